Context: an optimization exercise on an open-source flow, tuned for small area. The choices shown serve that exercise and are no tape-out recipe. Where RTL was checked, it was by simulation tests only, not by an equivalence proof against the original. Runs are listed by start time; runs that overlapped did not see each other's results, and the first one shown may already differ from the original design. Not every run is shown, and edits may drop behaviour that the tests do not exercise. No functional check of the RTL was part of runs 2, 4 and 5. Power and IR drop assume default switching activity.

$ cat flow/design.v
module sisc_mc_core #(
  parameter int DATA_W = 32,
  parameter int REG_AW = 4
) (
  input  logic              clk,
  input  logic              rst,
  input  logic [31:0]       ir,
  input  logic              ir_valid,
  output logic              ir_ready,
  output logic              busy,
  output logic              halted,
  output logic [3:0]        stat,
  output logic              illegal,
  input  logic [REG_AW-1:0] dbg_addr,
  output logic [DATA_W-1:0] dbg_data
);
  localparam int NREG = 2 ** REG_AW;
  localparam int SW   = $clog2(DATA_W);
  localparam int MSB  = DATA_W - 1;
  localparam logic [2:0] IDLE      = 3'd0;
  localparam logic [2:0] DECODE    = 3'd1;
  localparam logic [2:0] EXECUTE   = 3'd2;
  localparam logic [2:0] WRITEBACK = 3'd3;
  localparam logic [2:0] HALTED    = 3'd4;
  typedef logic [DATA_W-1:0] word_t;
  logic [2:0]        state_r;
  logic [2:0]        stateNext_s;
  logic              irReady_r;
  logic              busy_r;
  logic              halted_r;
  logic [31:0]       irLatch_r;
  word_t             opA_r;
  word_t             opB_r;
  word_t             result_r;
  logic [3:0]        flags_r;
  logic              aluOk_r;
  logic              illegal_r;
  logic [3:0]        stat_r;
  word_t             regFile_r [NREG];
  logic [3:0]        opField_s;
  logic [3:0]        mmField_s;
  logic [REG_AW-1:0] rdField_s;
  logic [REG_AW-1:0] rsField_s;
  logic [REG_AW-1:0] rtField_s;
  word_t             immExt_s;
  word_t             aluRes_s;
  logic              aluC_s;
  logic              aluV_s;
  logic              aluLegal_s;
  logic              illegalOp_s;
  logic [DATA_W:0]   sumWide_s;
  logic [DATA_W:0]   shlWide_s;
  logic [DATA_W:0]   shrWide_s;
  logic [SW-1:0]     shAmt_s;
  assign opField_s = irLatch_r[31:28];
  assign mmField_s = irLatch_r[27:24];
  assign rdField_s = irLatch_r[20 +: REG_AW];
  assign rsField_s = irLatch_r[16 +: REG_AW];
  assign rtField_s = irLatch_r[12 +: REG_AW];
  assign immExt_s  = word_t'($signed(irLatch_r[15:0]));
  assign illegalOp_s = (opField_s != 4'h0) && !aluLegal_s;
  assign ir_ready     = irReady_r;
  assign busy         = busy_r;
  assign halted       = halted_r;
  assign stat         = stat_r;
  assign illegal      = illegal_r;
  assign dbg_data     = regFile_r[dbg_addr];
  always_comb begin
    stateNext_s = state_r;
    case (state_r)
      IDLE: begin
        if (ir_valid) begin
          stateNext_s = DECODE;
        end else begin
          stateNext_s = IDLE;
        end
      end
      DECODE: begin
        if (opField_s == 4'hF) begin
          stateNext_s = HALTED;
        end else begin
          stateNext_s = EXECUTE;
        end
      end
      EXECUTE:   stateNext_s = WRITEBACK;
      WRITEBACK: stateNext_s = IDLE;
      HALTED:    stateNext_s = HALTED;
      default:   stateNext_s = IDLE;
    endcase
  end
  always_comb begin
    aluRes_s   = {DATA_W{1'b0}};
    aluC_s     = 1'b0;
    aluV_s     = 1'b0;
    aluLegal_s = 1'b0;
    sumWide_s  = {(DATA_W + 1){1'b0}};
    shlWide_s  = {(DATA_W + 1){1'b0}};
    shrWide_s  = {(DATA_W + 1){1'b0}};
    shAmt_s    = opB_r[SW-1:0];
    if ((opField_s == 4'h1) || (opField_s == 4'h2)) begin
      case (mmField_s)
        4'h1: begin
          sumWide_s  = {1'b0, opA_r} + {1'b0, opB_r};
          aluRes_s   = sumWide_s[DATA_W-1:0];
          aluC_s     = sumWide_s[DATA_W];
          aluV_s     = (opA_r[MSB] == opB_r[MSB]) && (aluRes_s[MSB] != opA_r[MSB]);
          aluLegal_s = 1'b1;
        end
        4'h2: begin
          sumWide_s  = {1'b0, opA_r} + {1'b0, ~opB_r} + {{DATA_W{1'b0}}, 1'b1};
          aluRes_s   = sumWide_s[DATA_W-1:0];
          aluC_s     = sumWide_s[DATA_W];
          aluV_s     = (opA_r[MSB] != opB_r[MSB]) && (aluRes_s[MSB] != opA_r[MSB]);
          aluLegal_s = 1'b1;
        end
        4'h3: begin
          aluRes_s   = opA_r & opB_r;
          aluLegal_s = 1'b1;
        end
        4'h4: begin
          aluRes_s   = opA_r | opB_r;
          aluLegal_s = 1'b1;
        end
        4'h5: begin
          aluRes_s   = opA_r ^ opB_r;
          aluLegal_s = 1'b1;
        end
        4'h6: begin
          aluRes_s   = ~opA_r;
          aluLegal_s = 1'b1;
        end
        4'h7: begin
          shlWide_s  = {1'b0, opA_r} << shAmt_s;
          aluRes_s   = shlWide_s[DATA_W-1:0];
          aluC_s     = shlWide_s[DATA_W];
          aluLegal_s = 1'b1;
        end
        4'h8: begin
          shrWide_s  = {opA_r, 1'b0} >> shAmt_s;
          aluRes_s   = shrWide_s[DATA_W:1];
          aluC_s     = shrWide_s[0];
          aluLegal_s = 1'b1;
        end
        default: aluLegal_s = 1'b0;
      endcase
    end else begin
      aluLegal_s = 1'b0;
    end
  end
  always_ff @(posedge clk or posedge rst) begin
    if (rst) begin
      state_r   <= IDLE;
      irReady_r <= 1'b1;
      busy_r    <= 1'b0;
      halted_r  <= 1'b0;
    end else begin
      state_r   <= stateNext_s;
      irReady_r <= (stateNext_s == IDLE);
      busy_r    <= (stateNext_s == DECODE) || (stateNext_s == EXECUTE) ||
                   (stateNext_s == WRITEBACK);
      halted_r  <= (stateNext_s == HALTED);
    end
  end
  always_ff @(posedge clk or posedge rst) begin
    if (rst) begin
      irLatch_r <= 32'h0000_0000;
      opA_r     <= {DATA_W{1'b0}};
      opB_r     <= {DATA_W{1'b0}};
      result_r  <= {DATA_W{1'b0}};
      flags_r   <= 4'h0;
      aluOk_r   <= 1'b0;
      illegal_r <= 1'b0;
    end else begin
      if ((state_r == IDLE) && ir_valid) begin
        irLatch_r <= ir;
      end
      if (state_r == DECODE) begin
        opA_r <= regFile_r[rsField_s];
        opB_r <= (opField_s == 4'h2) ? immExt_s : regFile_r[rtField_s];
      end
      if (state_r == EXECUTE) begin
        result_r <= aluRes_s;
        flags_r  <= {aluC_s, aluV_s, aluRes_s[MSB], (aluRes_s == {DATA_W{1'b0}})};
        aluOk_r  <= aluLegal_s;
      end
      illegal_r <= (state_r == EXECUTE) && illegalOp_s;
    end
  end
  always_ff @(posedge clk or posedge rst) begin
    if (rst) begin
      for (int i = 0; i < NREG; i++) begin
        regFile_r[i] <= {DATA_W{1'b0}};
      end
    end else if ((state_r == WRITEBACK) && aluOk_r && (rdField_s != {REG_AW{1'b0}})) begin
      regFile_r[rdField_s] <= result_r;
    end
  end
  always_ff @(posedge clk or posedge rst) begin
    if (rst) begin
      stat_r <= 4'h0;
    end else if ((state_r == WRITEBACK) && aluOk_r) begin
      stat_r <= flags_r;
    end
  end
endmodule
$ cat flow/run.sh
#!/bin/bash
# synth_recipe.tcl (not shown) runs the flow's synth.tcl, then flattens the netlist and writes it again
# the make line also repeats each setting of config.mk as NAME=value (left out here)
make -C /OpenROAD-flow-scripts/flow DESIGN_CONFIG=/design/flow/config.mk WORK_HOME=/design/flow/orfs CLKGATE_MAP_FILE= SYNTH_SCRIPT=/design/flow/synth_recipe.tcl finish
$ cat flow/config.mk
export PLATFORM = sky130hd
export DESIGN_NAME = sisc_mc_core
export DESIGN_NICKNAME = sisc_mc_core
export VERILOG_FILES = /design/flow/design.v
export SDC_FILE = /design/flow/constraint.sdc
export NUM_CORES = 4
export LEC_CHECK = 0
export CAP_MARGIN = 20
export CORE_MARGIN = 2
export CORE_UTILIZATION = 30
export SLEW_MARGIN = 20
$ cat flow/constraint.sdc
create_clock -name core_clock -period 10.0 [get_ports {clk}]
set_input_delay 2.0000 -clock core_clock [delete_from_list [all_inputs] [get_ports {clk}]]
set_output_delay 2.0000 -clock core_clock [all_outputs]
set_load 0.01 [all_outputs]
==> results of run 1 <==
==> kinds of logic (layout without fill, tap and decap cells) <==
kind of cell	after synthesis	in the layout	share of synthesized area
AO/OA/AOI/OAI	1524	1524	0.248
flip-flops	655	655	0.377
multiplexers	675	675	0.181
AND/OR/NAND/NOR	950	950	0.108
XOR/XNOR	21	21	0.00423
adder cells (fa/ha/maj)	108	108	0.0314
buffers and inverters	545	427	0.0506
==> layout make-up <==
type	count	area, sq um	share of cell area
multi-input cells	3278	25400	0.520
flip-flops and latches	655	16400	0.336
well taps	1903	2380	0.0488
clock buffers	104	2180	0.0447
repair buffers	191	1690	0.0346
clock inverters	36	433	0.00887
inverters	96	364	0.00746
==> sequential cells by signal, summed over array words and instances (netlist names) <==
name / cells
aluOk_r: 1
busy_r: 1
flags_r: 4
halted_r: 1
illegal_r: 1
irLatch_r: 32
irReady_r: 1
opA_r: 32
opB_r: 32
regFile_r: 512
result_r: 31
stat_r: 4
state_r: 3
==> worst paths after layout <==
path	start	endpoint	slack (ps)	cells after the start
hold / removal	regFile_r[0][24]$_DFFE_PP0P_	regFile_r[0][24]$_DFFE_PP0P_	430	0
setup / recovery	dbg_addr[1]	dbg_data[29]	2250	8
hold reg to reg	regFile_r[0][24]$_DFFE_PP0P_	regFile_r[0][24]$_DFFE_PP0P_	430	0
setup reg to reg	opB_r[1]$_DFFE_PP0P_	flags_r[0]$_DFFE_PP0P_	4050	13
max in group asynchronous	rst	opB_r[1]$_DFFE_PP0P_	6420	4
min in group asynchronous	rst	regFile_r[6][15]$_DFFE_PP0P_	1940	3
==> metrics by stage <==
stage                     std cells  worst slack (ps)  cell area [sq um]
after CTS                      6262              2470              48800
after global placement         6122              2570              46200
after floorplan                4478              -952              43500
after global routing           6263              2270              48800
final                          6263              2250              48800
after detailed placement       6122              2470              46200
==> power breakdown <==
| group | internal [uW] | total [uW] | leakage [uW] | switching [uW] |
|---|---|---|---|---|
| Clock | 1660 | 2930 | 0.00126 | 1270 |
| Sequential | 2870 | 3560 | 0.00904 | 690 |
| Combinational | 2110 | 7120 | 0.00971 | 5000 |
| Total | 6640 | 13600 | 0.0200 | 6960 |
==> metal layers <==
| metal | GRT usage | up-vias | part of all wire |
|---|---|---|---|
| met2 | 0.398 | 3911 | 0.41 |
| met3 | 0.116 | 1089 | 0.15 |
| met1 | 0.353 | 21119 | 0.37 |
| met4 | 0.140 | 16 | 0.066 |
| li1 | - | 16947 | - |
| met5 | 0.00682 | - | 0.0011 |
==> Yosys cell counts, types with 26 or more instances <==
cell type,number,share of area
a211oi_1,36,0.0062
a21oi_1,237,0.027
a221oi_1,80,0.016
a22o_1,78,0.016
a22oi_1,565,0.098
a31oi_1,26,0.0037
buf_1,64,0.0055
buf_2,36,0.0041
clkbuf_1,331,0.029
dfrtp_1,654,0.38
ha_1,106,0.030
inv_1,89,0.0077
mux2_2,549,0.14
mux2i_1,84,0.019
mux4_2,31,0.016
nand2_1,191,0.016
nand2b_1,35,0.0050
nand3_1,106,0.012
nand4_1,144,0.021
nor2_1,249,0.021
nor2b_1,28,0.0040
nor3_1,88,0.010
o21ai_0,190,0.022
o221ai_1,49,0.0099
o22a_1,37,0.0074
o22ai_1,48,0.0069
==> load_flow_metrics.sql, run 1 <==
INSERT INTO impl_metrics (metric_group, metric, value, unit) VALUES
('clock_tree', 'ctsLongestPathBuffers', '3', ''),
('worst_setup_path', 'crit_path_top_delay_cell', 'nor2_4', ''),
('final_layout', 'nets', '4446', ''),
('power_and_ir_drop', 'post-layout-total-power', '13600', 'uW'),
('final_layout', 'final_layout_size_suffix_gt1_frac', '0.217', ''),
('timing', 'timing.final.hold_violations', '0', ''),
('timing', 'layout_worst_path_cycle_share', '0.775', ''),
('timing', 'timing.setup.tns', '0', 'ps'),
('worst_setup_path', 'cp_max_fo', '25', ''),
('worst_setup_path', 'arrival', '5750', 'ps'),
('die', 'fp.dieArea', '0.148', 'sq mm'),
('logic_synthesis', 'synthesis.yosys.warnings', '2', ''),
('logic_synthesis', 'syn_avg_cell_area', '9.71', 'sq um'),
('final_layout', 'area_growth', '12.2', '%'),
('drt', 'routed_wl', '213000', 'um'),
('logic_synthesis', 'syn_inst', '4478', ''),
('clock_tree', 'insertion_delay', '690', 'ps'),
('power_and_ir_drop', 'power_density', '279', 'mW/mm^2'),
('logic_synthesis', 'async_reset_ff_frac', '1.00', ''),
('final_layout', 'n_antenna_cell', '0', ''),
('global_route', 'grt_max_degree', '164', ''),
('worst_setup_path', 'timing_worst_setup_path_type', 'input port to primary output', ''),
('global_route', 'grt.total_usage', '0.277', ''),
('drt', 'avgRoutedWirePerCell', '34.0', 'um'),
('die', 'floorplan.rows', '139', ''),
('drt', 'first_iter_violations', '8030', ''),
('clock_tree', 'tritoncts_sink_count', '655', ''),
('clock_tree', 'h-tree-depth', '3', ''),
('clock_tree', 'cts_root_buf', 'clkbuf_16', ''),
('logic_synthesis', 'synth.lib_cells_used.distinct', '100', ''),
('timing', 'finalClockSkew', '64.5', 'ps'),
('worst_setup_path', 'worst_setup_path_start_kind', 'input port', ''),
('global_route', 'grt_overflow', '0', ''),
('placement', 'post-dp-hpwl', '130000', 'um'),
('worst_setup_path', 'timing.critical_path.slowest_cell_delay', '1020', 'ps'),
('power_and_ir_drop', 'worst_ir_drop_vdd', '217', 'uV'),
('global_route', 'wire_length_of_the_first_global_routing_pass', '302000', 'um'),
('worst_setup_path', 'crit_path_end_kind', 'primary output', ''),
('logic_synthesis', 'synth.net_count', '4625', ''),
('timing', 'final_max_slew_viol_count', '0', ''),
('final_layout', 'num-fill-cells', '14519', ''),
('worst_setup_path', 'cp_top_family', 'buffers and inverters', ''),
('power_and_ir_drop', 'power.leakage', '0.0200', 'uW'),
('clock_tree', 'worst_setup_hold_path_clk_slew', '60', 'ps'),
('timing', 'maxClockFrequency', '129', 'MHz'),
('worst_setup_path', 'worst-path-buf-inv', '3', ''),
('logic_synthesis', 'yosys_register_bits', '655', ''),
('clock_tree', 'post-cts-setup-buffers', '0', ''),
('final_layout', 'layout.cells.most_common', 'dfrtp_1', ''),
('job', 'number_of_max_cap_violations', '0', ''),
('worst_setup_path', 'cp_cell_sequence', 'clkdlybuf4s50_1 > nand2b_1 > nor2_4 > buf_4 > a22oi_1 > nand4_1 > o22a_1 > clkdlybuf4s50_1', ''),
('worst_setup_path', 'critPathMostFrequentCell', 'clkdlybuf4s50_1', ''),
('logic_synthesis', 'ys_dominant_reg_cell', 'dfrtp_1', ''),
('status', 'status', 'no timing/DRC/antenna violations', ''),
('global_route', 'grt_pass1_vias', '41188', ''),
('timing', 'number_of_setup_violations_in_the_final_report', '0', ''),
('die', 'start_util', '0.302', ''),
('clock_tree', 'cts_tree', 'done', ''),
('timing', 'post-route-min-period', '7750', 'ps'),
('clock_tree', 'cts_inserted_buffers', '77', ''),
('die', 'io-pin-count', '79', ''),
('worst_setup_path', 'required', '8000', 'ps'),
('placement', 'buffer_ports.inserted', '78', ''),
('drt', 'route.vias.total', '43082', ''),
('global_route', 'antenna_found_initial', '11', ''),
('die', 'coreArea', '0.144', 'sq mm'),
('final_layout', 'finalCoreUtilization', '0.339', ''),
('drt', 'first_pass_iters', '12', ''),
('clock_tree', 'hold_buf_cts', '0', ''),
('logic_synthesis', 'synth-edff-count', '0', ''),
('hold_path', 'min_path_type', 'register to register', '');
==> run 2: changes to the inputs <==
==> flow/design.v (replaced) <==
module sisc_mc_core #(
  parameter int DATA_W = 32,
  parameter int REG_AW = 4
) (
  input  logic              clk,
  input  logic              rst,
  input  logic [31:0]       ir,
  input  logic              ir_valid,
  output logic              ir_ready,
  output logic              busy,
  output logic              halted,
  output logic [3:0]        stat,
  output logic              illegal,
  input  logic [REG_AW-1:0] dbg_addr,
  output logic [DATA_W-1:0] dbg_data
);
  localparam int NREG = 2 ** REG_AW;
  localparam int SW   = $clog2(DATA_W);
  localparam int MSB  = DATA_W - 1;
  typedef logic [DATA_W-1:0] word_t;
  logic [2:0]  state_r;
  logic        sIdle, sDec, sExe, sWb;
  assign sIdle = (state_r == 3'b000);
  assign sDec  = (state_r == 3'b001);
  assign sExe  = (state_r == 3'b011);
  assign sWb   = (state_r == 3'b010);
  assign ir_ready = sIdle;
  assign busy     = state_r[0] | state_r[1];
  assign halted   = state_r[2];
  logic [3:0]  op_r, mm_r, rd_r, rs_r;
  logic [15:0] imm_r;
  always_ff @(posedge clk) begin
    if (sIdle) begin
      op_r  <= ir[31:28];
      mm_r  <= ir[27:24];
      rd_r  <= ir[23:20];
      rs_r  <= ir[19:16];
      imm_r <= ir[15:0];
    end
  end
  always_ff @(posedge clk or posedge rst) begin
    if (rst) begin
      state_r <= 3'b000;
    end else begin
      case (state_r)
        3'b000:  state_r <= ir_valid ? 3'b001 : 3'b000;
        3'b001:  state_r <= (op_r == 4'hF) ? 3'b100 : 3'b011;
        3'b011:  state_r <= 3'b010;
        3'b010:  state_r <= 3'b000;
        3'b100:  state_r <= 3'b100;
        default: state_r <= 3'b000;
      endcase
    end
  end
  word_t           regData_r [1:NREG-1];
  logic [NREG-1:0] regValid_r;
  always_comb begin
    dbg_data = regData_r[(dbg_addr == '0) ? REG_AW'(1) : dbg_addr];
    if (!regValid_r[dbg_addr]) dbg_data = '0;
  end
  logic [REG_AW-1:0] rAddr_s;
  word_t             rData_s;
  assign rAddr_s = sWb ? imm_r[15:12] : rs_r;
  always_comb begin
    rData_s = regData_r[(rAddr_s == '0) ? REG_AW'(1) : rAddr_s];
    if (!regValid_r[rAddr_s]) rData_s = '0;
  end
  word_t opA_r;
  always_ff @(posedge clk) begin
    opA_r <= rData_s;
  end
  logic  isAlu, legal;
  word_t A, B, aluRes_s;
  logic  aluC_s, aluV_s;
  logic [SW-1:0]   shAmt_s;
  assign isAlu = (op_r == 4'h1) || (op_r == 4'h2);
  assign legal = isAlu && (mm_r >= 4'h1) && (mm_r <= 4'h8);
  assign A = opA_r;
  assign B = (op_r == 4'h2) ? word_t'($signed(imm_r)) : rData_s;
  assign shAmt_s = B[SW-1:0];
  logic  isSub, isShl;
  word_t bx, aRev, shIn, shOut, shOutRev;
  logic [DATA_W:0] sum_s, shWide_s;
  function automatic word_t rev(input word_t x);
    for (int i = 0; i < DATA_W; i++) rev[i] = x[DATA_W-1-i];
  endfunction
  assign isSub = (mm_r == 4'h2);
  assign isShl = (mm_r == 4'h7);
  assign bx    = B ^ {DATA_W{isSub}};
  assign sum_s = {1'b0, A} + {1'b0, bx} + {{DATA_W{1'b0}}, isSub};
  assign shIn  = isShl ? rev(A) : A;
  assign shWide_s = {shIn, 1'b0} >> shAmt_s;
  assign shOut = shWide_s[DATA_W:1];
  assign shOutRev = rev(shOut);
  always_comb begin
    aluRes_s = '0;
    aluC_s   = 1'b0;
    aluV_s   = 1'b0;
    case (mm_r)
      4'h1, 4'h2: begin
        aluRes_s = sum_s[DATA_W-1:0];
        aluC_s   = sum_s[DATA_W];
        aluV_s   = (A[MSB] == bx[MSB]) && (aluRes_s[MSB] != A[MSB]);
      end
      4'h3: aluRes_s = A & B;
      4'h4: aluRes_s = A | B;
      4'h5: aluRes_s = A ^ B;
      4'h6: aluRes_s = ~A;
      4'h7: begin
        aluRes_s = shOutRev;
        aluC_s   = shWide_s[0];
      end
      4'h8: begin
        aluRes_s = shOut;
        aluC_s   = shWide_s[0];
      end
      default: ;
    endcase
  end
  logic commit;
  assign commit  = sWb && legal;
  assign illegal = sWb && !legal && (op_r != 4'h0);
  always_ff @(posedge clk or posedge rst) begin
    if (rst) begin
      regValid_r <= '0;
    end else if (commit && (rd_r != '0)) begin
      regValid_r[rd_r] <= 1'b1;
    end
  end
  always_ff @(posedge clk) begin
    if (commit && (rd_r != '0)) begin
      regData_r[rd_r] <= aluRes_s;
    end
  end
  logic [3:0] stat_r;
  always_ff @(posedge clk or posedge rst) begin
    if (rst) begin
      stat_r <= 4'h0;
    end else if (commit) begin
      stat_r <= {aluC_s, aluV_s, aluRes_s[MSB], (aluRes_s == '0)};
    end
  end
  assign stat = stat_r;
endmodule
==> load_flow_metrics.sql, run 2 <==
INSERT INTO impl_metrics (metric_group, metric, value, unit) VALUES
('clock_tree', 'cts_inserted_buffers', '66', ''),
('clock_tree', 'ctsLongestPathBuffers', '3', ''),
('clock_tree', 'tritoncts_sink_count', '567', ''),
('power_and_ir_drop', 'power_density', '376', 'mW/mm^2'),
('logic_synthesis', 'yosysSeqAreaShare', '0.471', ''),
('timing', 'post-route-min-period', '9130', 'ps'),
('die', 'fp.dieArea', '0.120', 'sq mm'),
('clock_tree', 'post-cts-setup-buffers', '0', ''),
('power_and_ir_drop', 'worst_ir_drop_vdd', '176', 'uV'),
('timing', 'finalClockSkew', '16.6', 'ps'),
('logic_synthesis', 'async_reset_ff_frac', '0.0406', ''),
('drt', 'route.antenna.remaining_nets', '0', ''),
('drt', 'drc_errors', '0', ''),
('drt', 'first_iter_violations', '3335', ''),
('timing', 'number_of_setup_violations_in_the_final_report', '0', ''),
('logic_synthesis', 'synthesis.area', '0.0353', 'sq mm'),
('logic_synthesis', 'synth_largest_area_cell', 'edfxtp_1', ''),
('drt', 'first_pass_iters', '6', ''),
('hold_path', 'min_path_type', 'register to register', ''),
('logic_synthesis', 'syn_avg_cell_area', '10.8', 'sq um'),
('logic_synthesis', 'synth_top_area_frac', '0.436', ''),
('clock_tree', 'cts_root_buf', 'clkbuf_16', ''),
('timing', 'tightest_slew', '1150', 'ps'),
('worst_setup_path', 'worstRegToRegCells', '28', ''),
('worst_setup_path', 'crit_path_end_kind', 'register', ''),
('worst_setup_path', 'reg2reg_to', 'stat_r[0]$_DFFE_PP0P_', ''),
('logic_synthesis', 'synth_commonest_cells', '512 x edfxtp_1, 431 x nand2_1, 238 x a21oi_1', ''),
('die', 'die_height', '347', 'um'),
('logic_synthesis', 'ys_dominant_reg_cell', 'edfxtp_1', ''),
('job', 'number_of_max_cap_violations', '0', ''),
('final_layout', 'final_layout_size_suffix_gt1_frac', '0.126', ''),
('global_route', 'wire_length_of_the_first_global_routing_pass', '187000', 'um'),
('clock_tree', 'hold_buf_cts', '0', ''),
('final_layout', 'largest_reg_flops', '480', ''),
('logic_synthesis', 'synth-edff-count', '512', ''),
('logic_synthesis', 'syn_inst', '3277', ''),
('final_layout', 'finish.cell_count_without_fillers', '4858', ''),
('worst_setup_path', 'critical_path.reg2reg.startpoint', 'state_r[2]$_DFF_PP0_', ''),
('timing', 'grt_setup_unrepaired', 'false', ''),
('die', 'die_w', '347', 'um'),
('final_layout', 'layout.cells.most_common', 'edfxtp_1', ''),
('timing', 'timing.setup.tns', '0', 'ps'),
('timing', 'layout_worst_path_cycle_share', '0.913', ''),
('clock_tree', 'worst_setup_hold_path_clk_slew', '60', 'ps'),
('global_route', 'grt.total_usage', '0.207', ''),
('global_route', 'grt_pass1_vias', '27231', ''),
('logic_synthesis', 'most_frequent_cell_after_synthesis', 'edfxtp_1', ''),
('worst_setup_path', 'setup.worst_path.end', 'stat_r[0]$_DFFE_PP0P_', ''),
('final_layout', 'layout_common_cells', '512 x edfxtp_1, 431 x nand2_1, 235 x a21oi_1', ''),
('clock_tree', 'h-tree-depth', '3', ''),
('worst_setup_path', 'worst_setup_path_start_kind', 'register', ''),
('placement', 'post-dp-hpwl', '82500', 'um'),
('logic_synthesis', 'yosys_register_bits', '567', ''),
('worst_setup_path', 'timing_worst_setup_path_type', 'register to register', ''),
('drt', 'route.vias.total', '28492', ''),
('worst_setup_path', 'timing.critical_path.slowest_cell_delay', '780', 'ps'),
('clock_tree', 'insertion_delay', '640', 'ps'),
('final_layout', 'most_flops_register', 'regData_r', ''),
('drt', 'routed_wl', '128000', 'um'),
('power_and_ir_drop', 'power.leakage', '0.0146', 'uW'),
('logic_synthesis', 'synth.lib_cells_used.distinct', '105', ''),
('clock_tree', 'cts_tree', 'done', ''),
('global_route', 'grt_max_degree', '168', ''),
('global_route', 'antenna_found_initial', '7', ''),
('worst_setup_path', 'rrSetupSlack', '870', 'ps'),
('worst_setup_path', 'required', '10540', 'ps'),
('die', 'floorplan.rows', '125', ''),
('timing', 'maxClockFrequency', '110', 'MHz'),
('logic_synthesis', 'yosys-top-cells-area', 'edfxtp_1 44%, mux4_2 7.0%, mux2i_1 5.1%, nand2_1 4.6%, ha_1 3.8%', ''),
('final_layout', 'nets', '3428', ''),
('logic_synthesis', 'synthesis.yosys.warnings', '1', ''),
('worst_setup_path', 'crit_path_top_delay_cell', 'o311ai_0', ''),
('final_layout', 'area_growth', '13.5', '%'),
('global_route', 'grt_overflow', '0', ''),
('placement', 'gp_congestion', '1.02', ''),
('die', 'coreArea', '0.116', 'sq mm'),
('hold_path', 'timing.hold.worst.start', 'regValid_r[0]$_DFFE_PP0P_', ''),
('timing', 'relSlewSlack', '0.233', ''),
('drt', 'avgRoutedWirePerCell', '26.3', 'um'),
('worst_setup_path', 'arrival', '9670', 'ps'),
('logic_synthesis', 'synth.net_count', '3423', ''),
('status', 'status', 'no timing/DRC/antenna violations', ''),
('die', 'start_util', '0.303', ''),
('placement', 'buffer_ports.inserted', '78', ''),
('placement', 'post-place-cells', '4738', ''),
('worst_setup_path', 'startpoint', 'state_r[2]$_DFF_PP0_', ''),
('worst_setup_path', 'cp_max_fo', '24', ''),
('timing', 'timing.final.hold_violations', '0', ''),
('drt', 'post_drt_via_cell_ratio', '5.86', ''),
('die', 'io-pin-count', '79', ''),
('timing', 'final_max_slew_viol_count', '0', ''),
('clock_tree', 'quantity_of_gates_resized_following_cts', '0', ''),
('final_layout', 'biggestRegsByFlops', 'regData_r (480), opA_r (32)', '');
[run 2: cell count changes after synthesis, moves of 79 or more]
cell	previous run	this run
a211oi_1	36	127
a22oi_1	565	20
clkbuf_1	331	162
dfrtp_1	654	23
edfxtp_1	0	512
mux2_2	549	29
mux2i_1	84	179
mux4_2	31	110
nand2_1	191	431
nand4_1	144	9
o21ai_0	190	103
[run 2: how the worst min path moves through the flow]
stage                                             to  slack [ps]  depth (start not counted)
after global placement     regValid_r[0]$_DFFE_PP0P_         420                          0
after floorplan           regValid_r[13]$_DFFE_PP0P_         450                          1
after global routing       regValid_r[0]$_DFFE_PP0P_         450                          0
after CTS                  regValid_r[0]$_DFFE_PP0P_         440                          0
after detailed placement   regValid_r[0]$_DFFE_PP0P_         420                          0
final                      regValid_r[0]$_DFFE_PP0P_         440                          0
[run 2: cells by family after synthesis]
logic type,after synthesis,share of synthesized area
AO/OA/AOI/OAI,855,0.168
XOR/XNOR,58,0.0144
adder cells (fa/ha/maj),108,0.0385
buffers and inverters,358,0.0418
flip-flops,567,0.471
multiplexers,329,0.135
AND/OR/NAND/NOR,1002,0.131
[run 2: metal layers]
layer / global-route usage / routed length [um] / up-vias / share of wire
met3: 0.0407 / 12000 / 260 / 0.094
met1: 0.280 / 53200 / 14305 / 0.42
met2: 0.328 / 58000 / 1411 / 0.45
met4: 0.0786 / 4600 / 2 / 0.036
met5: 0 / 13 / - / 0.00010
li1: - / - / 12514 / -
[run 2: report_power, final]
group,leakage [uW],switching [uW],internal [uW]
registers,0.00529,243,3400
clock network,0.00104,1020,1380
logic,0.00824,6170,2820
total,0.0146,7430,7600
[run 2: final cells by class]
type	count	area [sq um]
Tap cell	1524	1910
Fill cell	11562	76300
Multi-Input combinational cell	2352	17300
Sequential cell	567	16600
Inverter	117	443
Clock buffer	83	1780
Antenna cell	3	7.51
Clock inverter	34	369
Timing Repair Buffer	178	1580
[run 2: worst max-delay path: cells and delay by family, from the launching register on]
| family | cells | cell delay (ps) |
|---|---|---|
| AOI/OAI and AO/OA | 11 | 4090 |
| and+or+nand+nor | 12 | 2940 |
| buffers and inverters | 2 | 700 |
| DFF | 1 | 470 |
| adders and majority gates | 1 | 420 |
| xor gates and xnor gates | 2 | 370 |
[run 2: per-stage QoR]
step	power, uW	hold slack, ps	utilization	worst slack, ps	area (sq um)
finish	15000	440	0.344	872	40000
global route	15800	453	0.344	278	40000
CTS	14800	437	0.344	889	40000
detailed placement	12400	419	0.325	964	37900
global placement	12400	418	0.325	1100	37900
floorplan	9260	455	-	2020	35300
==> run 3: changes to the inputs <==
--- a/flow/design.v
+++ b/flow/design.v
@@ -54,16 +54,21 @@
   end
   word_t           regData_r [1:NREG-1];
   logic [NREG-1:0] regValid_r;
-  always_comb begin
-    dbg_data = regData_r[(dbg_addr == '0) ? REG_AW'(1) : dbg_addr];
-    if (!regValid_r[dbg_addr]) dbg_data = '0;
-  end
+  logic [NREG-1:0]   dbgSel_s, rSel_s;
   logic [REG_AW-1:0] rAddr_s;
   word_t             rData_s;
   assign rAddr_s = sWb ? imm_r[15:12] : rs_r;
   always_comb begin
-    rData_s = regData_r[(rAddr_s == '0) ? REG_AW'(1) : rAddr_s];
-    if (!regValid_r[rAddr_s]) rData_s = '0;
+    for (int k = 0; k < NREG; k++) begin
+      dbgSel_s[k] = (dbg_addr == k) && regValid_r[k];
+      rSel_s[k]   = (rAddr_s == k) && regValid_r[k];
+    end
+    dbg_data = '0;
+    rData_s  = '0;
+    for (int k = 1; k < NREG; k++) begin
+      dbg_data = dbg_data | (regData_r[k] & {DATA_W{dbgSel_s[k]}});
+      rData_s  = rData_s | (regData_r[k] & {DATA_W{rSel_s[k]}});
+    end
   end
   word_t opA_r;
   always_ff @(posedge clk) begin
==> load_flow_metrics.sql, run 3 <==
INSERT INTO impl_metrics (metric_group, metric, value, unit) VALUES
('final_layout', 'nets', '2828', ''),
('die', 'die_height', '323', 'um'),
('power_and_ir_drop', 'power.leakage', '0.0119', 'uW'),
('logic_synthesis', 'synth-edff-count', '512', ''),
('timing', 'layout_worst_path_cycle_share', '0.783', ''),
('hold_path', 'min_delay_worst_endpoint', 'stat_r[1]$_DFFE_PP0P_', ''),
('clock_tree', 'quantity_of_gates_resized_following_cts', '0', ''),
('hold_path', 'min_path_cells', '2', ''),
('logic_synthesis', 'yosysSeqAreaShare', '0.543', ''),
('die', 'start_util', '0.304', ''),
('placement', 'gp_congestion', '1.01', ''),
('logic_synthesis', 'synth.net_count', '2800', ''),
('timing', 'timing.setup.tns', '0', 'ps'),
('hold_path', 'timing.hold.worst.start', 'stat_r[1]$_DFFE_PP0P_', ''),
('global_route', 'grt_overflow', '0', ''),
('clock_tree', 'cts_inserted_buffers', '60', ''),
('logic_synthesis', 'most_frequent_cell_after_synthesis', 'edfxtp_1', ''),
('clock_tree', 'cts_root_buf', 'clkbuf_16', ''),
('clock_tree', 'cts_tree', 'done', ''),
('logic_synthesis', 'synth_commonest_cells', '512 x edfxtp_1, 295 x a22oi_1, 191 x nand2_1', ''),
('clock_tree', 'ctsLongestPathBuffers', '3', ''),
('global_route', 'wire_length_of_the_first_global_routing_pass', '182000', 'um'),
('timing', 'finalClockSkew', '52.1', 'ps'),
('global_route', 'grt_max_degree', '55', ''),
('timing', 'final_max_slew_viol_count', '0', ''),
('drt', 'route.antenna.remaining_nets', '0', ''),
('final_layout', 'biggestRegsByFlops', 'regData_r (480), opA_r (32), imm_r (16)', ''),
('status', 'status', 'no timing/DRC/antenna violations', ''),
('clock_tree', 'tritoncts_sink_count', '566', ''),
('drt', 'post_drt_via_cell_ratio', '6.43', ''),
('global_route', 'antenna_found_initial', '10', ''),
('timing', 'timing.final.hold_violations', '0', ''),
('power_and_ir_drop', 'worst_ir_drop_vdd', '149', 'uV'),
('clock_tree', 'h-tree-depth', '2', ''),
('worst_setup_path', 'worst_setup_path_start_kind', 'register', ''),
('die', 'fp.dieArea', '0.104', 'sq mm'),
('worst_setup_path', 'crit_path_top_delay_cell', 'o21ai_4', ''),
('timing', 'relSlewSlack', '0.148', ''),
('logic_synthesis', 'yosys_register_bits', '566', ''),
('logic_synthesis', 'syn_inst', '2655', ''),
('final_layout', 'finish.cell_count_without_fillers', '4092', ''),
('timing', 'post-route-min-period', '7830', 'ps'),
('worst_setup_path', 'worstRegToRegCells', '26', ''),
('worst_setup_path', 'cp_top_family', 'compound AO/OA/AOI/OAI gates', ''),
('hold_path', 'min_path_type', 'register to register', ''),
('final_layout', 'area_growth', '14.8', '%'),
('drt', 'route.vias.total', '26324', ''),
('logic_synthesis', 'synth_top_area_frac', '0.504', ''),
('final_layout', 'largest_reg_flops', '480', ''),
('timing', 'tightest_slew', '1280', 'ps'),
('worst_setup_path', 'rrSetupSlack', '2170', 'ps'),
('logic_synthesis', 'synthesis.area', '0.0305', 'sq mm'),
('clock_tree', 'hold_buf_cts', '0', ''),
('placement', 'dp_slack', '2430', 'ps'),
('drt', 'first_pass_iters', '9', ''),
('clock_tree', 'insertion_delay', '670', 'ps'),
('timing', 'grt_setup_unrepaired', 'false', ''),
('worst_setup_path', 'critical_path.reg2reg.startpoint', 'state_r[2]$_DFF_PP0_', ''),
('worst_setup_path', 'timing.critical_path.slowest_cell_delay', '690', 'ps'),
('worst_setup_path', 'worst-path-buf-inv', '3', ''),
('drt', 'first_iter_violations', '5383', ''),
('final_layout', 'layout.cells.most_common', 'edfxtp_1', ''),
('die', 'floorplan.rows', '116', ''),
('final_layout', 'most_flops_register', 'regData_r', ''),
('worst_setup_path', 'crit_path_end_kind', 'register', ''),
('drt', 'drc_errors', '0', ''),
('drt', 'routed_wl', '130000', 'um'),
('global_route', 'grt.total_usage', '0.241', ''),
('logic_synthesis', 'yosys-top-cells-area', 'edfxtp_1 50%, a22oi_1 7.3%, ha_1 4.3%, nand2_1 2.4%, nor2_1 2.1%', ''),
('timing', 'fin_ws', '2170', 'ps'),
('power_and_ir_drop', 'power_density', '226', 'mW/mm^2'),
('final_layout', 'final_layout_size_suffix_gt1_frac', '0.0992', ''),
('logic_synthesis', 'synthesis.yosys.warnings', '1', ''),
('worst_setup_path', 'timing_worst_setup_path_type', 'register to register', ''),
('job', 'number_of_max_cap_violations', '0', ''),
('placement', 'buffer_ports.inserted', '78', ''),
('worst_setup_path', 'arrival', '8410', 'ps'),
('die', 'die_w', '323', 'um'),
('final_layout', 'finalCoreUtilization', '0.349', ''),
('global_route', 'grt_pass1_vias', '24775', ''),
('drt', 'avgRoutedWirePerCell', '31.7', 'um'),
('die', 'coreArea', '0.100', 'sq mm'),
('logic_synthesis', 'async_reset_ff_frac', '0.0389', ''),
('clock_tree', 'worst_setup_hold_path_clk_slew', '70', 'ps'),
('final_layout', 'layout_common_cells', '512 x edfxtp_1, 295 x a22oi_1, 191 x nand2_1', ''),
('logic_synthesis', 'synth.lib_cells_used.distinct', '84', ''),
('timing', 'maxClockFrequency', '128', 'MHz'),
('placement', 'post-place-cells', '3978', ''),
('worst_setup_path', 'required', '10580', 'ps'),
('worst_setup_path', 'timing.critical_path.depth', '26', ''),
('worst_setup_path', 'reg2reg_to', 'stat_r[0]$_DFFE_PP0P_', ''),
('worst_setup_path', 'cp_max_fo', '23', ''),
('placement', 'post-dp-hpwl', '81000', 'um'),
('logic_synthesis', 'ys_dominant_reg_cell', 'edfxtp_1', ''),
('logic_synthesis', 'syn_avg_cell_area', '11.5', 'sq um'),
('logic_synthesis', 'synth_largest_area_cell', 'edfxtp_1', ''),
('power_and_ir_drop', 'post-layout-total-power', '7900', 'uW'),
('die', 'io-pin-count', '79', ''),
('clock_tree', 'post-cts-setup-buffers', '0', ''),
('timing', 'number_of_setup_violations_in_the_final_report', '0', '');
run 3: report_power, final:
part	switching (uW)	leakage, uW	internal (uW)	total [uW]
Sequential	195	0.00530	2920	3120
Combinational	1750	0.00565	740	2490
Clock	997	0.000967	1290	2290
run 3: worst reg2reg max path: cells and delay by family (launching register included):
kind                     cells  cell delay [ps]
AO/OA/AOI/OAI               11             3600
adder cells (fa/ha/maj)      1              480
buffers and inverters        3              660
flip-flops                   1              440
multiplexers                 2              670
AND/OR/NAND/NOR              9             1920
run 3: per-layer routing:
layer  up-vias  global-route usage  share of wire
li1      10736                   -              -
met3       481              0.0618           0.13
met4         8               0.127          0.059
met2      2265               0.358           0.42
met1     12834               0.322           0.38
met5         -                   0         0.0013
run 3: final cells by class:
type	instances	area, sq um
Fill cell	9975	65400
Sequential cell	566	16600
Multi-Input combinational cell	1812	13000
Tap cell	1357	1700
Clock buffer	73	1580
Timing Repair Buffer	157	1370
Clock inverter	37	428
Inverter	86	328
Antenna cell	4	10.0
run 3: metrics by stage:
step                      area (sq um)  hold WS, ps
after detailed placement         33000          487
after global placement           33000          486
final                            35000          493
after CTS                        35000          503
after floorplan                  30500          434
after global routing             35000          529
run 3: cell families (layout without fill, tap and decap cells):
| family | after synthesis | in the layout | share of synthesized area |
|---|---|---|---|
| AO/OA/AOI/OAI | 896 | 896 | 0.221 |
| AND/OR/NAND/NOR | 691 | 691 | 0.115 |
| flip-flops | 566 | 566 | 0.543 |
| buffers and inverters | 277 | 353 | 0.0367 |
| adder cells (fa/ha/maj) | 107 | 107 | 0.0441 |
| multiplexers | 65 | 65 | 0.0248 |
| XOR/XNOR | 53 | 53 | 0.0152 |
| other | 0 | 4 | 0 |
run 3: worst max path at each step:
| stage | from | endpoint | slack, ps |
|---|---|---|---|
| floorplan | state_r[2]$_DFF_PP0_ | stat_r[0]$_DFFE_PP0P_ | 3690 |
| global placement | state_r[2]$_DFF_PP0_ | stat_r[0]$_DFFE_PP0P_ | 2280 |
| detailed placement | state_r[2]$_DFF_PP0_ | stat_r[0]$_DFFE_PP0P_ | 2430 |
| CTS | state_r[2]$_DFF_PP0_ | stat_r[0]$_DFFE_PP0P_ | 2360 |
| global route | state_r[2]$_DFF_PP0_ | stat_r[0]$_DFFE_PP0P_ | 1840 |
| finish | state_r[2]$_DFF_PP0_ | stat_r[0]$_DFFE_PP0P_ | 2170 |
==> run 4: changes to the inputs <==
==> flow/design.v (replaced) <==
module sisc_mc_core #(
  parameter int DATA_W = 32,
  parameter int REG_AW = 4
) (
  input  logic              clk,
  input  logic              rst,
  input  logic [31:0]       ir,
  input  logic              ir_valid,
  output logic              ir_ready,
  output logic              busy,
  output logic              halted,
  output logic [3:0]        stat,
  output logic              illegal,
  input  logic [REG_AW-1:0] dbg_addr,
  output logic [DATA_W-1:0] dbg_data
);
  localparam int NREG = 2 ** REG_AW;
  localparam int SW   = $clog2(DATA_W);
  localparam int MSB  = DATA_W - 1;
  typedef logic [DATA_W-1:0] word_t;
  logic [2:0] state_r;
  logic       sIdle, sDec, sExe, sWb;
  assign sIdle = ~(state_r[2] | state_r[1] | state_r[0]);
  assign sDec  = ~state_r[1] & state_r[0];
  assign sExe  = state_r[1] & state_r[0];
  assign sWb   = state_r[1] & ~state_r[0];
  assign ir_ready = sIdle;
  assign busy     = state_r[1] | state_r[0];
  assign halted   = state_r[2];
  logic [3:0]  rd_r, rs_r;
  logic [15:0] imm_r;
  logic [2:0]  m_r;
  logic        legal_r, isImm_r, halt_r, nop_r;
  logic [3:0]  irOp, irMm;
  assign irOp = ir[31:28];
  assign irMm = ir[27:24];
  always_ff @(posedge clk) begin
    if (sIdle) begin
      rd_r    <= ir[23:20];
      rs_r    <= ir[19:16];
      imm_r   <= ir[15:0];
      m_r     <= irMm[2:0];
      legal_r <= ((irOp == 4'h1) || (irOp == 4'h2)) && (irMm >= 4'h1) && (irMm <= 4'h8);
      isImm_r <= (irOp == 4'h2);
      halt_r  <= (irOp == 4'hF);
      nop_r   <= (irOp == 4'h0);
    end
  end
  always_ff @(posedge clk or posedge rst) begin
    if (rst) begin
      state_r <= 3'b000;
    end else begin
      case (state_r)
        3'b000:  state_r <= ir_valid ? 3'b001 : 3'b000;
        3'b001:  state_r <= halt_r ? 3'b100 : 3'b011;
        3'b011:  state_r <= 3'b010;
        3'b010:  state_r <= 3'b000;
        3'b100:  state_r <= 3'b100;
        default: state_r <= 3'b000;
      endcase
    end
  end
  logic fAdd, fSub, fAnd, fOr, fNot, fShl, fShr;
  assign fAdd = (m_r == 3'd1);
  assign fSub = (m_r == 3'd2);
  assign fAnd = (m_r == 3'd3);
  assign fOr  = (m_r == 3'd4);
  assign fNot = (m_r == 3'd6);
  assign fShl = (m_r == 3'd7);
  assign fShr = (m_r == 3'd0);
  logic bZero;      
  assign bZero = fNot | fShl | fShr;
  word_t           regData_r [1:NREG-1];
  logic [NREG-1:1] regValid_r;
  logic [NREG-1:0] valid_s;
  assign valid_s = {regValid_r, 1'b0};
  always_comb begin
    dbg_data = '0;
    for (int k = 1; k < NREG; k++)
      dbg_data = dbg_data | (regData_r[k] & {DATA_W{(dbg_addr == k) && valid_s[k]}});
  end
  logic [3:0] rAddr_s;
  logic       immEn_s;
  word_t      immX_s, rData_s;
  assign rAddr_s = sExe ? rs_r : ((isImm_r || (sWb && bZero)) ? 4'h0 : imm_r[15:12]);
  assign immEn_s = isImm_r && !sExe && !(sWb && bZero);
  assign immX_s  = word_t'($signed(imm_r)) & {DATA_W{immEn_s}};
  always_comb begin
    rData_s = immX_s;
    for (int k = 1; k < NREG; k++)
      rData_s = rData_s | (regData_r[k] & {DATA_W{(rAddr_s == k) && valid_s[k]}});
  end
  logic [SW-1:0]   amt_r;
  word_t           opA_r;
  logic            shC_r;
  logic [DATA_W+1:0] shV_s;
  always_comb begin
    shV_s = {1'b0, rData_s, 1'b0};
    for (int k = 0; k < SW; k++) begin
      if (fShl && amt_r[k])      shV_s = shV_s << (1 << k);
      else if (fShr && amt_r[k]) shV_s = shV_s >> (1 << k);
    end
  end
  always_ff @(posedge clk) begin
    amt_r <= rData_s[SW-1:0];
    opA_r <= shV_s[DATA_W:1];
    shC_r <= shV_s[DATA_W+1] | shV_s[0];
  end
  logic       inv_s, selSum, cG, selAnd;
  word_t      A, bx, p, g, res_s;
  logic [DATA_W:0] c;
  word_t      cx;
  assign inv_s  = fSub | fNot;
  assign selSum = fAdd | fSub;
  assign cG     = fAnd | fOr;
  assign selAnd = fAnd;
  assign A  = opA_r;
  assign bx = rData_s ^ {DATA_W{inv_s}};
  assign p  = A ^ bx;
  assign g  = A & bx;
  always_comb begin
    c[0] = fSub;
    for (int i = 0; i < DATA_W; i++) c[i+1] = g[i] | (p[i] & c[i]);
  end
  assign cx    = (c[DATA_W-1:0] & {DATA_W{selSum}}) | (g & {DATA_W{cG}}) | (p & {DATA_W{selAnd}});
  assign res_s = p ^ cx;
  logic aluC, aluV;
  assign aluC = selSum ? c[DATA_W] : ((fShl | fShr) & shC_r);
  assign aluV = selSum & (c[DATA_W] ^ c[DATA_W-1]);
  logic commit;
  assign commit  = sWb && legal_r;
  assign illegal = sWb && !legal_r && !nop_r;
  always_ff @(posedge clk or posedge rst) begin
    if (rst) begin
      regValid_r <= '0;
    end else begin
      for (int k = 1; k < NREG; k++)
        if (commit && (rd_r == k)) regValid_r[k] <= 1'b1;
    end
  end
  always_ff @(posedge clk) begin
    for (int k = 1; k < NREG; k++)
      if (commit && (rd_r == k)) regData_r[k] <= res_s;
  end
  logic [3:0] stat_r;
  always_ff @(posedge clk or posedge rst) begin
    if (rst) begin
      stat_r <= 4'h0;
    end else if (commit) begin
      stat_r <= {aluC, aluV, res_s[MSB], (res_s == '0)};
    end
  end
  assign stat = stat_r;
endmodule
--- a/flow/config.mk
+++ b/flow/config.mk
@@ -5,6 +5,7 @@
 export SDC_FILE = /design/flow/constraint.sdc
 export NUM_CORES = 4
 export LEC_CHECK = 0
+export ABC_AREA = 1
 export CAP_MARGIN = 20
 export CORE_MARGIN = 2
 export CORE_UTILIZATION = 30
==> load_flow_metrics.sql, run 4 <==
INSERT INTO impl_metrics (metric_group, metric, value, unit) VALUES
('status', 'status', 'no timing/DRC/antenna violations', ''),
('final_layout', 'layout_common_cells', '708 x nand2_1, 511 x edfxtp_1, 305 x inv_1', ''),
('logic_synthesis', 'most_frequent_cell_after_synthesis', 'nand2_1', ''),
('clock_tree', 'worst_setup_hold_path_clk_slew', '60', 'ps'),
('worst_setup_path', 'crit_path_top_delay_cell', 'o21ai_1', ''),
('placement', 'placed_area', '0.0307', 'sq mm'),
('die', 'die_w', '308', 'um'),
('logic_synthesis', 'synthesis.area', '0.0277', 'sq mm'),
('power_and_ir_drop', 'power.leakage', '0.0119', 'uW'),
('global_route', 'grt.total_usage', '0.223', ''),
('global_route', 'antenna_found_initial', '5', ''),
('worst_setup_path', 'worst_setup_path_start_kind', 'register', ''),
('job', 'number_of_max_cap_violations', '0', ''),
('die', 'die_height', '308', 'um'),
('timing', 'finalClockSkew', '51.5', 'ps'),
('global_route', 'grt_max_degree', '34', ''),
('clock_tree', 'h-tree-depth', '2', ''),
('final_layout', 'layout.cells.most_common', 'nand2_1', ''),
('worst_setup_path', 'timing_worst_setup_path_type', 'register to register', ''),
('clock_tree', 'tritoncts_sink_count', '571', ''),
('drt', 'post_drt_via_cell_ratio', '5.71', ''),
('worst_setup_path', 'cp_top_family', 'simple AND/OR/NAND/NOR gates', ''),
('final_layout', 'nets', '2952', ''),
('global_route', 'grt_overflow', '0', ''),
('timing', 'timing.final.hold_violations', '0', ''),
('logic_synthesis', 'synth.net_count', '2807', ''),
('clock_tree', 'post-cts-setup-buffers', '0', ''),
('timing', 'number_of_setup_violations_in_the_final_report', '0', ''),
('clock_tree', 'cts_root_buf', 'clkbuf_16', ''),
('worst_setup_path', 'worst-path-buf-inv', '3', ''),
('drt', 'first_iter_violations', '3291', ''),
('logic_synthesis', 'ys_dominant_reg_cell', 'edfxtp_1', ''),
('die', 'floorplan.rows', '111', ''),
('logic_synthesis', 'syn_avg_cell_area', '10.1', 'sq um'),
('logic_synthesis', 'synth.lib_cells_used.distinct', '50', ''),
('worst_setup_path', 'arrival', '9570', 'ps'),
('timing', 'post-route-min-period', '9070', 'ps'),
('timing', 'layout_worst_path_cycle_share', '0.907', ''),
('clock_tree', 'insertion_delay', '660', 'ps'),
('drt', 'routed_wl', '108000', 'um'),
('placement', 'buffer_ports.inserted', '78', ''),
('worst_setup_path', 'timing.critical_path.slowest_cell_delay', '840', 'ps'),
('worst_setup_path', 'critPathMostFrequentCell', 'nand2_1', ''),
('timing', 'grt_setup_unrepaired', 'false', ''),
('placement', 'post-place-cells', '4007', ''),
('timing', 'final_max_slew_viol_count', '0', ''),
('logic_synthesis', 'synth_largest_area_cell', 'edfxtp_1', ''),
('timing', 'tightest_slew', '1090', 'ps'),
('logic_synthesis', 'yosysSeqAreaShare', '0.601', ''),
('logic_synthesis', 'syn_inst', '2736', ''),
('logic_synthesis', 'synth_commonest_cells', '708 x nand2_1, 511 x edfxtp_1, 305 x inv_1', ''),
('final_layout', 'most_flops_register', 'regData_r', ''),
('power_and_ir_drop', 'worst_ir_drop_vdd', '336', 'uV'),
('drt', 'route.antenna.remaining_nets', '0', ''),
('logic_synthesis', 'synth_top_area_frac', '0.554', ''),
('logic_synthesis', 'yosys_register_bits', '571', ''),
('timing', 'whs', '493', 'ps'),
('final_layout', 'biggestRegsByFlops', 'regData_r (480), opA_r (32), imm_r (16)', ''),
('final_layout', 'finish.cell_count_without_fillers', '4113', ''),
('die', 'io-pin-count', '79', ''),
('final_layout', 'area_growth', '17.7', '%'),
('clock_tree', 'ctsLongestPathBuffers', '3', ''),
('logic_synthesis', 'yosys-top-cells-area', 'edfxtp_1 55%, nand2_1 9.6%, a221oi_1 4.1%, inv_1 4.1%, dfxtp_1 2.7%', ''),
('final_layout', 'largest_reg_flops', '480', ''),
('clock_tree', 'cts_inserted_buffers', '58', ''),
('global_route', 'grt_pass1_vias', '22144', ''),
('clock_tree', 'cts_tree', 'done', ''),
('worst_setup_path', 'required', '10510', 'ps'),
('worst_setup_path', 'rrSetupSlack', '930', 'ps'),
('logic_synthesis', 'synthesis.yosys.warnings', '2', ''),
('placement', 'gp_congestion', '0.934', ''),
('final_layout', 'final_layout_size_suffix_gt1_frac', '0.0937', ''),
('global_route', 'wire_length_of_the_first_global_routing_pass', '154000', 'um'),
('worst_setup_path', 'crit_path_end_kind', 'register', ''),
('die', 'coreArea', '0.0915', 'sq mm'),
('placement', 'post-dp-hpwl', '71900', 'um'),
('drt', 'first_pass_iters', '6', ''),
('power_and_ir_drop', 'power_density', '327', 'mW/mm^2'),
('drt', 'drc_errors', '0', ''),
('logic_synthesis', 'synth-edff-count', '511', ''),
('timing', 'timing.setup.tns', '0', 'ps'),
('drt', 'route.vias.total', '23472', ''),
('drt', 'avgRoutedWirePerCell', '26.1', 'um'),
('logic_synthesis', 'async_reset_ff_frac', '0.0385', ''),
('final_layout', 'final_area', '0.0326', 'sq mm'),
('worst_setup_path', 'cp_max_fo', '16', ''),
('die', 'fp.dieArea', '0.0948', 'sq mm'),
('hold_path', 'min_path_type', 'register to register', ''),
('timing', 'relSlewSlack', '0.258', ''),
('timing', 'maxClockFrequency', '110', 'MHz'),
('die', 'start_util', '0.303', ''),
('power_and_ir_drop', 'post-layout-total-power', '10700', 'uW');
run 4: cell count changes after synthesis, moves of 32 or more:
cell,change
ha_1,-73
and3_1,-61
clkbuf_1,-38
a221oi_1,+61
a22oi_1,-252
a22o_1,-40
o22ai_1,+57
a222oi_1,-64
inv_1,+223
nor2_1,-45
a21o_1,-32
nand2_1,+517
nand3_1,+82
run 4: power by group:
group	leakage, uW	internal, uW	total [uW]	switching, uW
registers	0.00526	3860	3970	111
clock network	0.000904	1200	2180	981
logic	0.00574	1230	4510	3280
total	0.0119	6290	10700	4370
run 4: logic make-up (layout without fill, tap and decap cells):
family / count (synthesis) / count (layout) / synth area share
buffers and inverters: 437 / 626 / 0.0596
XOR/XNOR: 39 / 39 / 0.0123
other: 0 / 2 / 0
AND/OR/NAND/NOR: 1049 / 1049 / 0.156
adder cells (fa/ha/maj): 32 / 32 / 0.0145
AO/OA/AOI/OAI: 594 / 594 / 0.151
flip-flops: 571 / 571 / 0.601
multiplexers: 14 / 14 / 0.00506
run 4: metal layers:
metal | part of all wire | routed length, um | track usage
met4 | 0.046 | 4980 | 0.0961
met1 | 0.39 | 42300 | 0.301
met2 | 0.44 | 47400 | 0.343
met3 | 0.12 | 12800 | 0.0476
met5 | 0.00012 | 13 | 0
run 4: metrics by stage:
| step | setup WS, ps | util |
|---|---|---|
| finish | 935 | 0.356 |
| global route | 46.2 | 0.356 |
| CTS | 1140 | 0.356 |
| detailed placement | 1170 | 0.335 |
| global placement | 1280 | 0.335 |
| floorplan | 2850 | - |
run 4: timing repair:
action                                  CTS  global route
endpoints found under the setup margin    0             1
resized for setup                         0             1
hold buffers                              0             0
run 4: path summary, 6_finish.rpt:
| path | from | to | depth (start not counted) |
|---|---|---|---|
| max | state_r[1]$_DFF_PP0_ | stat_r[0]$_DFFE_PP0P_ | 78 |
| min | regValid_r[10]$_DFFE_PP0P_ | regValid_r[10]$_DFFE_PP0P_ | 2 |
| max reg2reg | state_r[1]$_DFF_PP0_ | stat_r[0]$_DFFE_PP0P_ | 78 |
| min reg2reg | regValid_r[10]$_DFFE_PP0P_ | regValid_r[10]$_DFFE_PP0P_ | 2 |
| max in group asynchronous | rst | stat_r[3]$_DFFE_PP0P_ | 3 |
| min in group asynchronous | rst | regValid_r[2]$_DFFE_PP0P_ | 3 |
run 4: cell type report:
cell class / count / area (sq um)
Inverter: 320 / 1200
Clock inverter: 37 / 392
Sequential cell: 571 / 16700
Timing Repair Buffer: 202 / 1710
Multi-Input combinational cell: 1728 / 9650
Antenna cell: 2 / 5.00
Fill cell: 9030 / 58900
Clock buffer: 67 / 1490
Tap cell: 1186 / 1480
run 4: worst register-to-register path, delay by kind of cell, from the launching register on:
family	cells	cell delay, ps
and+or+nand+nor	69	5860
xor gates and xnor gates	1	210
AOI/OAI and AO/OA	4	1520
buffers and inverters	3	680
DFF	1	380
adders and majority gates	1	280
==> run 5: changes to the inputs <==
--- a/flow/design.v
+++ b/flow/design.v
@@ -74,59 +74,97 @@
   logic [NREG-1:1] regValid_r;
   logic [NREG-1:0] valid_s;
   assign valid_s = {regValid_r, 1'b0};
-  always_comb begin
-    dbg_data = '0;
-    for (int k = 1; k < NREG; k++)
-      dbg_data = dbg_data | (regData_r[k] & {DATA_W{(dbg_addr == k) && valid_s[k]}});
+  logic [NREG-1:1] dbgSel_s;
+  always_comb
+    for (int k = 1; k < NREG; k++) dbgSel_s[k] = (dbg_addr == k) && regValid_r[k];
+  for (genvar i = 0; i < DATA_W; i++) begin : g_dbg
+    logic [4:0] y;
+    for (genvar j = 0; j < 5; j++) begin : g_grp
+      sisc_aoi222 u_aoi (
+        .a1(regData_r[3*j+1][i]), .a2(dbgSel_s[3*j+1]),
+        .b1(regData_r[3*j+2][i]), .b2(dbgSel_s[3*j+2]),
+        .c1(regData_r[3*j+3][i]), .c2(dbgSel_s[3*j+3]), .y(y[j]));
+    end
+    sisc_nand5 u_or (.a(y[0]), .b(y[1]), .c(y[2]), .d(y[3]), .e(y[4]), .y(dbg_data[i]));
   end
   logic [3:0] rAddr_s;
   logic       immEn_s;
-  word_t      immX_s, rData_s;
+  word_t      immX_s, rDataN_s;    
   assign rAddr_s = sExe ? rs_r : ((isImm_r || (sWb && bZero)) ? 4'h0 : imm_r[15:12]);
   assign immEn_s = isImm_r && !sExe && !(sWb && bZero);
   assign immX_s  = word_t'($signed(imm_r)) & {DATA_W{immEn_s}};
-  always_comb begin
-    rData_s = immX_s;
-    for (int k = 1; k < NREG; k++)
-      rData_s = rData_s | (regData_r[k] & {DATA_W{(rAddr_s == k) && valid_s[k]}});
-  end
-  logic [SW-1:0]   amt_r;
+  logic [NREG-1:1] rSel_s;
+  always_comb
+    for (int k = 1; k < NREG; k++) rSel_s[k] = (rAddr_s == k) && regValid_r[k];
+  for (genvar i = 0; i < DATA_W; i++) begin : g_rd
+    logic [4:0] y;
+    for (genvar j = 0; j < 5; j++) begin : g_grp
+      sisc_aoi222 u_aoi (
+        .a1(regData_r[3*j+1][i]), .a2(rSel_s[3*j+1]),
+        .b1(regData_r[3*j+2][i]), .b2(rSel_s[3*j+2]),
+        .c1(regData_r[3*j+3][i]), .c2(rSel_s[3*j+3]), .y(y[j]));
+    end
+    sisc_and6 u_or (.a(y[0]), .b(y[1]), .c(y[2]), .d(y[3]), .e(y[4]), .f(~immX_s[i]),
+                    .y(rDataN_s[i]));
+  end
+  localparam int SHN = DATA_W + 2;
+  logic [SW-1:0]   amtN_r;       
   word_t           opA_r;
   logic            shC_r;
-  logic [DATA_W+1:0] shV_s;
+  logic [SHN-1:0]  shV_s [SW+1];
+  logic [SW-1:0]   shN_s, shL_s, shR_s;
   always_comb begin
-    shV_s = {1'b0, rData_s, 1'b0};
     for (int k = 0; k < SW; k++) begin
-      if (fShl && amt_r[k])      shV_s = shV_s << (1 << k);
-      else if (fShr && amt_r[k]) shV_s = shV_s >> (1 << k);
+      shL_s[k] = fShl & ~amtN_r[k];
+      shR_s[k] = fShr & ~amtN_r[k];
+      shN_s[k] = ~(shL_s[k] | shR_s[k]);
+    end
+  end
+  assign shV_s[0] = {1'b1, rDataN_s, 1'b1};
+  for (genvar k = 0; k < SW; k++) begin : g_sh
+    localparam int D = 1 << k;
+    localparam bit INV_IN = (k % 2 == 0);
+    for (genvar j = 0; j < SHN; j++) begin : g_bit
+      localparam int JL = j - D;
+      localparam int JR = j + D;
+      localparam bit NC = (k == 0) && (j == 0 || j == SHN - 1);
+      localparam bit LC = (JL < 0) || ((k == 0) && (JL == 0 || JL == SHN - 1));
+      localparam bit RC = (JR > SHN - 1) || ((k == 0) && (JR == 0 || JR == SHN - 1));
+      localparam logic [2:0] REAL = {~RC, ~LC, ~NC};
+      localparam logic [2:0] CTRL = {RC & INV_IN, LC & INV_IN, NC & INV_IN};
+      sisc_aoi3 #(.REAL(REAL), .CTRL(CTRL)) u_aoi (
+        .d({shV_s[k][(JR > SHN - 1) ? j : JR], shV_s[k][(JL < 0) ? j : JL], shV_s[k][j]}),
+        .s({shR_s[k], shL_s[k], shN_s[k]}),
+        .y(shV_s[k+1][j]));
     end
   end
   always_ff @(posedge clk) begin
-    amt_r <= rData_s[SW-1:0];
-    opA_r <= shV_s[DATA_W:1];
-    shC_r <= shV_s[DATA_W+1] | shV_s[0];
+    amtN_r <= rDataN_s[SW-1:0];
+    opA_r  <= shV_s[SW][DATA_W:1];
+    shC_r  <= shV_s[SW][DATA_W+1] | shV_s[SW][0];
   end
   logic       inv_s, selSum, cG, selAnd;
-  word_t      A, bx, p, g, res_s;
-  logic [DATA_W:0] c;
-  word_t      cx;
+  word_t      res_s;
+  logic [DATA_W:0] cc;    
   assign inv_s  = fSub | fNot;
   assign selSum = fAdd | fSub;
   assign cG     = fAnd | fOr;
   assign selAnd = fAnd;
-  assign A  = opA_r;
-  assign bx = rData_s ^ {DATA_W{inv_s}};
-  assign p  = A ^ bx;
-  assign g  = A & bx;
-  always_comb begin
-    c[0] = fSub;
-    for (int i = 0; i < DATA_W; i++) c[i+1] = g[i] | (p[i] & c[i]);
-  end
-  assign cx    = (c[DATA_W-1:0] & {DATA_W{selSum}}) | (g & {DATA_W{cG}}) | (p & {DATA_W{selAnd}});
-  assign res_s = p ^ cx;
+  assign cc[0]  = fSub;
+  for (genvar i = 0; i < DATA_W; i++) begin : g_alu
+    logic bx;
+    sisc_xnor2 u_bx (.a(rDataN_s[i]), .b(inv_s), .y(bx));
+    if (i % 2 == 0) begin : g_even
+      sisc_alu_even u_bit (.a(opA_r[i]), .b(bx), .c(cc[i]), .selSum(selSum), .cG(cG),
+                           .selAnd(selAnd), .nco(cc[i+1]), .res(res_s[i]));
+    end else begin : g_odd
+      sisc_alu_odd u_bit (.a(opA_r[i]), .b(bx), .nc(cc[i]), .nSelSum(~selSum), .nCG(~cG),
+                          .selAnd(selAnd), .co(cc[i+1]), .res(res_s[i]));
+    end
+  end
   logic aluC, aluV;
-  assign aluC = selSum ? c[DATA_W] : ((fShl | fShr) & shC_r);
-  assign aluV = selSum & (c[DATA_W] ^ c[DATA_W-1]);
+  assign aluC = selSum ? cc[DATA_W] : ((fShl | fShr) & shC_r);
+  assign aluV = selSum & ~(cc[DATA_W] ^ cc[DATA_W-1]);
   logic commit;
   assign commit  = sWb && legal_r;
   assign illegal = sWb && !legal_r && !nop_r;
@@ -152,3 +190,113 @@
   end
   assign stat = stat_r;
 endmodule
+module sisc_aoi222 (
+  input  logic a1, a2, b1, b2, c1, c2,
+  output logic y
+);
+  assign y = ~((a1 & a2) | (b1 & b2) | (c1 & c2));
+endmodule
+module sisc_nand5 (
+  input  logic a, b, c, d, e,
+  output logic y
+);
+  assign y = ~(a & b & c & d & e);
+endmodule
+module sisc_and6 (
+  input  logic a, b, c, d, e, f,
+  output logic y
+);
+  assign y = a & b & c & d & e & f;
+endmodule
+module sisc_aoi3 #(
+  parameter logic [2:0] REAL = 3'b111,
+  parameter logic [2:0] CTRL = 3'b000
+) (
+  input  logic [2:0] d,
+  input  logic [2:0] s,
+  output logic       y
+);
+  logic [2:0] t;
+  for (genvar i = 0; i < 3; i++) begin : g_t
+    if (REAL[i]) begin : g_r
+      assign t[i] = d[i] & s[i];
+    end else if (CTRL[i]) begin : g_c
+      assign t[i] = s[i];
+    end else begin : g_z
+      assign t[i] = 1'b0;
+    end
+  end
+  assign y = ~|t;
+endmodule
+module sisc_xnor2 (
+  input  logic a, b,
+  output logic y
+);
+  assign y = ~(a ^ b);
+endmodule
+module sisc_xor2 (
+  input  logic a, b,
+  output logic y
+);
+  assign y = a ^ b;
+endmodule
+module sisc_nand2 (
+  input  logic a, b,
+  output logic y
+);
+  assign y = ~(a & b);
+endmodule
+module sisc_nor2 (
+  input  logic a, b,
+  output logic y
+);
+  assign y = ~(a | b);
+endmodule
+module sisc_ha (
+  input  logic a, b,
+  output logic s, c
+);
+  assign s = a ^ b;
+  assign c = a & b;
+endmodule
+module sisc_a21oi (
+  input  logic a1, a2, b1,
+  output logic y
+);
+  assign y = ~((a1 & a2) | b1);
+endmodule
+module sisc_o21ai (
+  input  logic a1, a2, b1,
+  output logic y
+);
+  assign y = ~((a1 | a2) & b1);
+endmodule
+module sisc_o221ai (
+  input  logic a1, a2, b1, b2, c1,
+  output logic y
+);
+  assign y = ~((a1 | a2) & (b1 | b2) & c1);
+endmodule
+module sisc_alu_even (
+  input  logic a, b, c, selSum, cG, selAnd,
+  output logic nco, res
+);
+  logic p, g, ncx;
+  sisc_ha     u_ha  (.a(a), .b(b), .s(p), .c(g));
+  sisc_a21oi  u_cy  (.a1(p), .a2(c), .b1(g), .y(nco));
+  sisc_aoi222 u_cx  (.a1(c), .a2(selSum), .b1(g), .b2(cG), .c1(p), .c2(selAnd), .y(ncx));
+  sisc_xnor2  u_res (.a(p), .b(ncx), .y(res));
+endmodule
+module sisc_alu_odd (
+  input  logic a, b, nc, nSelSum, nCG, selAnd,
+  output logic co, res
+);
+  logic ng, k, p, npa, cx;
+  sisc_nand2  u_ng  (.a(a), .b(b), .y(ng));
+  sisc_nor2   u_k   (.a(a), .b(b), .y(k));
+  sisc_xor2   u_p   (.a(a), .b(b), .y(p));
+  sisc_o21ai  u_cy  (.a1(k), .a2(nc), .b1(ng), .y(co));
+  sisc_nand2  u_pa  (.a(p), .b(selAnd), .y(npa));
+  sisc_o221ai u_cx  (.a1(nc), .a2(nSelSum), .b1(ng), .b2(nCG), .c1(npa), .y(cx));
+  sisc_xor2   u_res (.a(p), .b(cx), .y(res));
+endmodule
--- a/flow/config.mk
+++ b/flow/config.mk
@@ -5,8 +5,9 @@
 export SDC_FILE = /design/flow/constraint.sdc
 export NUM_CORES = 4
 export LEC_CHECK = 0
-export ABC_AREA = 1
 export CAP_MARGIN = 20
 export CORE_MARGIN = 2
 export CORE_UTILIZATION = 30
 export SLEW_MARGIN = 20
+export SYNTH_HIERARCHICAL = 1
+export SYNTH_MINIMUM_KEEP_SIZE = 0
==> load_flow_metrics.sql, run 5 <==
INSERT INTO impl_metrics (metric_group, metric, value, unit) VALUES
('die', 'io-pin-count', '79', ''),
('hold_path', 'min_path_type', 'register to register', ''),
('worst_setup_path', 'cp_max_fo', '29', ''),
('global_route', 'grt_overflow', '0', ''),
('clock_tree', 'cts_tree', 'done', ''),
('timing', 'fin_ws', '706', 'ps'),
('placement', 'buffer_ports.inserted', '78', ''),
('job', 'number_of_max_cap_violations', '0', ''),
('final_layout', 'largest_reg_flops', '480', ''),
('clock_tree', 'insertion_delay', '630', 'ps'),
('worst_setup_path', 'worst-path-buf-inv', '1', ''),
('power_and_ir_drop', 'total_switching_power', '4660', 'uW'),
('worst_setup_path', 'required', '10510', 'ps'),
('worst_setup_path', 'timing_worst_setup_path_type', 'register to register', ''),
('power_and_ir_drop', 'power.internal', '7150', 'uW'),
('timing', 'maxClockFrequency', '108', 'MHz'),
('clock_tree', 'ctsLongestPathBuffers', '3', ''),
('global_route', 'antenna_found_initial', '1', ''),
('die', 'fp.dieArea', '0.0872', 'sq mm'),
('power_and_ir_drop', 'share_clk_of_total_power', '0.188', ''),
('clock_tree', 'worst_setup_hold_path_clk_slew', '60', 'ps'),
('global_route', 'grt_pass1_vias', '19300', ''),
('clock_tree', 'tritoncts_sink_count', '571', ''),
('timing', 'number_of_setup_violations_in_the_final_report', '0', ''),
('drt', 'first_iter_violations', '4857', ''),
('die', 'coreArea', '0.0838', 'sq mm'),
('drt', 'drc_errors', '0', ''),
('die', 'floorplan.rows', '106', ''),
('worst_setup_path', 'cp_top_family', 'compound AO/OA/AOI/OAI gates', ''),
('final_layout', 'n_antenna_cell', '0', ''),
('timing', 'finalClockSkew', '29.3', 'ps'),
('drt', 'route.antenna.remaining_nets', '0', ''),
('logic_synthesis', 'synthesis.area', '0.0255', 'sq mm'),
('die', 'die_w', '295', 'um'),
('worst_setup_path', 'crit_path_end_kind', 'register', ''),
('power_and_ir_drop', 'combinational_fraction_of_design_power', '0.439', ''),
('status', 'status', 'no timing/DRC/antenna violations', ''),
('power_and_ir_drop', 'switching_share', '0.395', ''),
('global_route', 'wire_length_of_the_first_global_routing_pass', '129000', 'um'),
('drt', 'route.vias.total', '19611', ''),
('power_and_ir_drop', 'power.sequential.fraction', '0.373', ''),
('worst_setup_path', 'critPathMostFrequentCell', 'a21oi_2', ''),
('final_layout', 'finalCoreUtilization', '0.365', ''),
('timing', 'layout_worst_path_cycle_share', '0.929', ''),
('logic_synthesis', 'syn_inst', '1629', ''),
('logic_synthesis', 'synth.net_count', '1684', ''),
('global_route', 'grt.total_usage', '0.198', ''),
('placement', 'post-dp-hpwl', '58300', 'um'),
('power_and_ir_drop', 'power_density', '386', 'mW/mm^2'),
('clock_tree', 'cts_inserted_buffers', '59', ''),
('power_and_ir_drop', 'worst_ir_drop_vdd', '236', 'uV'),
('logic_synthesis', 'syn_avg_cell_area', '15.6', 'sq um'),
('drt', 'post_drt_via_cell_ratio', '6.47', ''),
('placement', 'dp_slack', '279', 'ps'),
('drt', 'first_pass_iters', '15', ''),
('timing', 'whs', '514', 'ps'),
('power_and_ir_drop', 'power.leakage', '0.00966', 'uW'),
('final_layout', 'area_growth', '20.1', '%'),
('timing', 'relSlewSlack', '0.287', ''),
('placement', 'gp_congestion', '0.913', ''),
('worst_setup_path', 'arrival', '9800', 'ps'),
('worst_setup_path', 'timing.critical_path.slowest_cell_delay', '550', 'ps'),
('drt', 'routed_wl', '89600', 'um'),
('die', 'start_util', '0.304', ''),
('worst_setup_path', 'crit_path_top_delay_cell', 'nor2_1', ''),
('drt', 'avgRoutedWirePerCell', '29.5', 'um'),
('clock_tree', 'h-tree-depth', '2', ''),
('die', 'die_height', '295', 'um'),
('final_layout', 'nets', '1909', ''),
('final_layout', 'layout_common_cells', '511 x edfxtp_1, 442 x a222oi_1, 92 x buf_4', ''),
('final_layout', 'layout.cells.most_common', 'edfxtp_1', ''),
('timing', 'final_max_slew_viol_count', '0', ''),
('timing', 'tightest_slew', '1070', 'ps'),
('timing', 'timing.final.hold_violations', '0', ''),
('worst_setup_path', 'worst_setup_path_start_kind', 'register', ''),
('timing', 'post-route-min-period', '9290', 'ps'),
('clock_tree', 'cts_root_buf', 'clkbuf_16', ''),
('clock_tree', 'hold_buf_cts', '0', ''),
('global_route', 'grt_max_degree', '35', ''),
('final_layout', 'final_layout_size_suffix_gt1_frac', '0.179', ''),
('logic_synthesis', 'synthesis.yosys.warnings', '11', ''),
('final_layout', 'most_flops_register', 'regData_r', ''),
('final_layout', 'biggestRegsByFlops', 'regData_r (480), opA_r (32), imm_r (16)', '');
run 5: repair_timing:
action	CTS	global route
setup buffers	0	5
endpoints found under the hold margin	0	0
setup endpoints to repair	0	32
resized for setup	0	9
run 5: layout make-up:
class	count	area, sq um
repair buffers	170	1470
fillers	7930	53200
clock inverters	32	360
well taps	1134	1420
clock buffers	74	1590
inverters	9	33.8
flip-flops and latches	571	16700
multi-input cells	1043	9070
run 5: power groups by stage:
stage / Clock [uW] / Sequential (uW) / Combinational (uW)
2_1_floorplan: 0 / 4360 / 3070
3_3_place_gp: 0 / 4450 / 4800
3_5_place_dp: 0 / 4450 / 5000
4_1_cts: 2260 / 4400 / 5010
5_1_grt: 2350 / 4420 / 5530
6_report: 2230 / 4400 / 5190
run 5: metal layers:
metal / global-route usage / routed length (um) / vias up
met5: 0 / 0 / -
met4: 0.0765 / 3450 / 0
met3: 0.0391 / 9570 / 202
met2: 0.328 / 42200 / 1418
met1: 0.255 / 34400 / 9774
li1: - / - / 8217
run 5: per-stage QoR:
step	total power [uW]	setup TNS (ps)	instances	cell area (sq um)
after floorplan	7430	0	1629	25500
after global placement	9250	0	2922	28400
after global routing	12300	-2.22	3033	30600
final	11800	0	3033	30600
after detailed placement	9450	0	2922	28500
after CTS	11700	0	3028	30400
run 5: worst paths after layout:
| check | cells past startpoint | to | from | slack, ps |
|---|---|---|---|---|
| setup / recovery | 41 | stat_r[0]$_DFFE_PP0P_ | m_r[2]$_DFFE_PP_ | 710 |
| hold / removal | 1 | regValid_r[11]$_DFFE_PP0P_ | regValid_r[11]$_DFFE_PP0P_ | 510 |
| setup reg to reg | 41 | stat_r[0]$_DFFE_PP0P_ | m_r[2]$_DFFE_PP_ | 710 |
| hold reg to reg | 1 | regValid_r[11]$_DFFE_PP0P_ | regValid_r[11]$_DFFE_PP0P_ | 510 |
| max in group asynchronous | 3 | state_r[0]$_DFF_PP0_ | rst | 7940 |
| min in group asynchronous | 3 | regValid_r[12]$_DFFE_PP0P_ | rst | 1760 |
==> run 6: changes to the inputs <==
--- a/flow/design.v
+++ b/flow/design.v
@@ -27,7 +27,7 @@
   assign ir_ready = sIdle;
   assign busy     = state_r[1] | state_r[0];
   assign halted   = state_r[2];
-  logic [3:0]  rd_r, rs_r;
+  logic [3:0]  rd_r, rsq_r;
   logic [15:0] imm_r;
   logic [2:0]  m_r;
   logic        legal_r, isImm_r, halt_r, nop_r;
@@ -37,15 +37,17 @@
   always_ff @(posedge clk) begin
     if (sIdle) begin
       rd_r    <= ir[23:20];
-      rs_r    <= ir[19:16];
       imm_r   <= ir[15:0];
       m_r     <= irMm[2:0];
       legal_r <= ((irOp == 4'h1) || (irOp == 4'h2)) && (irMm >= 4'h1) && (irMm <= 4'h8);
       isImm_r <= (irOp == 4'h2);
-      halt_r  <= (irOp == 4'hF);
       nop_r   <= (irOp == 4'h0);
     end
   end
+  always_ff @(posedge clk) begin
+    rsq_r  <= ir[19:16];
+    halt_r <= (irOp == 4'hF);
+  end
   always_ff @(posedge clk or posedge rst) begin
     if (rst) begin
       state_r <= 3'b000;
@@ -87,15 +89,19 @@
     end
     sisc_nand5 u_or (.a(y[0]), .b(y[1]), .c(y[2]), .d(y[3]), .e(y[4]), .y(dbg_data[i]));
   end
-  logic [3:0] rAddr_s;
+  logic [3:0] rAddr_r;
   logic       immEn_s;
   word_t      immX_s, rDataN_s;    
-  assign rAddr_s = sExe ? rs_r : ((isImm_r || (sWb && bZero)) ? 4'h0 : imm_r[15:12]);
+  always_ff @(posedge clk) begin
+    if (sIdle)     rAddr_r <= (irOp == 4'h2) ? 4'h0 : ir[15:12];
+    else if (sDec) rAddr_r <= rsq_r;
+    else           rAddr_r <= (isImm_r || bZero) ? 4'h0 : imm_r[15:12];
+  end
   assign immEn_s = isImm_r && !sExe && !(sWb && bZero);
   assign immX_s  = word_t'($signed(imm_r)) & {DATA_W{immEn_s}};
   logic [NREG-1:1] rSel_s;
   always_comb
-    for (int k = 1; k < NREG; k++) rSel_s[k] = (rAddr_s == k) && regValid_r[k];
+    for (int k = 1; k < NREG; k++) rSel_s[k] = (rAddr_r == k) && regValid_r[k];
   for (genvar i = 0; i < DATA_W; i++) begin : g_rd
     logic [4:0] y;
     for (genvar j = 0; j < 5; j++) begin : g_grp
--- a/flow/config.mk
+++ b/flow/config.mk
@@ -7,7 +7,10 @@
 export LEC_CHECK = 0
 export CAP_MARGIN = 20
 export CORE_MARGIN = 2
-export CORE_UTILIZATION = 30
+export CORE_UTILIZATION = 40
+export CTS_BUF_LIST = sky130_fd_sc_hd__clkbuf_8
+export CTS_CLUSTER_DIAMETER = 60
+export CTS_CLUSTER_SIZE = 16
 export SLEW_MARGIN = 20
 export SYNTH_HIERARCHICAL = 1
 export SYNTH_MINIMUM_KEEP_SIZE = 0
==> load_flow_metrics.sql, run 6 <==
INSERT INTO impl_metrics (metric_group, metric, value, unit) VALUES
('status', 'status', 'no timing/DRC/antenna violations', ''),
('hold_path', 'timing.hold.worst.start', 'rsq_r[3]$_DFF_P_', ''),
('final_layout', 'nets', '1874', ''),
('timing', 'number_of_setup_violations_in_the_final_report', '0', ''),
('timing', 'timing.setup.tns', '0', 'ps'),
('timing', 'grt_setup_unrepaired', 'false', ''),
('worst_setup_path', 'timing_worst_setup_path_type', 'register to register', ''),
('clock_tree', 'cts_tree', 'done', ''),
('drt', 'avgRoutedWirePerCell', '32.6', 'um'),
('drt', 'route.antenna.remaining_nets', '0', ''),
('die', 'start_util', '0.405', ''),
('global_route', 'wire_length_of_the_first_global_routing_pass', '126000', 'um'),
('timing', 'layout_worst_path_cycle_share', '0.881', ''),
('final_layout', 'most_flops_register', 'regData_r', ''),
('worst_setup_path', 'startpoint', 'rAddr_r[1]$_DFF_P_', ''),
('final_layout', 'multiInputGateArea', '0.00906', 'sq mm'),
('final_layout', 'layout_common_cells', '506 x edfxtp_1, 442 x a222oi_1, 78 x clkdlybuf4s50_1', ''),
('worst_setup_path', 'cp_max_fo', '16', ''),
('global_route', 'antenna_found_initial', '2', ''),
('final_layout', 'layout.cells.most_common', 'edfxtp_1', ''),
('timing', 'maxClockFrequency', '114', 'MHz'),
('timing', 'relSlewSlack', '0.241', ''),
('power_and_ir_drop', 'power_density', '374', 'mW/mm^2'),
('logic_synthesis', 'syn_avg_cell_area', '15.7', 'sq um'),
('die', 'io-pin-count', '79', ''),
('power_and_ir_drop', 'worst_ir_drop_vdd', '253', 'uV'),
('clock_tree', 'ctsLongestPathBuffers', '3', ''),
('final_layout', 'num-fill-cells', '5630', ''),
('timing', 'finalClockSkew', '62.3', 'ps'),
('clock_tree', 'quantity_of_gates_resized_following_cts', '0', ''),
('drt', 'route.vias.total', '19507', ''),
('drt', 'first_pass_iters', '17', ''),
('clock_tree', 'hold_buf_cts', '0', ''),
('timing', 'tightest_slew', '1140', 'ps'),
('final_layout', 'area_growth', '13.5', '%'),
('worst_setup_path', 'arrival', '9380', 'ps'),
('drt', 'drc_errors', '0', ''),
('logic_synthesis', 'syn_inst', '1632', ''),
('timing', 'final_max_slew_viol_count', '0', ''),
('final_layout', 'final_layout_size_suffix_gt1_frac', '0.152', ''),
('worst_setup_path', 'rrSetupSlack', '1190', 'ps'),
('clock_tree', 'worst_setup_hold_path_clk_slew', '100', 'ps'),
('die', 'die_w', '257', 'um'),
('drt', 'routed_wl', '87600', 'um'),
('worst_setup_path', 'required', '10570', 'ps'),
('final_layout', 'largest_reg_flops', '480', ''),
('die', 'die_height', '257', 'um'),
('clock_tree', 'cts_root_buf', 'clkbuf_8', ''),
('clock_tree', 'h-tree-depth', '2', ''),
('final_layout', 'sequential_cell_area', '0.0167', 'sq mm'),
('drt', 'first_iter_violations', '4512', ''),
('clock_tree', 'tritoncts_sink_count', '575', ''),
('drt', 'post_drt_via_cell_ratio', '7.26', ''),
('worst_setup_path', 'crit_path_top_delay_cell', 'and3_1', ''),
('die', 'fp.dieArea', '0.0659', 'sq mm'),
('timing', 'timing.final.hold_violations', '0', ''),
('global_route', 'grt_pass1_vias', '19139', ''),
('worst_setup_path', 'crit_path_end_kind', 'register', ''),
('placement', 'gp_congestion', '0.870', ''),
('timing', 'post-route-min-period', '8810', 'ps'),
('worst_setup_path', 'timing.critical_path.slowest_cell_delay', '940', 'ps'),
('logic_synthesis', 'synth.net_count', '1687', ''),
('worst_setup_path', 'worst_setup_path_start_kind', 'register', ''),
('job', 'number_of_max_cap_violations', '0', ''),
('placement', 'buffer_ports.inserted', '78', ''),
('hold_path', 'min_path_type', 'register to register', ''),
('global_route', 'grt.total_usage', '0.257', ''),
('global_route', 'grt_max_degree', '35', ''),
('global_route', 'grt_overflow', '0', ''),
('die', 'coreArea', '0.0631', 'sq mm'),
('die', 'floorplan.rows', '92', ''),
('worst_setup_path', 'critical_path.reg2reg.startpoint', 'rAddr_r[1]$_DFF_P_', ''),
('clock_tree', 'insertion_delay', '690', 'ps'),
('final_layout', 'biggestRegsByFlops', 'regData_r (480), opA_r (32), imm_r (16)', ''),
('clock_tree', 'cts_inserted_buffers', '47', ''),
('final_layout', 'final_area', '0.0290', 'sq mm'),
('clock_tree', 'post-cts-setup-buffers', '0', ''),
('logic_synthesis', 'synthesis.area', '0.0255', 'sq mm'),
('placement', 'placed_area', '0.0281', 'sq mm'),
('placement', 'post-dp-hpwl', '52300', 'um'),
('power_and_ir_drop', 'power.leakage', '0.00906', 'uW'),
('logic_synthesis', 'synthesis.yosys.warnings', '11', '');
run 6: worst paths after layout:
kind / end / cells after the start
worst max register to register: stat_r[0]$_DFFE_PP0P_ / 42
worst min-delay path: rAddr_r[3]$_DFF_P_ / 2
min in group asynchronous: stat_r[1]$_DFFE_PP0P_ / 2
max in group asynchronous: stat_r[0]$_DFFE_PP0P_ / 2
worst min register to register: rAddr_r[3]$_DFF_P_ / 2
worst max-delay path: stat_r[0]$_DFFE_PP0P_ / 42
run 6: power by group:
| group | internal, uW | total [uW] | switching, uW |
|---|---|---|---|
| sequential | 4260 | 4450 | 191 |
| clock | 481 | 1290 | 809 |
| combinational | 1600 | 5110 | 3520 |
| total | 6340 | 10900 | 4520 |
run 6: cell type report:
cell class,instances,share of cell area
well taps,846,0.0365
flip-flops and latches,575,0.575
inverters,11,0.00142
multi-input cells,1036,0.313
diodes,2,0.000173
repair buffers,148,0.0450
clock inverters,22,0.00673
clock buffers,47,0.0223
run 6: critical path, delay by kind of cell (launching register included):
family          cells  cell delay, ps
compound gates     33            5570
simple gates        6            1870
xor+xnor            2             500
flops               1             380
fa+ha+maj           1             370
run 6: stage by stage:
step / util / setup slack, ps / hold slack [ps] / instances / power (uW)
2_1_floorplan: - / 1630 / 419 / 1632 / 7510
3_3_place_gp: 0.444 / 1630 / 457 / 2616 / 9270
3_5_place_dp: 0.445 / 1320 / 472 / 2616 / 9440
4_1_cts: 0.458 / 1220 / 498 / 2685 / 10700
5_1_grt: 0.460 / 452 / 504 / 2686 / 11300
6_report: 0.460 / 1190 / 495 / 2687 / 10900
run 6: per-layer routing:
| metal | routed length (um) | track usage | up-vias |
|---|---|---|---|
| li1 | - | - | 8116 |
| met1 | 32300 | 0.327 | 9741 |
| met2 | 40800 | 0.420 | 1378 |
| met3 | 10200 | 0.0604 | 270 |
| met4 | 4240 | 0.110 | 2 |
| met5 | 12 | 0.00219 | - |
==> run 7: changes to the inputs <==
==> flow/flow/run.sh (new file) <==
#!/bin/bash
# Own layout flow: the standard flow (standard.sh: the standard synthesis,
# floorplan, power grid, placement, CTS, routing) with two settings changed:
#  - port buffers are sky130_fd_sc_hd__buf_1 instead of the default delay cell;
#  - clock tree: clkbuf_8 buffers, sink clusters of at most 16 flops within
#    60 um, and no dummy loads.
# The full make output goes to standard_flow.log in this folder; ORFS keeps
# each step's log under orfs/logs/.
set -euo pipefail
bash standard.sh \
  "BUFFER_PORTS_ARGS=-buffer_cell sky130_fd_sc_hd__buf_1" \
  "CTS_ARGS=-sink_clustering_enable -repair_clock_nets -dont_use_dummy_load -buf_list sky130_fd_sc_hd__clkbuf_8 -sink_clustering_size 16 -sink_clustering_max_diameter 60" \
  finish > standard_flow.log 2>&1
test -s out/final.def
==> flow/standard.sh (new file) <==
#!/bin/bash
# synth_recipe.tcl (not shown) runs the flow's synth.tcl, then flattens the netlist and writes it again
# the make line also repeats each setting of config.mk as NAME=value (left out here)
make -C /OpenROAD-flow-scripts/flow DESIGN_CONFIG=/design/flow/config.mk WORK_HOME=/design/flow/orfs CLKGATE_MAP_FILE= SYNTH_SCRIPT=/design/flow/synth_recipe.tcl "${@:-finish}"
--- a/flow/config.mk
+++ b/flow/config.mk
@@ -8,9 +8,6 @@
 export CAP_MARGIN = 20
 export CORE_MARGIN = 2
 export CORE_UTILIZATION = 40
-export CTS_BUF_LIST = sky130_fd_sc_hd__clkbuf_8
-export CTS_CLUSTER_DIAMETER = 60
-export CTS_CLUSTER_SIZE = 16
 export SLEW_MARGIN = 20
 export SYNTH_HIERARCHICAL = 1
 export SYNTH_MINIMUM_KEEP_SIZE = 0
removed: flow/run.sh
==> load_flow_metrics.sql, run 7 <==
INSERT INTO impl_metrics (metric_group, metric, value, unit) VALUES
('timing', 'tightest_slew', '1160', 'ps'),
('power_and_ir_drop', 'power_density', '374', 'mW/mm^2'),
('clock_tree', 'post-cts-setup-buffers', '0', ''),
('final_layout', 'biggestRegsByFlops', 'regData_r (480), opA_r (32), imm_r (16)', ''),
('clock_tree', 'hold_buf_cts', '0', ''),
('placement', 'gp_congestion', '0.897', ''),
('drt', 'route.vias.total', '19234', ''),
('clock_tree', 'cts_root_buf', 'clkbuf_8', ''),
('clock_tree', 'cts_tree', 'done', ''),
('global_route', 'grt_max_degree', '35', ''),
('worst_setup_path', 'critical_path.reg2reg.startpoint', 'rAddr_r[2]$_DFF_P_', ''),
('final_layout', 'layout.cells.most_common', 'edfxtp_1', ''),
('clock_tree', 'tritoncts_sink_count', '575', ''),
('worst_setup_path', 'worst_setup_path_start_kind', 'register', ''),
('hold_path', 'min_delay_worst_endpoint', 'regValid_r[8]$_DFFE_PP0P_', ''),
('die', 'floorplan.rows', '92', ''),
('timing', 'timing.final.hold_violations', '0', ''),
('status', 'status', 'no timing/DRC/antenna violations', ''),
('global_route', 'grt.total_usage', '0.249', ''),
('final_layout', 'num-fill-cells', '5617', ''),
('worst_setup_path', 'rrSetupSlack', '1260', 'ps'),
('job', 'number_of_max_cap_violations', '0', ''),
('logic_synthesis', 'syn_inst', '1632', ''),
('final_layout', 'most_flops_register', 'regData_r', ''),
('final_layout', 'largest_reg_flops', '480', ''),
('placement', 'dp_slack', '1290', 'ps'),
('drt', 'routed_wl', '85200', 'um'),
('die', 'fp.dieArea', '0.0659', 'sq mm'),
('timing', 'maxClockFrequency', '114', 'MHz'),
('drt', 'post_drt_via_cell_ratio', '7.23', ''),
('worst_setup_path', 'timing.critical_path.slowest_cell_delay', '540', 'ps'),
('worst_setup_path', 'crit_path_end_kind', 'register', ''),
('clock_tree', 'ctsLongestPathBuffers', '3', ''),
('global_route', 'grt_overflow', '0', ''),
('global_route', 'antenna_found_initial', '3', ''),
('final_layout', 'layout_common_cells', '506 x edfxtp_1, 442 x a222oi_1, 78 x buf_1', ''),
('drt', 'route.antenna.remaining_nets', '0', ''),
('die', 'die_w', '257', 'um'),
('worst_setup_path', 'arrival', '9280', 'ps'),
('final_layout', 'multiInputGateArea', '0.00907', 'sq mm'),
('clock_tree', 'worst_setup_hold_path_clk_slew', '100', 'ps'),
('logic_synthesis', 'synthesis.area', '0.0255', 'sq mm'),
('die', 'coreArea', '0.0631', 'sq mm'),
('power_and_ir_drop', 'worst_ir_drop_vdd', '214', 'uV'),
('timing', 'grt_setup_unrepaired', 'false', ''),
('timing', 'layout_worst_path_cycle_share', '0.874', ''),
('logic_synthesis', 'synth.net_count', '1687', ''),
('timing', 'whs', '490', 'ps'),
('hold_path', 'min_path_cells', '1', ''),
('die', 'die_height', '257', 'um'),
('clock_tree', 'insertion_delay', '690', 'ps'),
('worst_setup_path', 'required', '10540', 'ps'),
('timing', 'finalClockSkew', '107', 'ps'),
('worst_setup_path', 'cp_max_fo', '32', ''),
('clock_tree', 'cts_inserted_buffers', '47', ''),
('logic_synthesis', 'synthesis.yosys.warnings', '11', ''),
('placement', 'post-dp-hpwl', '51400', 'um'),
('hold_path', 'timing.hold.worst.start', 'regValid_r[8]$_DFFE_PP0P_', ''),
('logic_synthesis', 'syn_avg_cell_area', '15.7', 'sq um'),
('timing', 'final_max_slew_viol_count', '0', ''),
('worst_setup_path', 'worstRegToRegCells', '42', ''),
('worst_setup_path', 'crit_path_top_delay_cell', 'and3_2', ''),
('timing', 'timing.setup.tns', '0', 'ps'),
('drt', 'avgRoutedWirePerCell', '32.0', 'um'),
('timing', 'number_of_setup_violations_in_the_final_report', '0', ''),
('final_layout', 'sequential_cell_area', '0.0167', 'sq mm'),
('clock_tree', 'h-tree-depth', '2', ''),
('global_route', 'grt_pass1_vias', '18706', ''),
('timing', 'post-route-min-period', '8740', 'ps'),
('final_layout', 'area_growth', '10.9', '%'),
('timing', 'relSlewSlack', '0.222', ''),
('drt', 'drc_errors', '0', ''),
('global_route', 'wire_length_of_the_first_global_routing_pass', '123000', 'um'),
('power_and_ir_drop', 'power.leakage', '0.00875', 'uW'),
('placement', 'buffer_ports.inserted', '78', ''),
('drt', 'first_iter_violations', '4463', ''),
('final_layout', 'nets', '1871', ''),
('clock_tree', 'quantity_of_gates_resized_following_cts', '0', ''),
('timing', 'fin_ws', '1260', 'ps'),
('drt', 'first_pass_iters', '14', ''),
('die', 'io-pin-count', '79', ''),
('worst_setup_path', 'reg2reg_to', 'stat_r[0]$_DFFE_PP0P_', ''),
('final_layout', 'final_layout_size_suffix_gt1_frac', '0.148', ''),
('die', 'start_util', '0.405', ''),
('hold_path', 'min_path_type', 'register to register', ''),
('worst_setup_path', 'timing_worst_setup_path_type', 'register to register', '');
[run 7: layer usage]
layer	vias to the layer above	wire length, um	part of all wire	GRT usage
met5	-	13	0.00015	0
met4	2	3150	0.037	0.0858
met3	212	9330	0.11	0.0530
met2	1289	40600	0.48	0.417
met1	9650	32100	0.38	0.321
li1	8081	-	-	-
[run 7: worst max path at each step]
stage | slack, ps | to | from
after floorplan | 1630 | stat_r[0]$_DFFE_PP0P_ | m_r[0]$_DFFE_PP_
after detailed placement | 1290 | stat_r[0]$_DFFE_PP0P_ | rAddr_r[3]$_DFF_P_
after global routing | 520 | stat_r[0]$_DFFE_PP0P_ | rAddr_r[3]$_DFF_P_
after CTS | 1230 | stat_r[0]$_DFFE_PP0P_ | rAddr_r[2]$_DFF_P_
final | 1260 | stat_r[0]$_DFFE_PP0P_ | rAddr_r[2]$_DFF_P_
after global placement | 1540 | stat_r[0]$_DFFE_PP0P_ | rAddr_r[3]$_DFF_P_
[run 7: layout make-up]
cell class / count / share of cell area
Timing Repair Buffer: 145 / 0.0287
Antenna cell: 2 / 0.000177
Sequential cell: 575 / 0.589
Clock buffer: 47 / 0.0228
Multi-Input combinational cell: 1036 / 0.320
Tap cell: 846 / 0.0374
Inverter: 11 / 0.00146
[run 7: per-stage QoR]
stage                     utilization  instances  total power, uW  cell area (sq um)
final                           0.449       2662            10600              28300
after global routing            0.449       2661            11100              28300
after CTS                       0.447       2659            10400              28200
after detailed placement        0.437       2612             9310              27500
after global placement          0.436       2611             9150              27500
after floorplan                     -       1632             7510              25500
[run 7: worst max-delay path: cells and delay by family (launching register included)]
kind,cells,cell delay (ps)
fa+ha+maj,1,370
flops,1,340
simple gates,6,1750
compound gates,33,5670
xor+xnor,2,460
[run 7: where the power goes]
group / switching (uW) / leakage, uW / internal, uW
logic: 3440 / 0.00315 / 1530
clock network: 735 / 0.000338 / 420
registers: 194 / 0.00526 / 4260
total: 4370 / 0.00875 / 6210
==> run 8: changes to the inputs <==
==> flow/flow/run.sh (replaced) <==
#!/bin/bash
# Own layout flow: the standard flow (standard.sh: the standard synthesis,
# floorplan, power grid, placement, CTS, routing) with three changes:
#  - after floorplan, synthesized logic gates are set to their smallest drive
#    strength (flow/downsize.tcl); placement and timing repair size up again
#    where needed;
#  - port buffers are sky130_fd_sc_hd__buf_1 instead of the default delay cell;
#  - clock tree: clkbuf_8 buffers, sink clusters of at most 16 flops within
#    60 um, and no dummy loads.
# The full make output goes to standard_flow.log in this folder; ORFS keeps
# each step's log under orfs/logs/.
set -euo pipefail
bash standard.sh \
  "POST_FLOORPLAN_TCL=$PWD/flow/downsize.tcl" \
  "BUFFER_PORTS_ARGS=-buffer_cell sky130_fd_sc_hd__buf_1" \
  "CTS_ARGS=-sink_clustering_enable -repair_clock_nets -dont_use_dummy_load -buf_list sky130_fd_sc_hd__clkbuf_8 -sink_clustering_size 16 -sink_clustering_max_diameter 60" \
  finish > standard_flow.log 2>&1
test -s out/final.def
==> flow/flow/downsize.tcl (new file) <==
# Downsize the synthesized logic gates to their smallest drive strength.
# Synthesis maps each small gate module on its own and picks larger drive
# strengths than the loads need; placement's repair_design and the later
# repair_timing passes size up again wherever slew, load or timing need it.
set block [ord::get_db_block]
set db [ord::get_db]
set n 0
foreach inst [$block getInsts] {
  set name [[$inst getMaster] getName]
  if {![regexp {^sky130_fd_sc_hd__([a-z0-9]+)_([0-9]+)$} $name -> fn sz]} { continue }
  if {$sz <= 1} { continue }
  if {![regexp {^(a[0-9]|o[0-9]|nand|nor|and|or|xor|xnor|mux|inv$|maj|ha$|fa$)} $fn]} { continue }
  foreach s {1 0} {
    set m [$db findMaster "sky130_fd_sc_hd__${fn}_${s}"]
    if {$m != "NULL" && $m != ""} {
      $inst swapMaster $m
      incr n
      break
    }
  }
}
puts "downsize: swapped $n instances to their smallest drive strength"
==> load_flow_metrics.sql, run 8 <==
INSERT INTO impl_metrics (metric_group, metric, value, unit) VALUES
('worst_setup_path', 'required', '10560', 'ps'),
('worst_setup_path', 'critPathMostFrequentCell', 'a21oi_1', ''),
('placement', 'buffer_ports.inserted', '78', ''),
('final_layout', 'area_growth', '8.73', '%'),
('clock_tree', 'post-cts-setup-buffers', '0', ''),
('timing', 'tightest_slew', '1130', 'ps'),
('final_layout', 'nets', '1885', ''),
('final_layout', 'finalCoreUtilization', '0.440', ''),
('hold_path', 'min_path_type', 'register to register', ''),
('clock_tree', 'ctsLongestPathBuffers', '3', ''),
('drt', 'drc_errors', '0', ''),
('logic_synthesis', 'syn_avg_cell_area', '15.7', 'sq um'),
('clock_tree', 'h-tree-depth', '2', ''),
('clock_tree', 'insertion_delay', '690', 'ps'),
('clock_tree', 'hold_buf_cts', '0', ''),
('drt', 'route.vias.total', '19538', ''),
('logic_synthesis', 'synth.net_count', '1687', ''),
('power_and_ir_drop', 'power_density', '376', 'mW/mm^2'),
('die', 'coreArea', '0.0631', 'sq mm'),
('worst_setup_path', 'crit_path_end_kind', 'register', ''),
('global_route', 'antenna_found_initial', '1', ''),
('die', 'die_w', '257', 'um'),
('worst_setup_path', 'cp_max_fo', '17', ''),
('timing', 'fin_ws', '1210', 'ps'),
('timing', 'timing.final.hold_violations', '0', ''),
('drt', 'post_drt_via_cell_ratio', '7.30', ''),
('global_route', 'grt_overflow', '0', ''),
('clock_tree', 'cts_inserted_buffers', '48', ''),
('clock_tree', 'worst_setup_hold_path_clk_slew', '90', 'ps'),
('final_layout', 'layout_common_cells', '506 x edfxtp_1, 442 x a222oi_1, 80 x buf_4', ''),
('placement', 'post-dp-hpwl', '53700', 'um'),
('placement', 'dp_slack', '1310', 'ps'),
('die', 'die_height', '257', 'um'),
('timing', 'layout_worst_path_cycle_share', '0.879', ''),
('placement', 'gp_congestion', '0.892', ''),
('drt', 'avgRoutedWirePerCell', '32.9', 'um'),
('final_layout', 'most_flops_register', 'regData_r', ''),
('drt', 'route.antenna.remaining_nets', '0', ''),
('clock_tree', 'cts_root_buf', 'clkbuf_8', ''),
('worst_setup_path', 'timing_worst_setup_path_type', 'register to register', ''),
('global_route', 'grt_max_degree', '35', ''),
('die', 'io-pin-count', '79', ''),
('final_layout', 'layout.cells.most_common', 'edfxtp_1', ''),
('final_layout', 'biggestRegsByFlops', 'regData_r (480), opA_r (32), imm_r (16)', ''),
('worst_setup_path', 'timing.critical_path.slowest_cell_delay', '440', 'ps'),
('logic_synthesis', 'synthesis.yosys.warnings', '11', ''),
('worst_setup_path', 'worst_setup_path_start_kind', 'register', ''),
('timing', 'relSlewSlack', '0.249', ''),
('final_layout', 'num-fill-cells', '5694', ''),
('worst_setup_path', 'worst-path-buf-inv', '0', ''),
('drt', 'routed_wl', '88100', 'um'),
('global_route', 'grt.total_usage', '0.257', ''),
('clock_tree', 'tritoncts_sink_count', '575', ''),
('timing', 'maxClockFrequency', '114', 'MHz'),
('job', 'number_of_max_cap_violations', '0', ''),
('global_route', 'wire_length_of_the_first_global_routing_pass', '127000', 'um'),
('worst_setup_path', 'arrival', '9350', 'ps'),
('drt', 'first_pass_iters', '17', ''),
('timing', 'whs', '484', 'ps'),
('timing', 'grt_setup_unrepaired', 'false', ''),
('drt', 'first_iter_violations', '4987', ''),
('logic_synthesis', 'syn_inst', '1632', ''),
('die', 'start_util', '0.405', ''),
('power_and_ir_drop', 'power.leakage', '0.00876', 'uW'),
('timing', 'final_max_slew_viol_count', '0', ''),
('timing', 'post-route-min-period', '8790', 'ps'),
('final_layout', 'largest_reg_flops', '480', ''),
('status', 'status', 'no timing/DRC/antenna violations', ''),
('global_route', 'grt_pass1_vias', '19007', ''),
('power_and_ir_drop', 'worst_ir_drop_vdd', '239', 'uV'),
('timing', 'number_of_setup_violations_in_the_final_report', '0', ''),
('worst_setup_path', 'crit_path_top_delay_cell', 'nor2_1', ''),
('timing', 'timing.setup.tns', '0', 'ps'),
('die', 'floorplan.rows', '92', ''),
('clock_tree', 'quantity_of_gates_resized_following_cts', '0', ''),
('worst_setup_path', 'cp_top_family', 'compound AO/OA/AOI/OAI gates', ''),
('final_layout', 'final_layout_size_suffix_gt1_frac', '0.0925', ''),
('timing', 'finalClockSkew', '78.3', 'ps'),
('clock_tree', 'cts_tree', 'done', ''),
('logic_synthesis', 'synthesis.area', '0.0255', 'sq mm'),
('die', 'fp.dieArea', '0.0659', 'sq mm');
==> run 8: power breakdown <==
part / internal, uW / switching [uW] / leakage (uW)
sequential: 4250 / 175 / 0.00526
clock: 428 / 746 / 0.000345
combinational: 1420 / 3420 / 0.00316
total: 6100 / 4340 / 0.00876
==> run 8: routing by layer <==
metal / vias to the layer above / wire length [um] / global-route usage
met3: 181 / 11100 / 0.0676
met1: 9778 / 33200 / 0.338
li1: 8102 / - / -
met4: 0 / 2870 / 0.0898
met5: - / 0 / 0
met2: 1477 / 40900 / 0.412
==> run 8: area by class of cell <==
| cell class | instances | area [sq um] | area share |
|---|---|---|---|
| repair buffers | 158 | 893 | 0.0322 |
| well taps | 846 | 1060 | 0.0381 |
| multi-input cells | 1036 | 8440 | 0.304 |
| inverters | 11 | 41.3 | 0.00149 |
| diodes | 1 | 2.50 | 0.0000901 |
| clock buffers | 48 | 661 | 0.0238 |
| flip-flops and latches | 575 | 16700 | 0.601 |
==> run 8: metrics by stage <==
stage,std cells,power (uW),area [sq um]
CTS,2674,10300,27700
global route,2675,10900,27800
detailed placement,2626,9130,27000
floorplan,1632,7510,25500
global placement,2625,8950,27000
finish,2675,10400,27800
==> run 8: worst min-delay path, cell delays in order, from the launching register on <==
cell and delay (ps):
dfxtp_1 310, a32oi_1 60, o21ai_1 100
==> run 8: path summary, 6_finish.rpt <==
check / from / slack (ps) / end / cells after the start
worst min-delay path: rsq_r[1]$_DFF_P_ / 480 / rAddr_r[1]$_DFF_P_ / 2
worst max register to register: rAddr_r[3]$_DFF_P_ / 1210 / stat_r[0]$_DFFE_PP0P_ / 43
worst max-delay path: rAddr_r[3]$_DFF_P_ / 1210 / stat_r[0]$_DFFE_PP0P_ / 43
max in group asynchronous: rst / 8110 / state_r[2]$_DFF_PP0_ / 2
min in group asynchronous: rst / 1410 / stat_r[0]$_DFFE_PP0P_ / 2
worst min register to register: rsq_r[1]$_DFF_P_ / 480 / rAddr_r[1]$_DFF_P_ / 2
==> run 9: changes to the inputs <==
--- a/flow/design.v
+++ b/flow/design.v
@@ -114,15 +114,14 @@
                     .y(rDataN_s[i]));
   end
   localparam int SHN = DATA_W + 2;
-  logic [SW-1:0]   amtN_r;       
   word_t           opA_r;
   logic            shC_r;
   logic [SHN-1:0]  shV_s [SW+1];
   logic [SW-1:0]   shN_s, shL_s, shR_s;
   always_comb begin
     for (int k = 0; k < SW; k++) begin
-      shL_s[k] = fShl & ~amtN_r[k];
-      shR_s[k] = fShr & ~amtN_r[k];
+      shL_s[k] = fShl & sExe & opA_r[k];
+      shR_s[k] = fShr & sExe & opA_r[k];
       shN_s[k] = ~(shL_s[k] | shR_s[k]);
     end
   end
@@ -145,7 +144,6 @@
     end
   end
   always_ff @(posedge clk) begin
-    amtN_r <= rDataN_s[SW-1:0];
     opA_r  <= shV_s[SW][DATA_W:1];
     shC_r  <= shV_s[SW][DATA_W+1] | shV_s[SW][0];
   end
==> load_flow_metrics.sql, run 9 <==
INSERT INTO impl_metrics (metric_group, metric, value, unit) VALUES
('worst_setup_path', 'arrival', '9440', 'ps'),
('global_route', 'use_met3', '0.0576', ''),
('final_layout', 'final_layout_size_suffix_gt1_frac', '0.0907', ''),
('timing', 'number_of_setup_violations_in_the_final_report', '0', ''),
('clock_tree', 'cts_tree', 'done', ''),
('worst_setup_path', 'required', '10540', 'ps'),
('clock_tree', 'tritoncts_sink_count', '570', ''),
('placement', 'gp_congestion', '0.861', ''),
('global_route', 'globalRouteMet2Util', '0.418', ''),
('drt', 'routed_wl', '88400', 'um'),
('global_route', 'grt_max_degree', '35', ''),
('worst_setup_path', 'timing.critical_path.slowest_cell_delay', '550', 'ps'),
('worst_setup_path', 'cp_max_fo', '16', ''),
('clock_tree', 'hold_buf_cts', '0', ''),
('timing', 'finalClockSkew', '88.2', 'ps'),
('drt', 'drc_errors', '0', ''),
('timing', 'timing.setup.tns', '0', 'ps'),
('logic_synthesis', 'synthesis.yosys.warnings', '11', ''),
('final_layout', 'biggestRegsByFlops', 'regData_r (480), opA_r (32), imm_r (16)', ''),
('placement', 'post-dp-hpwl', '53100', 'um'),
('global_route', 'grt.total_usage', '0.260', ''),
('logic_synthesis', 'syn_inst', '1640', ''),
('final_layout', 'nets', '1888', ''),
('worst_setup_path', 'crit_path_end_kind', 'register', ''),
('drt', 'route.antenna.remaining_nets', '0', ''),
('die', 'io-pin-count', '79', ''),
('placement', 'placed_area', '0.0270', 'sq mm'),
('final_layout', 'largest_reg_flops', '480', ''),
('die', 'die_w', '257', 'um'),
('clock_tree', 'h-tree-depth', '2', ''),
('global_route', 'antenna_found_initial', '2', ''),
('status', 'status', 'no timing/DRC/antenna violations', ''),
('clock_tree', 'cts_root_buf', 'clkbuf_8', ''),
('job', 'number_of_max_cap_violations', '0', ''),
('global_route', 'wire_length_of_the_first_global_routing_pass', '127000', 'um'),
('die', 'coreArea', '0.0631', 'sq mm'),
('timing', 'post-route-min-period', '8900', 'ps'),
('clock_tree', 'ctsLongestPathBuffers', '3', ''),
('drt', 'avgRoutedWirePerCell', '33.0', 'um'),
('logic_synthesis', 'synth.net_count', '1695', ''),
('timing', 'tightest_slew', '1180', 'ps'),
('power_and_ir_drop', 'worst_ir_drop_vdd', '220', 'uV'),
('timing', 'layout_worst_path_cycle_share', '0.890', ''),
('power_and_ir_drop', 'power.leakage', '0.00878', 'uW'),
('die', 'start_util', '0.405', ''),
('timing', 'grt_setup_unrepaired', 'false', ''),
('clock_tree', 'cts_inserted_buffers', '45', ''),
('clock_tree', 'worst_setup_hold_path_clk_slew', '100', 'ps'),
('global_route', 'grt_pass1_vias', '19010', ''),
('final_layout', 'final_area', '0.0277', 'sq mm'),
('final_layout', 'layout_common_cells', '506 x edfxtp_1, 442 x a222oi_1, 78 x buf_1', ''),
('final_layout', 'most_flops_register', 'regData_r', ''),
('timing', 'maxClockFrequency', '112', 'MHz'),
('timing', 'relSlewSlack', '0.212', ''),
('clock_tree', 'quantity_of_gates_resized_following_cts', '0', ''),
('die', 'fp.dieArea', '0.0659', 'sq mm'),
('clock_tree', 'insertion_delay', '680', 'ps'),
('power_and_ir_drop', 'power_density', '356', 'mW/mm^2'),
('timing', 'final_max_slew_viol_count', '0', ''),
('drt', 'first_pass_iters', '17', ''),
('clock_tree', 'post-cts-setup-buffers', '0', ''),
('logic_synthesis', 'syn_avg_cell_area', '15.6', 'sq um'),
('die', 'die_height', '257', 'um'),
('drt', 'post_drt_via_cell_ratio', '7.34', ''),
('placement', 'buffer_ports.inserted', '78', ''),
('worst_setup_path', 'crit_path_top_delay_cell', 'edfxtp_1', ''),
('final_layout', 'area_growth', '8.57', '%'),
('drt', 'route.vias.total', '19646', ''),
('global_route', 'fraction_of_met1_tracks_used_by_global_routing', '0.340', ''),
('global_route', 'gr-max-usage-layer', 'met2', ''),
('logic_synthesis', 'synthesis.area', '0.0256', 'sq mm'),
('worst_setup_path', 'worst_setup_path_start_kind', 'register', ''),
('worst_setup_path', 'timing_worst_setup_path_type', 'register to register', ''),
('hold_path', 'min_path_type', 'register to register', ''),
('global_route', 'grt_overflow', '0', ''),
('die', 'floorplan.rows', '92', ''),
('drt', 'first_iter_violations', '4748', ''),
('final_layout', 'layout.cells.most_common', 'edfxtp_1', ''),
('timing', 'timing.final.hold_violations', '0', '');
run 9: final cells by class:
cell class | count | area (sq um)
fillers | 5810 | 35300
flip-flops and latches | 570 | 16600
multi-input cells | 1053 | 8560
well taps | 846 | 1060
repair buffers | 156 | 893
clock buffers | 45 | 619
inverters | 7 | 26.3
diodes | 1 | 2.50
run 9: path summary, 6_finish.rpt:
check | slack (ps) | cells past startpoint | to | startpoint
max | 1100 | 42 | stat_r[0]$_DFFE_PP0P_ | m_r[1]$_DFFE_PP_
min | 500 | 1 | regValid_r[12]$_DFFE_PP0P_ | regValid_r[12]$_DFFE_PP0P_
max reg2reg | 1100 | 42 | stat_r[0]$_DFFE_PP0P_ | m_r[1]$_DFFE_PP_
min reg2reg | 500 | 1 | regValid_r[12]$_DFFE_PP0P_ | regValid_r[12]$_DFFE_PP0P_
max in group asynchronous | 7780 | 2 | stat_r[2]$_DFFE_PP0P_ | rst
min in group asynchronous | 1560 | 2 | state_r[1]$_DFF_PP0_ | rst
run 9: metal layers:
metal  vias to the layer above  wire length [um]
met5                         -                 0
met4                         0              3970
met3                       236             11000
met2                      1482             40800
met1                      9786             32600
li1                       8142                 -
run 9: critical path, delay by kind of cell (launching register included):
kind | cells | cell delay, ps
and+or+nand+nor | 6 | 1570
DFF | 1 | 550
adders and majority gates | 1 | 350
xor gates and xnor gates | 2 | 440
AOI/OAI and AO/OA | 33 | 5910
run 9: through the flow:
step / power (uW) / cells / util / hold WS (ps) / worst slack (ps)
3_5_place_dp: 8640 / 2631 / 0.428 / 473 / 1140
4_1_cts: 9750 / 2676 / 0.438 / 493 / 1070
3_3_place_gp: 8490 / 2630 / 0.428 / 473 / 1430
2_1_floorplan: 7180 / 1640 / - / 446 / 1520
5_1_grt: 10300 / 2678 / 0.440 / 516 / 56.3
6_report: 9880 / 2678 / 0.440 / 500 / 1100
run 9: where the power goes:
part | leakage [uW] | switching (uW) | internal [uW]
registers | 0.00522 | 179 | 4120
clock network | 0.000324 | 716 | 403
logic | 0.00324 | 3130 | 1330
==> run 10: changes to the inputs <==
--- a/flow/design.v
+++ b/flow/design.v
@@ -37,6 +37,7 @@
   always_ff @(posedge clk) begin
     if (sIdle) begin
       rd_r    <= ir[23:20];
+      rsq_r   <= ir[19:16];
       imm_r   <= ir[15:0];
       m_r     <= irMm[2:0];
       legal_r <= ((irOp == 4'h1) || (irOp == 4'h2)) && (irMm >= 4'h1) && (irMm <= 4'h8);
@@ -45,7 +46,6 @@
     end
   end
   always_ff @(posedge clk) begin
-    rsq_r  <= ir[19:16];
     halt_r <= (irOp == 4'hF);
   end
   always_ff @(posedge clk or posedge rst) begin
@@ -89,14 +89,10 @@
     end
     sisc_nand5 u_or (.a(y[0]), .b(y[1]), .c(y[2]), .d(y[3]), .e(y[4]), .y(dbg_data[i]));
   end
-  logic [3:0] rAddr_r;
+  logic [3:0] rAddr_r;    
   logic       immEn_s;
   word_t      immX_s, rDataN_s;    
-  always_ff @(posedge clk) begin
-    if (sIdle)     rAddr_r <= (irOp == 4'h2) ? 4'h0 : ir[15:12];
-    else if (sDec) rAddr_r <= rsq_r;
-    else           rAddr_r <= (isImm_r || bZero) ? 4'h0 : imm_r[15:12];
-  end
+  assign rAddr_r = sExe ? rsq_r : ((isImm_r || (sWb && bZero)) ? 4'h0 : imm_r[15:12]);
   assign immEn_s = isImm_r && !sExe && !(sWb && bZero);
   assign immX_s  = word_t'($signed(imm_r)) & {DATA_W{immEn_s}};
   logic [NREG-1:1] rSel_s;
==> load_flow_metrics.sql, run 10 <==
INSERT INTO impl_metrics (metric_group, metric, value, unit) VALUES
('placement', 'buffer_ports.inserted', '78', ''),
('drt', 'first_iter_violations', '5052', ''),
('worst_setup_path', 'required', '10530', 'ps'),
('global_route', 'grt.total_usage', '0.259', ''),
('clock_tree', 'worst_setup_hold_path_clk_slew', '90', 'ps'),
('die', 'coreArea', '0.0630', 'sq mm'),
('clock_tree', 'insertion_delay', '690', 'ps'),
('timing', 'number_of_setup_violations_in_the_final_report', '0', ''),
('hold_path', 'min_delay_worst_endpoint', 'regValid_r[8]$_DFFE_PP0P_', ''),
('worst_setup_path', 'arrival', '9640', 'ps'),
('worst_setup_path', 'worst-path-buf-inv', '2', ''),
('timing', 'finalClockSkew', '98.8', 'ps'),
('clock_tree', 'ctsLongestPathBuffers', '3', ''),
('placement', 'gp_congestion', '0.879', ''),
('clock_tree', 'tritoncts_sink_count', '566', ''),
('status', 'status', 'no timing/DRC/antenna violations', ''),
('timing', 'post-route-min-period', '9110', 'ps'),
('power_and_ir_drop', 'switching_share', '0.417', ''),
('clock_tree', 'cts_inserted_buffers', '47', ''),
('worst_setup_path', 'crit_path_top_delay_cell', 'or3_4', ''),
('global_route', 'antenna_found_initial', '3', ''),
('die', 'floorplan.rows', '92', ''),
('drt', 'first_pass_iters', '20', ''),
('worst_setup_path', 'critical_path.reg2reg.startpoint', 'm_r[2]$_DFFE_PP_', ''),
('timing', 'final_max_slew_viol_count', '0', ''),
('drt', 'drc_errors', '0', ''),
('global_route', 'grt_overflow', '0', ''),
('worst_setup_path', 'cp_max_fo', '31', ''),
('timing', 'fin_ws', '890', 'ps'),
('timing', 'maxClockFrequency', '110', 'MHz'),
('drt', 'route.antenna.remaining_nets', '0', ''),
('placement', 'placed_area', '0.0269', 'sq mm'),
('final_layout', 'biggestRegsByFlops', 'regData_r (480), opA_r (32), imm_r (16)', ''),
('hold_path', 'min_path_cells', '1', ''),
('worst_setup_path', 'critPathMostFrequentCell', 'o21ai_1', ''),
('final_layout', 'nets', '1886', ''),
('die', 'die_w', '256', 'um'),
('die', 'fp.dieArea', '0.0657', 'sq mm'),
('die', 'start_util', '0.405', ''),
('logic_synthesis', 'syn_inst', '1635', ''),
('final_layout', 'final_layout_size_suffix_gt1_frac', '0.101', ''),
('power_and_ir_drop', 'power.internal', '5970', 'uW'),
('hold_path', 'min_path_type', 'register to register', ''),
('logic_synthesis', 'synthesis.yosys.warnings', '11', ''),
('hold_path', 'timing.hold.worst.start', 'regValid_r[8]$_DFFE_PP0P_', ''),
('clock_tree', 'h-tree-depth', '2', ''),
('drt', 'post_drt_via_cell_ratio', '7.38', ''),
('global_route', 'grt_max_degree', '35', ''),
('final_layout', 'final_area', '0.0277', 'sq mm'),
('worst_setup_path', 'timing.critical_path.slowest_cell_delay', '470', 'ps'),
('worst_setup_path', 'cp_top_family', 'compound AO/OA/AOI/OAI gates', ''),
('placement', 'post-dp-hpwl', '53500', 'um'),
('timing', 'timing.final.hold_violations', '0', ''),
('final_layout', 'largest_reg_flops', '480', ''),
('power_and_ir_drop', 'power_density', '369', 'mW/mm^2'),
('timing', 'relSlewSlack', '0.247', ''),
('global_route', 'wire_length_of_the_first_global_routing_pass', '127000', 'um'),
('final_layout', 'most_flops_register', 'regData_r', ''),
('worst_setup_path', 'reg2reg_to', 'stat_r[0]$_DFFE_PP0P_', ''),
('power_and_ir_drop', 'total_switching_power', '4270', 'uW'),
('final_layout', 'layout.cells.most_common', 'edfxtp_1', ''),
('worst_setup_path', 'worstRegToRegCells', '44', ''),
('worst_setup_path', 'rrSetupSlack', '890', 'ps'),
('die', 'die_height', '256', 'um'),
('logic_synthesis', 'syn_avg_cell_area', '15.6', 'sq um'),
('clock_tree', 'cts_root_buf', 'clkbuf_8', ''),
('timing', 'whs', '517', 'ps'),
('final_layout', 'layout_common_cells', '510 x edfxtp_1, 442 x a222oi_1, 94 x nand2_1', ''),
('power_and_ir_drop', 'power.sequential.fraction', '0.420', ''),
('placement', 'dp_slack', '235', 'ps'),
('job', 'number_of_max_cap_violations', '0', ''),
('logic_synthesis', 'synthesis.area', '0.0255', 'sq mm'),
('power_and_ir_drop', 'combinational_fraction_of_design_power', '0.467', ''),
('drt', 'avgRoutedWirePerCell', '33.1', 'um'),
('final_layout', 'area_growth', '8.91', '%'),
('die', 'io-pin-count', '79', ''),
('worst_setup_path', 'crit_path_end_kind', 'register', ''),
('power_and_ir_drop', 'worst_ir_drop_vdd', '255', 'uV'),
('timing', 'layout_worst_path_cycle_share', '0.911', ''),
('drt', 'route.vias.total', '19739', ''),
('power_and_ir_drop', 'share_clk_of_total_power', '0.113', ''),
('worst_setup_path', 'worst_setup_path_start_kind', 'register', ''),
('drt', 'routed_wl', '88700', 'um'),
('worst_setup_path', 'timing_worst_setup_path_type', 'register to register', ''),
('logic_synthesis', 'synth.net_count', '1690', ''),
('power_and_ir_drop', 'power.leakage', '0.00872', 'uW'),
('global_route', 'grt_pass1_vias', '18935', ''),
('timing', 'tightest_slew', '1130', 'ps'),
('clock_tree', 'cts_tree', 'done', '');
run 10: area by class of cell:
class,instances,area [sq um]
Tap cell,846,1060
Clock buffer,47,647
Fill cell,5646,35200
Inverter,12,45.0
Antenna cell,1,2.50
Sequential cell,566,16500
Multi-Input combinational cell,1052,8570
Timing Repair Buffer,152,875
run 10: through the flow:
stage	instances	setup TNS [ps]	total power (uW)	utilization
floorplan	1635	0	7270	-
global placement	2618	0	8740	0.427
detailed placement	2618	0	8900	0.427
CTS	2665	0	10000	0.437
global route	2676	-59.3	10700	0.441
finish	2676	0	10200	0.441
run 10: metal layers:
| metal | GRT usage | vias to the layer above | share of wire |
|---|---|---|---|
| met5 | 0 | - | 0 |
| met4 | 0.0988 | 0 | 0.039 |
| met3 | 0.0616 | 229 | 0.13 |
| met2 | 0.414 | 1579 | 0.46 |
| met1 | 0.342 | 9806 | 0.37 |
| li1 | - | 8125 | - |
run 10: worst max-delay path by stage:
stage / startpoint / end / slack, ps / cells after the start
6_report: m_r[2]$_DFFE_PP_ / stat_r[0]$_DFFE_PP0P_ / 890 / 44
5_1_grt: m_r[2]$_DFFE_PP_ / stat_r[0]$_DFFE_PP0P_ / -60 / 45
4_1_cts: m_r[2]$_DFFE_PP_ / stat_r[0]$_DFFE_PP0P_ / 90 / 43
3_5_place_dp: m_r[2]$_DFFE_PP_ / stat_r[0]$_DFFE_PP0P_ / 230 / 43
3_3_place_gp: m_r[2]$_DFFE_PP_ / stat_r[0]$_DFFE_PP0P_ / 700 / 45
2_1_floorplan: m_r[1]$_DFFE_PP_ / stat_r[0]$_DFFE_PP0P_ / 1540 / 40
run 10: timing repair:
item                       4_1_cts  5_1_grt
setup buffers                    0        8
hold buffers                     0        0
gates resized for setup          0       21
setup endpoints to repair        0       79
run 10: power groups by stage:
| stage | clock (uW) | sequential [uW] | combinational [uW] |
|---|---|---|---|
| floorplan | 0 | 4280 | 2990 |
| CTS | 1170 | 4310 | 4550 |
| global route | 1250 | 4320 | 5080 |
| detailed placement | 0 | 4360 | 4540 |
| finish | 1150 | 4300 | 4780 |
| global placement | 0 | 4350 | 4380 |

-- port drivers added, routing unchanged --
No port has a modelled driver above. Below, the same layouts with a new extraction and two added sets of constraints.
Step 1 assumes that a clkbuf_16 drives the clock port and a buf_2 every other input.
Step 2 adds t to the input delays and takes it off the output delays; t is the mean of the earliest and latest rising clock arrival at the registers after step 1. Input paths then give back, and output paths get back, about the clock's delay inside the block.
Three values: ideal, step 1, step 2; two values: the first two.
run | shift t [ns] | slack for setup (ns) | slew at the worst register clock pin (ns) | worst slew at a driven data input, ns | pins driven straight from the clock port
run 1 | 0.732 | 2.252 / 2.223 / 2.223 | 0.08 / 0.08 | 0.06 | 1
run 2 | 0.704 | 0.872 / 0.872 / 0.872 | 0.07 / 0.07 | 0.06 | 1
run 3 | 0.713 | 2.173 / 2.173 / 2.173 | 0.07 / 0.07 | 0.06 | 1
run 4 | 0.697 | 0.935 / 0.935 / 0.935 | 0.07 / 0.07 | 0.07 | 1
run 5 | 0.677 | 0.706 / 0.706 / 0.706 | 0.07 / 0.07 | 0.06 | 1
run 6 | 0.719 | 1.192 / 1.192 / 1.192 | 0.11 / 0.11 | 0.05 | 1
run 7 | 0.692 | 1.259 / 1.259 / 1.259 | 0.10 / 0.10 | 0.05 | 1
run 8 | 0.713 | 1.214 / 1.214 / 1.214 | 0.10 / 0.10 | 0.05 | 1
run 9 | 0.699 | 1.099 / 1.099 / 1.099 | 0.10 / 0.10 | 0.04 | 1
run 10 | 0.702 | 0.890 / 0.890 / 0.890 | 0.11 / 0.11 | 0.06 | 1
After both steps setup and hold are still met in every run listed. The setup slack of run 1, which loses most, moves by -0.029 ns with the drivers and by -0.029 ns with both steps.
